Source: an optimization exercise on an open RTL-to-GDS flow (aim: small area, a short achievable clock period and few clock cycles per item). Production flows keep margins and buffers that such runs may drop. Function was checked by simulation only, so behaviour that the tests miss may differ from the original. Order is by start time. A run may have started before the one above it ended, and the first run may already hold edits. The series may have gaps, and a smaller design here may also do less where the tests do not look. Power is estimated from default activity; no workload was simulated.

`design.v`:
```
`default_nettype none
package rv_alu_pkg;
  localparam logic [6:0] OPC_OP     = 7'b0110011;       
  localparam logic [6:0] OPC_OP_IMM = 7'b0010011;       
endpackage
`default_nettype wire
`timescale 1ns/1ns
`default_nettype none
module rv_alu_top (
  input  logic              clk_i,
  input  logic              rst_n,
  input  logic              instr_valid,
  input  logic [31:0]       instr,
  output logic              instr_ready,
  output logic              wb_valid,
  output logic [36:0]       wb,            
  input  logic              wb_ready
);
  logic        d_v;
  logic [31:7] d_ins;
  logic        d_imm;
  logic        e_v;
  logic [4:0]  e_rd;
  logic [31:0] e_a;
  logic [31:0] e_b;          
  logic        e_sub;        
  logic        e_sgn;        
  logic        e_left;       
  logic        e_arith;      
  logic        e_sel_add;
  logic        e_sel_lt;
  logic        e_sel_sh;
  logic        e_sel_xor;
  logic        e_sel_or;
  logic        e_sel_and;
  logic [4:0]  e_sh;         
  logic        s_v;
  logic [36:0] s_wb;
  logic        w_v;          
  logic [4:0]  w_rd;
  logic [31:0] w_val;
  logic        rdy_q;
  logic [31:1][31:0] rf;
  logic [31:1]       rf_v;
  logic e_stall;
  logic e_fire;
  logic out_free;
  assign e_stall     = e_v & s_v;
  assign e_fire      = e_v & ~s_v;
  assign instr_ready = rdy_q;
  assign out_free    = ~wb_valid | wb_ready;
  logic in_alu;
  assign in_alu = (instr[6:0] == rv_alu_pkg::OPC_OP) || (instr[6:0] == rv_alu_pkg::OPC_OP_IMM);
  always_ff @(posedge clk_i or negedge rst_n) begin
    if (!rst_n) begin
      d_v <= 1'b0;
    end else if (instr_ready) begin
      d_v <= instr_valid & in_alu & (instr[11:7] != 5'd0);
    end
  end
  logic d_v_nx, e_v_nx, s_v_nx;
  assign d_v_nx = instr_ready ? (instr_valid & in_alu & (instr[11:7] != 5'd0)) : d_v;
  assign e_v_nx = e_stall ? e_v : d_v;
  assign s_v_nx = ~out_free & (s_v | e_fire);
  always_ff @(posedge clk_i or negedge rst_n) begin
    if (!rst_n) begin
      rdy_q <= 1'b1;
    end else begin
      rdy_q <= ~(d_v_nx & e_v_nx & s_v_nx);
    end
  end
  always_ff @(posedge clk_i) begin
    if (instr_ready) begin
      d_ins <= instr[31:7];
      d_imm <= ~instr[5];
    end
  end
  logic [2:0]  f3;
  logic [4:0]  rs1;
  logic [4:0]  rs2;
  logic [31:0] imm;
  assign f3  = d_ins[14:12];
  assign rs1 = d_ins[19:15];
  assign rs2 = d_ins[24:20];
  assign imm = {{20{d_ins[31]}}, d_ins[31:20]};
  logic [31:0] ra;
  logic [31:0] rb;
  always_comb begin
    ra = '0;
    rb = '0;
    for (int j = 1; j < 32; j++) begin
      ra = ra | ({32{(rs1 == 5'(j)) & rf_v[j]}} & rf[j]);
      rb = rb | ({32{(rs2 == 5'(j)) & rf_v[j]}} & rf[j]);
    end
  end
  logic        sub_nx;
  assign sub_nx = (f3 == 3'b000 && !d_imm && d_ins[30]) || f3 == 3'b010 || f3 == 3'b011;
  logic [31:0] res;
  logic [31:0] a_nx;
  logic [31:0] b_nx;
  logic [31:0] ra_w;
  logic [31:0] rb_w;
  assign ra_w = (w_v && w_rd == rs1) ? w_val : ra;
  assign rb_w = (w_v && w_rd == rs2) ? w_val : rb;
  assign a_nx = (e_v && e_rd == rs1) ? res : ra_w;
  assign b_nx = d_imm ? imm : ((e_v && e_rd == rs2) ? res : rb_w);
  always_ff @(posedge clk_i or negedge rst_n) begin
    if (!rst_n) begin
      e_v <= 1'b0;
    end else if (!e_stall) begin
      e_v <= d_v;
    end
  end
  always_ff @(posedge clk_i) begin
    if (!e_stall) begin
      e_rd      <= d_ins[11:7];
      e_a       <= a_nx;
      e_b       <= b_nx ^ {32{sub_nx}};            
      e_sh      <= b_nx[4:0];
      e_sub     <= sub_nx;
      e_sgn     <= (f3 == 3'b010);
      e_left    <= (f3 == 3'b001);
      e_arith   <= (f3 == 3'b101) && d_ins[30];
      e_sel_add <= (f3 == 3'b000);
      e_sel_lt  <= (f3 == 3'b010) || (f3 == 3'b011);
      e_sel_sh  <= (f3 == 3'b001) || (f3 == 3'b101);
      e_sel_xor <= (f3 == 3'b100);
      e_sel_or  <= (f3 == 3'b110);
      e_sel_and <= (f3 == 3'b111);
    end
  end
  logic [33:0] sum;
  logic        ext_a;
  logic        ext_b;
  assign ext_a = e_sgn & e_a[31];
  assign ext_b = ~e_sgn | e_b[31];
  assign sum   = {ext_a, e_a, 1'b1} + {ext_b, e_b, e_sub};
  logic [31:0] sh_in;
  logic [32:0] sh_r;
  logic [31:0] sh_out;
  always_comb begin
    for (int i = 0; i < 32; i++) begin
      sh_in[i] = e_left ? e_a[31-i] : e_a[i];
    end
    sh_r = $signed({e_arith & e_a[31], sh_in}) >>> e_sh;
    for (int i = 0; i < 32; i++) begin
      sh_out[i] = e_left ? sh_r[31-i] : sh_r[i];
    end
  end
  assign res = ({32{e_sel_add}} & sum[32:1])
             | ({32{e_sel_sh}}  & sh_out)
             | ({32{e_sel_xor}} & (e_a ^ e_b))
             | ({32{e_sel_or}}  & (e_a | e_b))
             | ({32{e_sel_and}} & (e_a & e_b))
             | {31'd0, e_sel_lt & sum[33]};
  always_ff @(posedge clk_i or negedge rst_n) begin
    if (!rst_n) begin
      w_v <= 1'b0;
    end else begin
      w_v <= e_v;
    end
  end
  always_ff @(posedge clk_i) begin
    w_rd  <= e_rd;
    w_val <= res;
  end
  always_ff @(posedge clk_i or negedge rst_n) begin
    if (!rst_n) begin
      rf_v <= '0;
    end else if (w_v) begin
      rf_v[w_rd] <= 1'b1;
    end
  end
  for (genvar j = 1; j < 32; j++) begin : g_rf
    always_ff @(posedge clk_i) begin
      if (w_v && w_rd == 5'(j)) begin
        rf[j] <= w_val;
      end
    end
  end
  always_ff @(posedge clk_i or negedge rst_n) begin
    if (!rst_n) begin
      wb_valid <= 1'b0;
      s_v      <= 1'b0;
    end else begin
      wb_valid <= s_v | e_fire | ~out_free;
      s_v      <= ~out_free & (s_v | e_fire);
    end
  end
  always_ff @(posedge clk_i) begin
    if (out_free) begin
      wb <= s_v ? s_wb : {e_rd, res};
    end
    if (!s_v) begin
      s_wb <= {e_rd, res};
    end
  end
endmodule
`default_nettype wire
```
`run.sh`:
```
#!/bin/bash
# synth_recipe.tcl (not shown) runs the flow's synth.tcl, then flattens the netlist and writes it again
# the make line also repeats each setting of config.mk as NAME=value (left out here)
make -C /OpenROAD-flow-scripts/flow DESIGN_CONFIG=/design/flow/config.mk WORK_HOME=/design/flow/orfs CLKGATE_MAP_FILE= SYNTH_SCRIPT=/design/flow/synth_recipe.tcl finish
```
`config.mk`:
```
export PLATFORM = sky130hd
export DESIGN_NAME = rv_alu_top
export DESIGN_NICKNAME = rv_alu_top
export VERILOG_FILES = /design/flow/design.v
export SDC_FILE = /design/flow/constraint.sdc
export NUM_CORES = 4
export LEC_CHECK = 0
export CAP_MARGIN = 20
export CELL_PAD_IN_SITES_DETAIL_PLACEMENT = 1
export CELL_PAD_IN_SITES_GLOBAL_PLACEMENT = 1
export CORE_MARGIN = 2
export CORE_UTILIZATION = 40
export CTS_CLUSTER_DIAMETER = 100
export CTS_CLUSTER_SIZE = 25
export PLACE_DENSITY = 0.5
export SETUP_SLACK_MARGIN = 5
export SLEW_MARGIN = 20
```
`constraint.sdc`:
```
create_clock -name core_clock -period 8.5 [get_ports {clk_i}]
set_input_delay 1.7000 -clock core_clock [delete_from_list [all_inputs] [get_ports {clk_i}]]
set_output_delay 1.7000 -clock core_clock [all_outputs]
set_load 0.01 [all_outputs]
```
==> impl_metrics.json, run 1 <==
{
  "place_area_mm2": 0.0622,
  "hold_buffers": 0,
  "cts_buffers": 59,
  "power.total_mw": 11.6,
  "crit_path_max_incr_delay_ns": 0.58,
  "ir_worst_vdd_v": 0.000194,
  "ios": 75,
  "ctsLongestPathBuffers": 3,
  "clkLatencyLatePin_ns": 0.78,
  "cts_htree_levels": 2,
  "first_global_vias": 47825,
  "core_area_mm2": 0.146,
  "gr-total-overflow": 0,
  "vias_per_cell": 7.62,
  "ant_nets": 0,
  "hp-start": "d_ins[11]$_DFFE_PP_",
  "power_density_mw_per_mm2": 169,
  "maxCapViolations": 0,
  "yosysTopAreaCell": "edfxtp_1",
  "startpoint": "e_sh[4]$_DFFE_PN_",
  "drt_iter0_drc": 9204,
  "num_vias": 50018,
  "cts_tree": "done",
  "layout_commonest_cell": "edfxtp_1",
  "nNetsFinal": 4722,
  "core.rowCount": 140,
  "critPathTopFamily": "compound AO/OA/AOI/OAI gates",
  "clk_pin_slew_ns": 0.10,
  "track_usage_pct": 42.4,
  "crit_fanout": 13,
  "multi_input_area_mm2": 0.0224,
  "ys.flop_type": "edfxtp_1",
  "hold_class": "flip-flop to flip-flop",
  "hpwlAfterDp_um": 190000,
  "holdPathStages": 0,
  "end_kind": "flip-flop",
  "synth_cells": 4448,
  "gp_congestion": 0.977,
  "drt_first_pass_iters": 10,
  "path_common_cell": "buf_4",
  "worstPathArrival_ns": 4.10,
  "ys_types": 104,
  "finalSetupTns_ns": 0,
  "critPathLaunchType": "flip-flop",
  "fillCellCount": 14597,
  "rr_endpoint": "e_b[1]$_DFFE_PN_",
  "cts_sinks": 1250,
  "drive_above_1_share_pct": 20.9,
  "wire_per_inst_um": 50.0,
  "period_share_pct": 42.6,
  "synth_edf_count": 1139,
  "crit_path_cell_trace": "buf_4 > nor2_2 > nor2_1 > a21oi_1 > a211oi_2 > o21ai_1 > buf_4 > nand2_1 > a31oi_2 > xnor2_1",
  "drt-total-wl_um": 329000,
  "die_h_um": 387,
  "relSlewSlack_pct": 17.3,
  "syn_area_mm2": 0.0587,
  "die_area_mm2": 0.150,
  "slowest_stage": "nor2_2",
  "reg2regPathDepth": 10,
  "critPathKind": "flip-flop to flip-flop",
  "drc": 0,
  "p_leak_nw": 23.4,
  "io_buffer_count": 74,
  "grt_setup_unrepaired": "yes",
  "maxSlewViolCount": 0,
  "async_flop_share_pct": 2.96,
  "finalSetupViolCount": 0,
  "synthTopCellsByArea": "edfxtp_1 (58%), a22oi_1 (7.5%), dfxtp_1 (2.5%), a22o_1 (2.3%), a221oi_1 (2.1%)",
  "yosys_register_bits": 1250,
  "whs_endpoint": "e_rd[4]$_DFFE_PN_",
  "start_util_pct": 40.3,
  "synth_area_per_cell_um2": 13.2,
  "design_area_mm2": 0.0684,
  "rrSetupSlack_ns": 4.88,
  "ys_seq_area_share_pct": 62.3,
  "grt_max_degree": 55,
  "grt_pass1_wl_um": 433000,
  "fin_skew_ns": 0.0841,
  "antenna_found_initial": 26,
  "die_w_um": 387,
  "syn_nets": 4562,
  "fmax_mhz": 276,
  "ys_warn_count": 1,
  "synthToLayoutAreaGrowth_pct": 16.4,
  "crit_buf_inv": 2,
  "cts_root_buf": "clkbuf_16",
  "fin_crit_ns": 3.62,
  "critPathRequiredTime_ns": 8.98,
  "tightest_slew_ns": 1.24,
  "r2r-start": "e_sh[4]$_DFFE_PN_",
  "regArea_mm2": 0.0366,
  "yosysTopAreaCellShare_pct": 58.2,
  "hold_viol": 0,
  "most-common-layout-cells": "edfxtp_1 (1139), a22oi_1 (584), buf_4 (280), nand2_1 (205), a22o_1 (152)",
  "run_status": "finished clean"
}
==> per-layer routing <==
metal	vias to the layer above	share of wire, %	global-route usage [%]
li1	18546	-	-
met1	25759	37	53.4
met2	4400	43	63.3
met3	1293	13	13.4
met4	20	7.8	26.3
met5	-	0.071	0
==> worst max-delay path by stage <==
stage	slack [ns]	to	cells past startpoint
CTS	4.87	e_b[7]$_DFFE_PN_	12
global placement	3.66	e_b[7]$_DFFE_PN_	9
global route	4.79	e_b[8]$_DFFE_PN_	12
floorplan	4.99	rf_v[12]$_DFFE_PN0P_	13
finish	4.88	e_b[1]$_DFFE_PN_	10
detailed placement	3.56	e_b[7]$_DFFE_PN_	9
==> layout make-up <==
| type | instances | area share [%] |
|---|---|---|
| flip-flops and latches | 1250 | 53.6 |
| multi-input cells | 2733 | 32.7 |
| repair buffers | 468 | 6.91 |
| well taps | 1917 | 3.51 |
| clock buffers | 86 | 2.37 |
| inverters | 95 | 0.555 |
| clock inverters | 11 | 0.293 |
| diodes | 7 | 0.0256 |
| repair inverters | 1 | 0.00732 |
==> where the power goes <==
part	total [mW]	internal, mW	leakage (nW)	switching [mW]
combinational	0.994	0.359	10.6	0.635
sequential	7.08	6.91	11.9	0.166
clock	3.49	1.39	0.867	2.10
total	11.6	8.66	23.4	2.90
==> repair_timing <==
| item | 4_1_cts | 5_1_grt |
|---|---|---|
| gates cloned | 7 | 3 |
| setup buffers | 154 | 51 |
| hold endpoints to repair | 0 | 0 |
| pin swaps | 53 | 72 |
| gates resized for setup | 330 | 204 |
| endpoints found under the setup margin | 187 | 123 |
==> cells by family after synthesis <==
logic type	share of synthesized area, %
flops	62.3
compound gates	18.8
xor+xnor	0.835
simple gates	8.79
fa+ha+maj	1.67
buf+inv	3.17
mux	4.37
==> synthesized netlist by cell type (17+ instances only) <==
library cell and instances:
edfxtp_1 1139, a22oi_1 584, clkbuf_1 282, nand2_1 216, nor2_1 161, a22o_1 152, a221oi_1 144, nand3_1 140
and3_1 124, nand4_1 113, o21ai_0 95, a21oi_1 88, inv_1 88, ha_1 77, dfxtp_1 74, a222oi_1 66
mux2_2 55, nor3_1 55, mux2i_1 53, a21o_1 46, buf_1 44, mux4_2 44, dfrtp_1 36, nor4_1 34
xnor2_1 32, buf_2 30, o211ai_1 29, a31oi_1 27, and2_1 24, xor2_1 24, a211oi_1 22, o221ai_1 22
o22ai_1 20, nor2b_1 18, a31o_2 17
==> flip-flops by register name, indices dropped and copies added, names as in the netlist, 5 cells and up <==
| name | flops |
|---|---|
| e_b | 32 |
| e_rd | 5 |
| e_a | 32 |
| wb | 37 |
| e_sh | 5 |
| d_ins | 25 |
| rf | 992 |
| rf_v | 31 |
| w_rd | 5 |
| w_val | 32 |
| s_wb | 37 |
==> through the flow <==
step           hold WS, ns  setup slack (ns)  utilization, %  instances
4_1_cts              0.443              4.87            45.9       6506
3_5_place_dp         0.412              3.56            42.7       6248
2_1_floorplan        0.400              4.99               -       4448
6_report             0.439              4.88            46.9       6568
3_3_place_gp         0.412              3.66            42.6       6244
5_1_grt              0.456              4.79            46.9       6561
==> worst reg2reg max path: stages, from the launching register on <==
cell and delay (ns):
edfxtp_1 0.57, buf_4 0.28, nor2_2 0.58, nor2_1 0.30
a21oi_1 0.51, a211oi_2 0.19, o21ai_1 0.23, buf_4 0.21
nand2_1 0.06, a31oi_2 0.35, xnor2_1 0.10
Testbench counts, summed over its fixed seeds: cycles 16,024, items 16,000.
==> run 2: changes to the inputs <==
==> flow/run.sh (new file) <==
#!/bin/bash
set -uo pipefail
bash standard.sh SETUP_SLACK_MARGIN=6 finish > run_standard.log 2>&1
==> standard.sh (new file) <==
#!/bin/bash
# synth_recipe.tcl (not shown) runs the flow's synth.tcl, then flattens the netlist and writes it again
# the make line also repeats each setting of config.mk as NAME=value (left out here)
make -C /OpenROAD-flow-scripts/flow DESIGN_CONFIG=/design/flow/config.mk WORK_HOME=/design/flow/orfs CLKGATE_MAP_FILE= SYNTH_SCRIPT=/design/flow/synth_recipe.tcl "${@:-finish}"
--- a/config.mk
+++ b/config.mk
@@ -13,5 +13,5 @@
 export CTS_CLUSTER_DIAMETER = 100
 export CTS_CLUSTER_SIZE = 25
 export PLACE_DENSITY = 0.5
-export SETUP_SLACK_MARGIN = 5
 export SLEW_MARGIN = 20
+export TNS_END_PERCENT = 10
removed: run.sh
==> run 2 against run 1 <==
Still clean on timing, DRC and antenna; worst setup slack better by 0.070 ns; critical path depth up 1; non-clock buffer count up 196; design area up 5.7%; clock power about the same; cell count up 3.0%; via count up 3.2%; first-iteration DRC count up 8.0%; global-route usage up 1.2 points.
==> impl_metrics.json, run 2 <==
{
  "synthTopCellsByArea": "edfxtp_1 (58%), a22oi_1 (7.5%), dfxtp_1 (2.5%), a22o_1 (2.3%), a221oi_1 (2.1%)",
  "p_int_mw": 8.72,
  "clkLatencyLatePin_ns": 0.79,
  "crit_path_cell_trace": "buf_6 > buf_4 > and3b_4 > and2_4 > buf_12 > a22oi_1 > nand4_1 > or4_4 > mux2i_4 > mux2_4 > nor4_4",
  "most-common-layout-cells": "edfxtp_1 (1139), a22oi_1 (578), buf_4 (370), nand2_1 (195), a22o_1 (152)",
  "p_seq_share_pct": 60.5,
  "first_global_vias": 49288,
  "ys_types": 104,
  "num_vias": 51613,
  "ir_worst_vdd_v": 0.000194,
  "cts_buffers": 59,
  "synth-xor-area-share_pct": 0.835,
  "cts_sinks": 1250,
  "slowest_stage": "or4_4",
  "start_util_pct": 40.3,
  "relSlewSlack_pct": 18.7,
  "design_area_mm2": 0.0723,
  "critPathTopFamily": "simple AND/OR/NAND/NOR gates",
  "ctsLongestPathBuffers": 3,
  "maxCapViolations": 0,
  "p_sw_mw": 2.99,
  "crit_fanout": 8,
  "p_comb_share_pct": 9.5,
  "synthSimpleGateAreaFrac_pct": 8.79,
  "clockPowerShare_pct": 29.9,
  "nNetsFinal": 4919,
  "finalSetupViolCount": 0,
  "power_density_mw_per_mm2": 162,
  "synth_edf_count": 1139,
  "largest_registers": "rf: 992 flops, s_wb: 37 flops, wb: 37 flops",
  "antenna_found_initial": 19,
  "regMostFlops": "rf",
  "syn_nets": 4562,
  "ys_warn_count": 1,
  "hpwlAfterDp_um": 188000,
  "cts_htree_levels": 2,
  "tightest_slew_ns": 1.22,
  "crit_buf_inv": 3,
  "core.rowCount": 140,
  "yosysMostFrequentCell": "edfxtp_1",
  "crit_path_max_incr_delay_ns": 0.61,
  "drt_first_pass_iters": 9,
  "synth_compound_area_share_pct": 18.8,
  "die_area_mm2": 0.150,
  "drt-total-wl_um": 339000,
  "clk_pin_slew_ns": 0.10,
  "drive_above_1_share_pct": 27.9,
  "io_buffer_count": 74,
  "hold_class": "flip-flop to flip-flop",
  "yosys-top-cells-count": "edfxtp_1 (1139), a22oi_1 (584), clkbuf_1 (282)",
  "yosysTopAreaCellShare_pct": 58.2,
  "die_w_um": 387,
  "largest_reg_flops": 992,
  "critPathRequiredTime_ns": 9.07,
  "critPathLaunchType": "flip-flop",
  "drt_iter0_drc": 9937,
  "drc": 0,
  "period_share_pct": 41.8,
  "ys.flop_type": "edfxtp_1",
  "finalSetupTns_ns": 0,
  "hold_viol": 0,
  "ys_seq_area_share_pct": 62.3,
  "fmax_mhz": 281,
  "fin_crit_ns": 3.55,
  "p_leak_nw": 25.1,
  "cts_root_buf": "clkbuf_16",
  "core_area_mm2": 0.146,
  "fin_ws_ns": 4.95,
  "maxSlewViolCount": 0,
  "fillCellCount": 14274,
  "grt_max_degree": 57,
  "run_status": "finished clean",
  "yosys_register_bits": 1250,
  "gp_congestion": 0.972,
  "yosysTopAreaCell": "edfxtp_1",
  "synth_comb_area_leader": "compound AO/OA/AOI/OAI gates",
  "vias_per_cell": 7.63,
  "track_usage_pct": 43.6,
  "syn_area_mm2": 0.0587,
  "synth_cells": 4448,
  "synth_area_per_cell_um2": 13.2,
  "wire_per_inst_um": 50.1,
  "gr-total-overflow": 0,
  "yosys.area_share.adder_pct": 1.67,
  "switching_share_pct": 25.5,
  "fin_skew_ns": 0.0613,
  "grt_pass1_wl_um": 446000,
  "cts_tree": "done",
  "worstPathArrival_ns": 4.12,
  "synth.mux.area_fraction_pct": 4.37,
  "async_flop_share_pct": 2.96,
  "ios": 75,
  "end_kind": "flip-flop",
  "layout_commonest_cell": "edfxtp_1",
  "grt_setup_unrepaired": "yes",
  "pre_cts_slack_ns": 3.34,
  "ant_nets": 0,
  "die_h_um": 387,
  "synthToLayoutAreaGrowth_pct": 23.1,
  "hold_buffers": 0,
  "critPathKind": "flip-flop to flip-flop",
  "place_area_mm2": 0.0623
}
[run 2: timing repair]
item	4_1_cts	5_1_grt
gates resized for setup	664	288
gates cloned	24	1
pin swaps	152	151
setup endpoints to repair	1195	1222
setup buffers	311	83
[run 2: metal layers]
layer,track usage (%),routed length (µm)
met1,55.3,121000
met2,63.9,143000
met3,14.1,46300
met4,28.5,28300
met5,0.766,256
[run 2: kinds of logic (layout without fill, tap and decap cells)]
logic type	Yosys count	in the layout
xor gates and xnor gates	56	56
other	0	8
and+or+nand+nor	990	992
buffers and inverters	465	858
muxes	169	169
AOI/OAI and AO/OA	1440	1440
DFF	1250	1250
adders and majority gates	78	78
[run 2: path summary, 6_finish.rpt]
check / from / endpoint / slack [ns] / cells past startpoint
worst min register to register: d_ins[8]$_DFFE_PP_ / e_rd[1]$_DFFE_PN_ / 0.43 / 0
worst max register to register: d_ins[20]$_DFFE_PP_ / e_b[8]$_DFFE_PN_ / 4.95 / 11
min in group asynchronous: rst_n / rf_v[31]$_DFFE_PN0P_ / 1.08 / 1
worst min-delay path: d_ins[8]$_DFFE_PP_ / e_rd[1]$_DFFE_PN_ / 0.43 / 0
max in group asynchronous: rst_n / s_v$_DFF_PN0_ / 6.80 / 1
worst max-delay path: d_ins[20]$_DFFE_PP_ / e_b[8]$_DFFE_PN_ / 4.95 / 11
[run 2: layout make-up]
cell class / instances / area, µm² / area share, %
diodes: 8 / 20.0 / 0.0277
clock buffers: 87 / 1600 / 2.22
clock inverters: 12 / 174 / 0.241
inverters: 95 / 399 / 0.552
multi-input cells: 2735 / 23700 / 32.8
flip-flops and latches: 1250 / 36600 / 50.7
well taps: 1917 / 2400 / 3.32
repair buffers: 664 / 7310 / 10.1
[run 2: power by group through the flow]
stage | logic (mW) | clock network (mW) | registers, mW
floorplan | 0.391 | 0 | 7.18
global placement | 0.783 | 0 | 7.23
detailed placement | 0.791 | 0 | 7.23
CTS | 1.01 | 3.51 | 7.08
global route | 1.16 | 3.70 | 7.10
finish | 1.11 | 3.51 | 7.09
[run 2: metrics by stage]
step           utilization, %  hold WS [ns]  total power [mW]  instances
5_1_grt                  49.6         0.445              11.9       6760
3_3_place_gp             42.7         0.410              8.01       6241
3_5_place_dp             42.7         0.420              8.02       6242
2_1_floorplan               -         0.400              7.58       4448
4_1_cts                  48.3         0.433              11.6       6676
6_report                 49.6         0.431              11.7       6768
==> run 3: changes to the inputs <==
--- a/design.v
+++ b/design.v
@@ -25,54 +25,58 @@
   logic [31:0] e_b;          
   logic        e_sub;        
   logic        e_sgn;        
-  logic        e_left;       
+  logic        e_sel_sll;    
+  logic        e_sel_sr;     
   logic        e_arith;      
   logic        e_sel_add;
   logic        e_sel_lt;
-  logic        e_sel_sh;
   logic        e_sel_xor;
   logic        e_sel_or;
   logic        e_sel_and;
-  logic [4:0]  e_sh;         
+  logic [4:0]  e_shl;        
+  logic [4:0]  e_shr_n;      
   logic        s_v;
   logic [36:0] s_wb;
   logic        w_v;          
   logic [4:0]  w_rd;
   logic [31:0] w_val;
-  logic        rdy_q;
+  logic        q_v;          
+  logic [31:7] q_ins;
+  logic        q_imm;
   logic [31:1][31:0] rf;
   logic [31:1]       rf_v;
-  logic e_stall;
-  logic e_fire;
   logic out_free;
-  assign e_stall     = e_v & s_v;
-  assign e_fire      = e_v & ~s_v;
-  assign instr_ready = rdy_q;
+  logic go;                  
+  logic d_free;              
+  logic take;                
+  logic acc;
   assign out_free    = ~wb_valid | wb_ready;
+  assign go          = out_free | (~s_v & ~e_v);
+  assign d_free      = ~d_v | go;
+  assign instr_ready = ~q_v;
+  assign acc         = instr_valid & ~q_v;
   logic in_alu;
   assign in_alu = (instr[6:0] == rv_alu_pkg::OPC_OP) || (instr[6:0] == rv_alu_pkg::OPC_OP_IMM);
+  assign take   = acc & in_alu & (instr[11:7] != 5'd0);
   always_ff @(posedge clk_i or negedge rst_n) begin
     if (!rst_n) begin
       d_v <= 1'b0;
-    end else if (instr_ready) begin
-      d_v <= instr_valid & in_alu & (instr[11:7] != 5'd0);
-    end
-  end
-  logic d_v_nx, e_v_nx, s_v_nx;
-  assign d_v_nx = instr_ready ? (instr_valid & in_alu & (instr[11:7] != 5'd0)) : d_v;
-  assign e_v_nx = e_stall ? e_v : d_v;
-  assign s_v_nx = ~out_free & (s_v | e_fire);
-  always_ff @(posedge clk_i or negedge rst_n) begin
-    if (!rst_n) begin
-      rdy_q <= 1'b1;
+      q_v <= 1'b0;
     end else begin
-      rdy_q <= ~(d_v_nx & e_v_nx & s_v_nx);
+      if (d_free) begin
+        d_v <= q_v | take;
+      end
+      q_v <= q_v ? ~d_free : (take & ~d_free);
     end
   end
   always_ff @(posedge clk_i) begin
-    if (instr_ready) begin
-      d_ins <= instr[31:7];
-      d_imm <= ~instr[5];
+    if (d_free) begin
+      d_ins <= q_v ? q_ins : instr[31:7];
+      d_imm <= q_v ? q_imm : ~instr[5];
+    end
+    if (!q_v) begin
+      q_ins <= instr[31:7];
+      q_imm <= ~instr[5];
     end
   end
   logic [2:0]  f3;
@@ -107,27 +111,26 @@
   always_ff @(posedge clk_i or negedge rst_n) begin
     if (!rst_n) begin
       e_v <= 1'b0;
-    end else if (!e_stall) begin
-      e_v <= d_v;
+    end else begin
+      e_v <= d_v & go;
     end
   end
   always_ff @(posedge clk_i) begin
-    if (!e_stall) begin
-      e_rd      <= d_ins[11:7];
-      e_a       <= a_nx;
-      e_b       <= b_nx ^ {32{sub_nx}};            
-      e_sh      <= b_nx[4:0];
-      e_sub     <= sub_nx;
-      e_sgn     <= (f3 == 3'b010);
-      e_left    <= (f3 == 3'b001);
-      e_arith   <= (f3 == 3'b101) && d_ins[30];
-      e_sel_add <= (f3 == 3'b000);
-      e_sel_lt  <= (f3 == 3'b010) || (f3 == 3'b011);
-      e_sel_sh  <= (f3 == 3'b001) || (f3 == 3'b101);
-      e_sel_xor <= (f3 == 3'b100);
-      e_sel_or  <= (f3 == 3'b110);
-      e_sel_and <= (f3 == 3'b111);
-    end
+    e_rd      <= d_ins[11:7];
+    e_a       <= a_nx;
+    e_b       <= b_nx ^ {32{sub_nx}};            
+    e_shl     <= b_nx[4:0];
+    e_shr_n   <= ~b_nx[4:0];
+    e_sub     <= sub_nx;
+    e_sgn     <= (f3 == 3'b010);
+    e_arith   <= (f3 == 3'b101) && d_ins[30];
+    e_sel_add <= (f3 == 3'b000);
+    e_sel_lt  <= (f3 == 3'b010) || (f3 == 3'b011);
+    e_sel_sll <= (f3 == 3'b001);
+    e_sel_sr  <= (f3 == 3'b101);
+    e_sel_xor <= (f3 == 3'b100);
+    e_sel_or  <= (f3 == 3'b110);
+    e_sel_and <= (f3 == 3'b111);
   end
   logic [33:0] sum;
   logic        ext_a;
@@ -135,20 +138,13 @@
   assign ext_a = e_sgn & e_a[31];
   assign ext_b = ~e_sgn | e_b[31];
   assign sum   = {ext_a, e_a, 1'b1} + {ext_b, e_b, e_sub};
-  logic [31:0] sh_in;
+  logic [31:0] sh_l;
   logic [32:0] sh_r;
-  logic [31:0] sh_out;
-  always_comb begin
-    for (int i = 0; i < 32; i++) begin
-      sh_in[i] = e_left ? e_a[31-i] : e_a[i];
-    end
-    sh_r = $signed({e_arith & e_a[31], sh_in}) >>> e_sh;
-    for (int i = 0; i < 32; i++) begin
-      sh_out[i] = e_left ? sh_r[31-i] : sh_r[i];
-    end
-  end
+  assign sh_l = e_a << e_shl;
+  assign sh_r = $signed({e_arith & e_a[31], e_a}) >>> ~e_shr_n;
   assign res = ({32{e_sel_add}} & sum[32:1])
-             | ({32{e_sel_sh}}  & sh_out)
+             | ({32{e_sel_sll}} & sh_l)
+             | ({32{e_sel_sr}}  & sh_r[31:0])
              | ({32{e_sel_xor}} & (e_a ^ e_b))
              | ({32{e_sel_or}}  & (e_a | e_b))
              | ({32{e_sel_and}} & (e_a & e_b))
@@ -183,8 +179,8 @@
       wb_valid <= 1'b0;
       s_v      <= 1'b0;
     end else begin
-      wb_valid <= s_v | e_fire | ~out_free;
-      s_v      <= ~out_free & (s_v | e_fire);
+      wb_valid <= s_v | e_v | ~out_free;
+      s_v      <= ~out_free & (s_v | e_v);
     end
   end
   always_ff @(posedge clk_i) begin
==> run.sh (new file) <==
#!/bin/bash
# synth_recipe.tcl (not shown) runs the flow's synth.tcl, then flattens the netlist and writes it again
# the make line also repeats each setting of config.mk as NAME=value (left out here)
make -C /OpenROAD-flow-scripts/flow DESIGN_CONFIG=/design/flow/config.mk WORK_HOME=/design/flow/orfs CLKGATE_MAP_FILE= SYNTH_SCRIPT=/design/flow/synth_recipe.tcl finish
--- a/config.mk
+++ b/config.mk
@@ -13,5 +13,5 @@
 export CTS_CLUSTER_DIAMETER = 100
 export CTS_CLUSTER_SIZE = 25
 export PLACE_DENSITY = 0.5
+export SETUP_SLACK_MARGIN = 5
 export SLEW_MARGIN = 20
-export TNS_END_PERCENT = 10
removed: flow/run.sh
removed: standard.sh
==> run 3 against run 2 <==
Still clean; count of clock-buffer cells in the layout increased by 17; synthesized cell count increased by 4.7%; core utilization decreased by 4.1 points; sequential share of layout area increased by 3.6 points; design area decreased by 7.0%; critical path depth decreased by 2; clock power increased by 3%; via count decreased by 1.4%; flip-flop and latch count increased by 31; combinational power decreased by 26%; register-to-register slack got worse by 0.10 ns; critical endpoint is now e_b[20]$_DFF_P_; largest power group unchanged; highest routed layer unchanged.
==> impl_metrics.json, run 3 <==
{
  "synth_area_per_cell_um2": 12.8,
  "most-common-layout-cells": "edfxtp_1 (1055), a22oi_1 (693), nand2_1 (208), buf_4 (204), nand3_1 (189)",
  "critPathRequiredTime_ns": 9.19,
  "synth_edf_count": 1055,
  "track_usage_pct": 42.6,
  "synthToLayoutAreaGrowth_pct": 13.0,
  "vias_per_cell": 7.60,
  "ctsLongestPathBuffers": 3,
  "p_int_mw": 8.70,
  "cts_buffers": 61,
  "critPathLaunchType": "flip-flop",
  "critPathTopFamily": "simple AND/OR/NAND/NOR gates",
  "path_depth": 9,
  "core_area_mm2": 0.148,
  "startpoint": "d_ins[23]$_DFFE_PN_",
  "syn_nets": 4768,
  "fin_skew_ns": 0.0542,
  "nNetsFinal": 4807,
  "antenna_found_initial": 29,
  "synthTopCellsByArea": "edfxtp_1 (53%), a22oi_1 (8.8%), dfxtp_1 (6.4%), and3_1 (1.9%), clkbuf_1 (1.8%)",
  "clk_pin_slew_ns": 0.11,
  "fmax_mhz": 274,
  "maxSlewViolCount": 0,
  "p_sw_mw": 2.94,
  "period_share_pct": 43.0,
  "die_h_um": 390,
  "start_util_pct": 40.3,
  "power_density_mw_per_mm2": 173,
  "cts_root_buf": "clkbuf_16",
  "cts_tree": "done",
  "core.rowCount": 141,
  "die_area_mm2": 0.152,
  "wire_per_inst_um": 49.9,
  "yosys_register_bits": 1281,
  "drt_first_pass_iters": 13,
  "yosysTopAreaCellShare_pct": 53.2,
  "gr-total-overflow": 0,
  "switching_share_pct": 25.3,
  "fin_crit_ns": 3.65,
  "ant_nets": 0,
  "synth_cells": 4655,
  "holdPathStages": 0,
  "reg2regPathDepth": 9,
  "hpwlAfterDp_um": 197000,
  "syn_area_mm2": 0.0595,
  "ys_seq_area_share_pct": 61.2,
  "cts_htree_levels": 2,
  "critPathKind": "flip-flop to flip-flop",
  "relSlewSlack_pct": 15.4,
  "io_buffer_count": 74,
  "clockPowerShare_pct": 31.2,
  "ys_warn_count": 1,
  "largest_registers": "rf: 992 flops, s_wb: 37 flops, wb: 37 flops",
  "p_leak_nw": 22.5,
  "gp_congestion": 0.950,
  "ys_types": 95,
  "cts_sinks": 1281,
  "crit_fanout": 30,
  "ios": 75,
  "crit_buf_inv": 1,
  "finalSetupTns_ns": 0,
  "drc": 0,
  "grt_max_degree": 53,
  "slowest_stage": "and2_4",
  "ir_worst_vdd_v": 0.000226,
  "die_w_um": 390,
  "r2r-start": "d_ins[23]$_DFFE_PN_",
  "hold_viol": 0,
  "tightest_slew_ns": 1.26,
  "async_flop_share_pct": 2.89,
  "hold_class": "flip-flop to flip-flop",
  "maxCapViolations": 0,
  "drt-total-wl_um": 334000,
  "end_kind": "flip-flop",
  "clkLatencyLatePin_ns": 0.79,
  "run_status": "finished clean",
  "yosys-top-cells-count": "edfxtp_1 (1055), a22oi_1 (694), clkbuf_1 (278)",
  "p_comb_share_pct": 7.1,
  "worstPathArrival_ns": 4.34,
  "power.total_mw": 11.6,
  "first_global_vias": 48270,
  "num_vias": 50878,
  "drt_iter0_drc": 9936,
  "drive_above_1_share_pct": 17.2,
  "finalSetupViolCount": 0,
  "crit_path_cell_trace": "buf_8 > and4b_1 > and2_4 > a2111oi_0 > and4_1 > nand3_1 > a21boi_0 > a221oi_1 > xnor2_1",
  "largest_reg_flops": 992,
  "crit_path_max_incr_delay_ns": 0.86,
  "p_seq_share_pct": 61.7,
  "hp-start": "d_ins[8]$_DFFE_PN_",
  "ys.flop_type": "edfxtp_1",
  "yosysMostFrequentCell": "edfxtp_1",
  "layout_commonest_cell": "edfxtp_1",
  "regMostFlops": "rf",
  "grt_setup_unrepaired": "yes",
  "grt_pass1_wl_um": 439000,
  "yosysTopAreaCell": "edfxtp_1"
}
## run 3: cell types whose count changed after synthesis, sizes merged, moves of 27 or more
cell | previous run | this run
nor2 | 161 | 121
a221oi | 146 | 75
o21ai | 100 | 130
nand3 | 140 | 196
and3 | 124 | 179
dfxtp | 74 | 189
a22oi | 585 | 694
a22o | 152 | 63
edfxtp | 1139 | 1055
a2111oi | 16 | 50
nor4 | 36 | 64
nor3 | 56 | 29
## run 3: stage by stage
stage	cells	hold slack [ns]	instance area, µm²	utilization [%]	worst slack (ns)
after floorplan	4655	0.323	59500	-	5.05
after global placement	6465	0.331	62900	42.6	3.23
after detailed placement	6467	0.331	63000	42.6	3.89
after CTS	6618	0.358	66100	44.7	4.94
after global routing	6680	0.368	67200	45.5	4.91
final	6698	0.353	67200	45.5	4.85
## run 3: kinds of logic after synthesis
kind of cell | count (synthesis) | synth area share, %
simple gates | 1090 | 9.92
mux | 205 | 4.79
xor+xnor | 68 | 1.00
fa+ha+maj | 77 | 1.63
compound gates | 1452 | 18.3
buf+inv | 482 | 3.23
flops | 1281 | 61.2
## run 3: final timing paths
kind                                        endpoint  slack (ns)
worst max-delay path                 e_b[20]$_DFF_P_        4.85
max in group asynchronous              s_v$_DFF_PN0_        6.84
worst min register to register       e_rd[1]$_DFF_P_        0.35
min in group asynchronous       rf_v[30]$_DFFE_PN0P_        1.06
worst min-delay path                 e_rd[1]$_DFF_P_        0.35
worst max register to register       e_b[20]$_DFF_P_        4.85
## run 3: final cells by class
class                      count  area (µm²)
fill                       14904       80400
sequential                  1281       36500
multi-input combinational   2895       22700
timing repair buffer         349        3270
tap                         1930        2410
clock buffer                 104        1710
inverter                     106         408
clock inverter                11         171
antenna                       22        55.1
## run 3: worst reg2reg max path: stages, from the launching register on
cell       delay (ns)
edfxtp_1         0.43
buf_8            0.20
and4b_1          0.57
and2_4           0.87
a2111oi_0        0.27
and4_1           0.24
nand3_1          0.32
a21boi_0         0.18
a221oi_1         0.36
xnor2_1          0.15
## run 3: per-layer routing
layer,vias up,part of all wire (%),GRT usage (%)
met5,-,0.13,0.319
met4,22,7.1,24.1
met3,1168,13,13.7
met2,4547,42,62.7
met1,26192,37,55.2
li1,18949,-,-
## run 3: power by group through the flow
stage               combinational (mW)  clock (mW)  sequential [mW]
floorplan                        0.367           0             7.24
global placement                 0.707           0             7.32
detailed placement               0.714           0             7.32
CTS                              0.760        3.63             7.18
global route                     0.864        3.83             7.20
finish                           0.823        3.63             7.19
## run 3: timing repair
| action | in CTS | in global routing |
|---|---|---|
| hold buffers | 0 | 0 |
| setup endpoints to repair | 191 | 116 |
| setup buffers | 34 | 56 |
| cloned | 2 | 2 |
| pin swaps | 24 | 42 |
| gates resized for setup | 246 | 164 |
Testbench counts for the RTL of run 3, summed over its fixed seeds: cycles 16,024, items 16,000.
==> run 4: changes to the inputs <==
--- a/design.v
+++ b/design.v
@@ -39,7 +39,12 @@
   logic [36:0] s_wb;
   logic        w_v;          
   logic [4:0]  w_rd;
+  logic [31:1] w_we;         
   logic [31:0] w_val;
+  logic [3:0]  d_r1h;        
+  logic [7:0]  d_r1l;        
+  logic [3:0]  d_r2h;        
+  logic [7:0]  d_r2l;
   logic        q_v;          
   logic [31:7] q_ins;
   logic        q_imm;
@@ -69,10 +74,20 @@
       q_v <= q_v ? ~d_free : (take & ~d_free);
     end
   end
+  logic [31:7] d_src;
+  assign d_src = q_v ? q_ins : instr[31:7];
   always_ff @(posedge clk_i) begin
     if (d_free) begin
-      d_ins <= q_v ? q_ins : instr[31:7];
+      d_ins <= d_src;
       d_imm <= q_v ? q_imm : ~instr[5];
+      for (int i = 0; i < 4; i++) begin
+        d_r1h[i] <= d_src[19:18] == 2'(i);
+        d_r2h[i] <= d_src[24:23] == 2'(i);
+      end
+      for (int i = 0; i < 8; i++) begin
+        d_r1l[i] <= d_src[17:15] == 3'(i);
+        d_r2l[i] <= d_src[22:20] == 3'(i);
+      end
     end
     if (!q_v) begin
       q_ins <= instr[31:7];
@@ -87,14 +102,24 @@
   assign rs1 = d_ins[19:15];
   assign rs2 = d_ins[24:20];
   assign imm = {{20{d_ins[31]}}, d_ins[31:20]};
+  logic [31:1] sel_a;
+  logic [31:1] sel_b;
+  logic        sel_aw;
+  logic        sel_bw;
   logic [31:0] ra;
   logic [31:0] rb;
   always_comb begin
-    ra = '0;
-    rb = '0;
     for (int j = 1; j < 32; j++) begin
-      ra = ra | ({32{(rs1 == 5'(j)) & rf_v[j]}} & rf[j]);
-      rb = rb | ({32{(rs2 == 5'(j)) & rf_v[j]}} & rf[j]);
+      sel_a[j] = d_r1h[j / 8] & d_r1l[j % 8] & rf_v[j] & ~w_we[j];
+      sel_b[j] = d_r2h[j / 8] & d_r2l[j % 8] & rf_v[j] & ~w_we[j];
+    end
+    sel_aw = w_v && w_rd == rs1;
+    sel_bw = w_v && w_rd == rs2;
+    ra = {32{sel_aw}} & w_val;
+    rb = {32{sel_bw}} & w_val;
+    for (int j = 1; j < 32; j++) begin
+      ra = ra | ({32{sel_a[j]}} & rf[j]);
+      rb = rb | ({32{sel_b[j]}} & rf[j]);
     end
   end
   logic        sub_nx;
@@ -102,12 +127,8 @@
   logic [31:0] res;
   logic [31:0] a_nx;
   logic [31:0] b_nx;
-  logic [31:0] ra_w;
-  logic [31:0] rb_w;
-  assign ra_w = (w_v && w_rd == rs1) ? w_val : ra;
-  assign rb_w = (w_v && w_rd == rs2) ? w_val : rb;
-  assign a_nx = (e_v && e_rd == rs1) ? res : ra_w;
-  assign b_nx = d_imm ? imm : ((e_v && e_rd == rs2) ? res : rb_w);
+  assign a_nx = (e_v && e_rd == rs1) ? res : ra;
+  assign b_nx = d_imm ? imm : ((e_v && e_rd == rs2) ? res : rb);
   always_ff @(posedge clk_i or negedge rst_n) begin
     if (!rst_n) begin
       e_v <= 1'b0;
@@ -159,17 +180,20 @@
   always_ff @(posedge clk_i) begin
     w_rd  <= e_rd;
     w_val <= res;
+    for (int j = 1; j < 32; j++) begin
+      w_we[j] <= e_v && e_rd == 5'(j);
+    end
   end
   always_ff @(posedge clk_i or negedge rst_n) begin
     if (!rst_n) begin
       rf_v <= '0;
-    end else if (w_v) begin
-      rf_v[w_rd] <= 1'b1;
+    end else begin
+      rf_v <= rf_v | w_we;
     end
   end
   for (genvar j = 1; j < 32; j++) begin : g_rf
     always_ff @(posedge clk_i) begin
-      if (w_v && w_rd == 5'(j)) begin
+      if (w_we[j]) begin
         rf[j] <= w_val;
       end
     end
==> run 4 against run 3 <==
Still clean; global-route usage decreased by 1.1 points; fmax is 1.5% higher; die area about the same; register-to-register slack better by 0.05 ns.
==> impl_metrics.json, run 4 <==
{
  "core_area_mm2": 0.148,
  "finalSetupViolCount": 0,
  "crit_path_cell_trace": "inv_1 > ha_2 > and2_1 > nand4_1 > a2111oi_4 > buf_4 > nor3_2 > or2_2 > a211oi_4 > o31ai_1 > xnor2_1",
  "yosysTopAreaCellShare_pct": 54.5,
  "hp-start": "d_ins[7]$_DFFE_PN_",
  "slowest_stage": "a2111oi_4",
  "grt_pass1_wl_um": 425000,
  "fmax_mhz": 278,
  "syn_nets": 4460,
  "track_usage_pct": 41.5,
  "most-common-layout-cells": "edfxtp_1 (1079), a221oi_1 (325), a22o_1 (325), a22oi_1 (251), buf_4 (219)",
  "end_kind": "flip-flop",
  "ant_nets": 0,
  "die_w_um": 390,
  "period_share_pct": 42.4,
  "io_buffer_count": 74,
  "ir_worst_vdd_v": 0.000182,
  "synth_area_per_cell_um2": 13.6,
  "worstPathArrival_ns": 4.16,
  "vias_per_cell": 7.66,
  "num_vias": 48853,
  "first_global_vias": 46384,
  "reg2regPathDepth": 11,
  "hpwlAfterDp_um": 184000,
  "final_cells": 6381,
  "die_area_mm2": 0.152,
  "tightest_slew_ns": 1.19,
  "synthToLayoutAreaGrowth_pct": 12.5,
  "place_area_mm2": 0.0628,
  "post-route-util_pct": 45.3,
  "critPathRequiredTime_ns": 9.06,
  "cts_htree_levels": 3,
  "critPathLaunchType": "flip-flop",
  "yosys-top-cells-count": "edfxtp_1 (1079), a221oi_1 (328), a22o_1 (325)",
  "maxSlewViolCount": 0,
  "gr-total-overflow": 0,
  "async_flop_share_pct": 2.77,
  "clkLatencyLatePin_ns": 0.73,
  "finalSetupTns_ns": 0,
  "fillCellCount": 14627,
  "start_util_pct": 40.3,
  "ys_types": 86,
  "power_density_mw_per_mm2": 180,
  "cts_sinks": 1336,
  "yosysTopAreaCell": "edfxtp_1",
  "hold_viol": 0,
  "syn_area_mm2": 0.0595,
  "synth_cells": 4359,
  "maxCapViolations": 0,
  "drive_above_1_share_pct": 17.6,
  "cts_root_buf": "clkbuf_16",
  "clk_pin_slew_ns": 0.10,
  "synthTopCellsByArea": "edfxtp_1 (54%), dfxtp_1 (7.4%), a221oi_1 (4.8%), a22o_1 (4.8%), a22oi_1 (3.2%)",
  "die_h_um": 390,
  "place_inst": 6174,
  "yosysMostFrequentCell": "edfxtp_1",
  "ys_seq_area_share_pct": 63.4,
  "ctsLongestPathBuffers": 3,
  "fin_skew_ns": 0.0566,
  "largest_reg_flops": 992,
  "relSlewSlack_pct": 20.6,
  "drt_first_pass_iters": 9,
  "design_area_mm2": 0.0669,
  "crit_path_max_incr_delay_ns": 0.54,
  "run_status": "finished clean",
  "core.rowCount": 141,
  "drt-total-wl_um": 322000,
  "hold_class": "flip-flop to flip-flop",
  "ios": 75,
  "cts_buffers": 66,
  "rr_endpoint": "e_b[31]$_DFF_P_",
  "gp_congestion": 0.956,
  "layout_commonest_cell": "edfxtp_1",
  "drc": 0,
  "grt_max_degree": 64,
  "largest_registers": "rf: 992 flops, s_wb: 37 flops, wb: 37 flops",
  "ys.flop_type": "edfxtp_1",
  "p_leak_nw": 21.7,
  "hold_buffers": 0,
  "whs_endpoint": "e_rd[0]$_DFF_P_",
  "critPathKind": "flip-flop to flip-flop",
  "fin_crit_ns": 3.60,
  "synth_edf_count": 1079,
  "antenna_found_initial": 18,
  "ys_warn_count": 1,
  "r2r-start": "e_a[17]$_DFF_P_",
  "nNetsFinal": 4498,
  "holdPathStages": 0,
  "grt_setup_unrepaired": "yes",
  "drt_iter0_drc": 10279,
  "yosys_register_bits": 1336,
  "regMostFlops": "rf",
  "rrSetupSlack_ns": 4.90,
  "cts_tree": "done",
  "wire_per_inst_um": 50.5,
  "crit_fanout": 11
}
[run 4: changes by cell type after synthesis, moves of 37 or more]
cell,change
and4b_1,+61
nand4_1,+46
nor2_1,+37
a22oi_1,-443
a22o_1,+262
and3_1,-164
nor4_1,-57
nand3_1,-136
nand2_1,-57
a221oi_1,+255
[run 4: logic make-up after synthesis]
family	Yosys count	synth area share (%)
AO/OA/AOI/OAI	1445	19.1
XOR/XNOR	62	0.925
adder cells (fa/ha/maj)	65	1.38
buffers and inverters	477	3.19
flip-flops	1336	63.4
multiplexers	210	5.02
AND/OR/NAND/NOR	764	6.98
[run 4: what timing repair did]
item / CTS / global route
pin swaps: 8 / 18
gates resized for setup: 168 / 91
setup buffers: 62 / 21
endpoints found under the setup margin: 129 / 89
cloned: 2 / 0
hold endpoints to repair: 0 / 0
[run 4: layer usage]
layer	routed length, µm	part of all wire [%]	GRT usage, %
met1	125000	39	57.7
met2	131000	41	58.1
met3	44000	14	11.8
met4	22500	7.0	22.8
met5	145	0.045	0.319
[run 4: cell type report]
| type | instances | area [µm²] | area share, % |
|---|---|---|---|
| timing repair buffer | 344 | 3400 | 5.09 |
| clock buffer | 103 | 1860 | 2.79 |
| antenna | 5 | 12.5 | 0.0187 |
| multi-input combinational | 2546 | 20600 | 30.9 |
| sequential | 1336 | 37900 | 56.7 |
| inverter | 103 | 390 | 0.583 |
| tap | 1930 | 2410 | 3.61 |
| clock inverter | 14 | 239 | 0.357 |
[run 4: worst max-delay path by stage]
stage,startpoint,endpoint,cells past startpoint
finish,e_a[17]$_DFF_P_,e_b[31]$_DFF_P_,11
global route,d_r2h[0]$_DFFE_PN_,e_b[24]$_DFF_P_,10
detailed placement,e_a[13]$_DFF_P_,e_b[23]$_DFF_P_,11
global placement,w_we[6]$_DFF_P_,e_b[22]$_DFF_P_,9
CTS,d_r2h[1]$_DFFE_PN_,e_b[23]$_DFF_P_,9
floorplan,wb_ready,d_imm$_DFFE_PN_,3
[run 4: metrics by stage]
step                      hold WS (ns)  setup WS [ns]  power [mW]
after detailed placement         0.328           3.96        8.20
final                            0.348           4.90        12.0
after floorplan                  0.323           5.22        7.82
after global placement           0.323           2.95        8.20
after global routing             0.355           4.87        12.3
after CTS                        0.351           4.80        12.0
[run 4: where the power goes]
part | total (mW) | internal (mW) | switching, mW
Clock | 3.93 | 1.66 | 2.26
Combinational | 0.771 | 0.248 | 0.522
Sequential | 7.33 | 7.23 | 0.107
Total | 12.0 | 9.14 | 2.89
[run 4: worst max-delay path, delay by kind of cell, from the launching register on]
| kind | cells | cell delay, ns |
|---|---|---|
| AO/OA/AOI/OAI | 3 | 1.10 |
| XOR/XNOR | 1 | 0.16 |
| adder cells (fa/ha/maj) | 1 | 0.43 |
| buffers and inverters | 2 | 0.32 |
| flip-flops | 1 | 0.50 |
| AND/OR/NAND/NOR | 4 | 0.94 |
Testbench counts for the RTL of run 4, summed over its fixed seeds: cycles 16,024, items 16,000.
==> run 5: changes to the inputs <==
==> flow/run.sh (new file) <==
#!/bin/bash
# The standard layout, with
#  - met1 derated more in global routing (flow/fastroute.tcl).
set -uo pipefail
bash standard.sh SETUP_SLACK_MARGIN=5.3 FASTROUTE_TCL="$PWD/flow/fastroute.tcl" finish > run_standard.log 2>&1
==> flow/fastroute.tcl (new file) <==
# Global routing layers as the platform sets them, but with met1 derated
# harder: sky130hd's flip-flops block most of met1 across the cell, so guides
# on met1 are what the detailed router fights with.
set_global_routing_layer_adjustment met1 0.6
set_global_routing_layer_adjustment met2-met5 0.2
set_routing_layers -clock met3-met5
set_routing_layers -signal met1-met5
==> standard.sh (new file) <==
#!/bin/bash
# synth_recipe.tcl (not shown) runs the flow's synth.tcl, then flattens the netlist and writes it again
# the make line also repeats each setting of config.mk as NAME=value (left out here)
make -C /OpenROAD-flow-scripts/flow DESIGN_CONFIG=/design/flow/config.mk WORK_HOME=/design/flow/orfs CLKGATE_MAP_FILE= SYNTH_SCRIPT=/design/flow/synth_recipe.tcl "${@:-finish}"
--- a/config.mk
+++ b/config.mk
@@ -13,5 +13,4 @@
 export CTS_CLUSTER_DIAMETER = 100
 export CTS_CLUSTER_SIZE = 25
 export PLACE_DENSITY = 0.5
-export SETUP_SLACK_MARGIN = 5
 export SLEW_MARGIN = 20
removed: run.sh
==> run 5 against run 4 <==
Still clean on timing, DRC and antenna; cell count up 2.9%; non-clock buffer count up 182; clock skew up 0.0085 ns; worst setup slack better by 0.33 ns; critical endpoint is now e_a[12]$_DFF_P_.
==> impl_metrics.json, run 5 <==
{
  "hp-start": "d_ins[9]$_DFFE_PN_",
  "synthTopCellsByArea": "edfxtp_1 (54%), dfxtp_1 (7.4%), a221oi_1 (4.8%), a22o_1 (4.8%), a22oi_1 (3.2%)",
  "synthToLayoutAreaGrowth_pct": 17.8,
  "nNetsFinal": 4676,
  "ios": 75,
  "clk_pin_slew_ns": 0.10,
  "cts_root_buf": "clkbuf_16",
  "gr-total-overflow": 0,
  "cts_htree_levels": 2,
  "start_util_pct": 40.3,
  "holdWs_ns": 0.351,
  "cts_tree": "done",
  "yosys.area_share.adder_pct": 1.38,
  "gr-usage-met1_pct": 74.2,
  "drt-total-wl_um": 340000,
  "drt_first_pass_iters": 9,
  "critPathTopFamily": "compound AO/OA/AOI/OAI gates",
  "worstPathArrival_ns": 3.86,
  "place_area_mm2": 0.0626,
  "crit_end": "e_a[12]$_DFF_P_",
  "relSlewSlack_pct": 24.9,
  "p_sw_mw": 2.90,
  "syn_area_mm2": 0.0595,
  "slowest_stage": "a211oi_2",
  "drt_iter0_drc": 4128,
  "layout_commonest_cell": "edfxtp_1",
  "fmax_mhz": 306,
  "hold_viol": 0,
  "path_depth": 7,
  "wire_per_inst_um": 51.8,
  "ant_nets": 0,
  "ys.flop_type": "edfxtp_1",
  "ys_warn_count": 1,
  "r2r-start": "d_r1l[0]$_DFFE_PN_",
  "synth_comb_area_leader": "compound AO/OA/AOI/OAI gates",
  "synth.mux.area_fraction_pct": 5.02,
  "track_usage_pct": 52.5,
  "yosys-top-cells-count": "edfxtp_1 (1079), a221oi_1 (328), a22o_1 (325)",
  "startpoint": "d_r1l[0]$_DFFE_PN_",
  "p_seq_share_pct": 62.0,
  "synth_compound_area_share_pct": 19.1,
  "fin_crit_ns": 3.27,
  "yosysTopAreaCell": "edfxtp_1",
  "maxSlewViolCount": 0,
  "yosysTopAreaCellShare_pct": 54.5,
  "core_area_mm2": 0.148,
  "fillCellCount": 14434,
  "grt_max_degree": 53,
  "rrSetupSlack_ns": 5.23,
  "p_leak_nw": 23.0,
  "power_density_mw_per_mm2": 169,
  "grt_setup_unrepaired": "yes",
  "synth_cells": 4359,
  "finalSetupTns_ns": 0,
  "hpwlAfterDp_um": 186000,
  "yosysMostFrequentCell": "edfxtp_1",
  "busiest_layer": "met1",
  "antenna_found_initial": 13,
  "synth-xor-area-share_pct": 0.925,
  "crit_path_max_incr_delay_ns": 0.57,
  "hold_buffers": 0,
  "grt_pass1_wl_um": 443000,
  "reg2regPathDepth": 7,
  "clockPowerShare_pct": 30.5,
  "crit_buf_inv": 1,
  "critPathLaunchType": "flip-flop",
  "switching_share_pct": 24.5,
  "vias_per_cell": 7.37,
  "drc": 0,
  "regMostFlops": "rf",
  "ir_worst_vdd_v": 0.000242,
  "met2_usage_pct": 60.5,
  "synthSimpleGateAreaFrac_pct": 6.98,
  "tightest_slew_ns": 1.13,
  "finalSetupViolCount": 0,
  "most-common-layout-cells": "edfxtp_1 (1079), a22o_1 (325), buf_4 (323), a221oi_1 (321), a22oi_1 (248)",
  "crit_path_cell_trace": "and4b_2 > buf_4 > a22o_1 > a221oi_1 > nand4_1 > a211oi_2 > a21oi_1",
  "ys_types": 86,
  "ys_seq_area_share_pct": 63.4,
  "end_kind": "flip-flop",
  "syn_nets": 4460,
  "gp_congestion": 1.00,
  "io_buffer_count": 74,
  "crit_fanout": 25,
  "drive_above_1_share_pct": 24.1,
  "run_status": "finished clean",
  "clkLatencyLatePin_ns": 0.77,
  "ctsLongestPathBuffers": 3,
  "core.rowCount": 141,
  "maxCapViolations": 0,
  "die_h_um": 390,
  "rr_endpoint": "e_a[12]$_DFF_P_",
  "largest_reg_flops": 992,
  "synth_edf_count": 1079,
  "gr-usage-met3_pct": 48.6,
  "critPathKind": "flip-flop to flip-flop",
  "hold_class": "flip-flop to flip-flop",
  "period_share_pct": 38.5,
  "p_comb_share_pct": 7.5,
  "die_w_um": 390,
  "critPathRequiredTime_ns": 9.09,
  "async_flop_share_pct": 2.77,
  "fin_skew_ns": 0.0650,
  "p_int_mw": 8.94,
  "cts_buffers": 61,
  "largest_registers": "rf: 992 flops, s_wb: 37 flops, wb: 37 flops",
  "synth_area_per_cell_um2": 13.6,
  "design_area_mm2": 0.0701,
  "die_area_mm2": 0.152,
  "num_vias": 48392,
  "cts_sinks": 1336,
  "first_global_vias": 51289,
  "yosys_register_bits": 1336
}
[run 5: cell count changes in the layout (fill, tap and decap cells not counted), sizes merged]
cell,change
bufinv,-3
clkbuf,+16
buf,+162
diode,+8
inv,-3
bufbuf,+8
dlygate4sd2,+33
clkinv,+1
and4b,+1
clkdlybuf4s15,+3
clkinvlp,-1
clkdlybuf4s18,+1
clkdlybuf4s50,-38
[run 5: cell families (layout without fill, tap and decap cells)]
| logic type | Yosys count | in the layout |
|---|---|---|
| and+or+nand+nor | 764 | 765 |
| other | 0 | 13 |
| DFF | 1336 | 1336 |
| buffers and inverters | 477 | 743 |
| muxes | 210 | 210 |
| xor gates and xnor gates | 62 | 62 |
| adders and majority gates | 65 | 65 |
| AOI/OAI and AO/OA | 1445 | 1445 |
[run 5: final cells by class]
cell class	count	area (µm²)	share of cell area [%]
antenna	13	32.5	0.0464
clock buffer	106	1710	2.43
clock inverter	8	98.8	0.141
inverter	103	390	0.557
multi-input combinational	2547	21800	31.1
sequential	1336	38000	54.2
tap	1930	2410	3.45
timing repair buffer	526	5640	8.05
[run 5: how the worst min path moves through the flow]
stage	depth (start not counted)	to
6_report	0	e_rd[2]$_DFF_P_
3_3_place_gp	0	e_rd[0]$_DFF_P_
4_1_cts	0	e_rd[2]$_DFF_P_
5_1_grt	0	e_rd[4]$_DFF_P_
2_1_floorplan	0	e_rd[0]$_DFF_P_
3_5_place_dp	0	e_rd[2]$_DFF_P_
[run 5: power by group through the flow]
stage / Sequential, mW / Clock [mW] / Combinational [mW]
2_1_floorplan: 7.51 / 0 / 0.319
3_3_place_gp: 7.50 / 0 / 0.706
3_5_place_dp: 7.50 / 0 / 0.710
4_1_cts: 7.34 / 3.62 / 0.795
5_1_grt: 7.35 / 3.80 / 0.948
6_report: 7.34 / 3.61 / 0.893
[run 5: metal layers]
metal,share of wire [%],wire length (µm)
met1,29,98500
met2,40,135000
met3,22,76400
met4,8.1,27400
met5,0.73,2500
[run 5: timing repair]
| item | CTS | global route |
|---|---|---|
| resized for setup | 467 | 245 |
| setup buffers | 154 | 120 |
| pin swaps | 39 | 84 |
| setup endpoints to repair | 221 | 118 |
| endpoints found under the hold margin | 0 | 0 |
| gates cloned | 11 | 11 |
[run 5: per-stage QoR]
stage               utilization [%]  total power, mW  setup WS (ns)  cells
finish                         47.5             11.8           5.23   6569
global route                   47.5             12.1           5.10   6558
CTS                            46.0             11.8           5.02   6425
detailed placement             42.4             8.21           3.74   6146
global placement               42.4             8.20           3.82   6144
floorplan                         -             7.82           5.46   4359
==> run 6: changes to the inputs <==
--- a/design.v
+++ b/design.v
@@ -35,8 +35,7 @@
   logic        e_sel_and;
   logic [4:0]  e_shl;        
   logic [4:0]  e_shr_n;      
-  logic        s_v;
-  logic [36:0] s_wb;
+  logic        s_v;          
   logic        w_v;          
   logic [4:0]  w_rd;
   logic [31:1] w_we;         
@@ -178,8 +177,10 @@
     end
   end
   always_ff @(posedge clk_i) begin
-    w_rd  <= e_rd;
-    w_val <= res;
+    if (e_v) begin                       
+      w_rd  <= e_rd;
+      w_val <= res;
+    end
     for (int j = 1; j < 32; j++) begin
       w_we[j] <= e_v && e_rd == 5'(j);
     end
@@ -209,10 +210,7 @@
   end
   always_ff @(posedge clk_i) begin
     if (out_free) begin
-      wb <= s_v ? s_wb : {e_rd, res};
-    end
-    if (!s_v) begin
-      s_wb <= {e_rd, res};
+      wb <= s_v ? {w_rd, w_val} : {e_rd, res};
     end
   end
 endmodule
==> run 6 against run 5 <==
Non-clock buffer count fell by 90; routed wire length down 5.3%; first-iteration DRC count decreased by 1.7%; count of clock-buffer cells in the layout decreased by 28; worst hold slack got worse by 0.0042 ns; global-route usage decreased by 1.9 points; critical path type unchanged; critical endpoint is now e_a[28]$_DFF_P_.
==> impl_metrics.json, run 6 <==
{
  "synth_area_per_cell_um2": 13.8,
  "cts_tree": "done",
  "p_int_mw": 8.44,
  "cts_sinks": 1299,
  "grt_setup_unrepaired": "yes",
  "core.rowCount": 141,
  "most-common-layout-cells": "edfxtp_1 (1116), a22o_1 (328), a221oi_1 (326), buf_4 (254), a22oi_1 (250)",
  "first_global_vias": 50499,
  "power.total_mw": 11.0,
  "clkLatencyLatePin_ns": 0.79,
  "wire_per_inst_um": 50.6,
  "ir_worst_vdd_v": 0.000195,
  "maxCapViolations": 0,
  "gr-total-overflow": 0,
  "cts_buffers": 59,
  "ant_nets": 0,
  "crit_fanout": 27,
  "worstPathArrival_ns": 3.75,
  "fmax_mhz": 312,
  "period_share_pct": 37.7,
  "nNetsFinal": 4499,
  "drt_iter0_drc": 4057,
  "yosysMostFrequentCell": "edfxtp_1",
  "synthToLayoutAreaGrowth_pct": 14.6,
  "core_area_mm2": 0.147,
  "antenna_found_initial": 19,
  "yosysTopAreaCellShare_pct": 56.6,
  "finalSetupViolCount": 0,
  "hpwlAfterDp_um": 186000,
  "critPathKind": "flip-flop to flip-flop",
  "syn_area_mm2": 0.0592,
  "yosys_register_bits": 1299,
  "run_status": "finished clean",
  "holdWs_ns": 0.347,
  "syn_nets": 4386,
  "clk_pin_slew_ns": 0.10,
  "p_seq_share_pct": 63.1,
  "tightest_slew_ns": 1.22,
  "die_area_mm2": 0.151,
  "synth_edf_count": 1116,
  "cts_root_buf": "clkbuf_16",
  "fin_skew_ns": 0.0916,
  "final_cells": 6361,
  "maxSlewViolCount": 0,
  "hold_viol": 0,
  "p_comb_share_pct": 5.8,
  "grt_pass1_wl_um": 427000,
  "async_flop_share_pct": 2.85,
  "regMostFlops": "rf",
  "hold_class": "flip-flop to flip-flop",
  "finalSetupTns_ns": 0,
  "ios": 75,
  "largest_reg_flops": 992,
  "vias_per_cell": 7.37,
  "critPathLaunchType": "flip-flop",
  "drt-total-wl_um": 322000,
  "relSlewSlack_pct": 18.8,
  "ys_seq_area_share_pct": 63.1,
  "drt_first_pass_iters": 9,
  "hold_buffers": 0,
  "power_density_mw_per_mm2": 162,
  "end_kind": "flip-flop",
  "switching_share_pct": 23.4,
  "fin_crit_ns": 3.21,
  "io_buffer_count": 74,
  "track_usage_pct": 50.7,
  "cts_htree_levels": 2,
  "ys_types": 90,
  "synth_cells": 4285,
  "place_inst": 6063,
  "ctsLongestPathBuffers": 3,
  "largest_registers": "rf: 992 flops, wb: 37 flops",
  "start_util_pct": 40.2,
  "drive_above_1_share_pct": 21.4,
  "critPathRequiredTime_ns": 9.05,
  "synthTopCellsByArea": "edfxtp_1 (57%), dfxtp_1 (4.9%), a221oi_1 (4.9%), a22o_1 (4.9%), a22oi_1 (3.2%)",
  "ys_warn_count": 1,
  "design_area_mm2": 0.0679,
  "gp_congestion": 1.00,
  "layout_commonest_cell": "edfxtp_1",
  "clockPowerShare_pct": 31.1,
  "grt_max_degree": 59,
  "p_leak_nw": 22.0,
  "die_w_um": 389,
  "fillCellCount": 14516,
  "yosys-top-cells-count": "edfxtp_1 (1116), a221oi_1 (331), a22o_1 (328)",
  "yosysTopAreaCell": "edfxtp_1",
  "ys.flop_type": "edfxtp_1",
  "place_area_mm2": 0.0624,
  "num_vias": 46877,
  "p_sw_mw": 2.58,
  "die_h_um": 389,
  "drc": 0
}
-- run 6: changes by cell type after synthesis, moves of 9 or more --
cell	change
o21ai_0	-35
nand3_1	+9
a2111oi_0	-9
dfxtp_1	-74
mux2i_1	-25
edfxtp_1	+37
buf_1	+12
mux4_2	+35
clkbuf_1	+10
nor2_1	-24
inv_1	+9
-- run 6: per-layer routing --
layer | global-route usage (%) | up-vias | share of wire (%)
li1 | - | 17992 | -
met1 | 74.7 | 22944 | 30
met2 | 59.6 | 4728 | 41
met3 | 43.2 | 1145 | 21
met4 | 25.0 | 68 | 7.2
met5 | 8.55 | - | 0.68
-- run 6: metrics by stage --
step                utilization (%)  setup WS [ns]
floorplan                         -           5.33
global placement               42.3           3.94
detailed placement             42.3           3.96
CTS                            45.2           5.19
global route                   46.1           5.16
finish                         46.1           5.29
-- run 6: cells by family (layout without fill, tap and decap cells) --
family / after synthesis / after routing / share of synthesized area (%)
XOR/XNOR: 61 / 61 / 0.902
buffers and inverters: 498 / 635 / 3.27
other: 0 / 8 / 0
adder cells (fa/ha/maj): 65 / 65 / 1.39
AO/OA/AOI/OAI: 1419 / 1419 / 18.9
flip-flops: 1299 / 1299 / 63.1
multiplexers: 210 / 210 / 5.64
AND/OR/NAND/NOR: 733 / 734 / 6.79
-- run 6: worst paths after layout --
| path | endpoint | depth (start not counted) | slack, ns | start |
|---|---|---|---|---|
| max reg2reg | e_a[28]$_DFF_P_ | 7 | 5.29 | d_r1l[4]$_DFFE_PN_ |
| max | e_a[28]$_DFF_P_ | 7 | 5.29 | d_r1l[4]$_DFFE_PN_ |
| max in group asynchronous | s_v$_DFF_PN0_ | 1 | 6.74 | rst_n |
| min | e_rd[4]$_DFF_P_ | 0 | 0.35 | d_ins[11]$_DFFE_PN_ |
| min in group asynchronous | d_v$_DFFE_PN0N_ | 1 | 1.09 | rst_n |
| min reg2reg | e_rd[4]$_DFF_P_ | 0 | 0.35 | d_ins[11]$_DFFE_PN_ |
-- run 6: critical path: stages, from the launching register on --
cell	delay [ns]
edfxtp_1	0.53
buf_4	0.20
and4b_2	0.37
buf_8	0.29
a222oi_1	0.42
nand4_1	0.24
a211oi_4	0.65
a21oi_1	0.22
-- run 6: power by group through the flow --
stage / registers, mW / clock network, mW / logic, mW
floorplan: 7.09 / 0 / 0.312
global placement: 7.11 / 0 / 0.537
detailed placement: 7.11 / 0 / 0.541
CTS: 6.95 / 3.46 / 0.590
global route: 6.96 / 3.63 / 0.685
finish: 6.95 / 3.43 / 0.638
-- run 6: final cells by class --
cell class	count	area, µm²	area share, %
repair buffers	436	4520	6.65
clock inverters	8	104	0.153
well taps	1930	2410	3.56
multi-input cells	2489	21300	31.3
diodes	8	20.0	0.0295
clock buffers	78	1550	2.28
flip-flops and latches	1299	37600	55.4
inverters	113	432	0.636
-- run 6: timing repair --
| item | 4_1_cts | 5_1_grt |
|---|---|---|
| gates cloned | 8 | 6 |
| pin swaps | 36 | 51 |
| setup buffers | 140 | 50 |
| endpoints found under the setup margin | 222 | 139 |
| hold endpoints to repair | 0 | 0 |
| gates resized for setup | 351 | 160 |
Testbench counts for the RTL of run 6, summed over its fixed seeds: cycles 16,024, items 16,000.
==> run 7: changes to the inputs <==
--- a/config.mk
+++ b/config.mk
@@ -14,3 +14,4 @@
 export CTS_CLUSTER_SIZE = 25
 export PLACE_DENSITY = 0.5
 export SLEW_MARGIN = 20
+export TNS_END_PERCENT = 5
==> run 7 against run 6 <==
Area after synthesis stayed put; non-clock buffer count decreased by 74; global-route usage rose by 0.19 points; register-to-register slack worse by 0.23 ns; clock power up 5%; core utilization decreased by 0.75 points; power increased by 1.3%; worst hold slack worse by 0.0032 ns; sequential power about the same; cell count shrank 0.86%; critical endpoint is now wb[23]; largest cell class unchanged; largest power group unchanged; highest routed layer unchanged.
==> impl_metrics.json, run 7 <==
{
  "final_cells": 6306,
  "fin_ws_ns": 5.02,
  "clkLatencyLatePin_ns": 0.79,
  "cts_buffers": 61,
  "fin_skew_ns": 0.0711,
  "ir_worst_vdd_v": 0.000196,
  "end_kind": "primary output",
  "synthTopCellsByArea": "edfxtp_1 (57%), dfxtp_1 (4.9%), a221oi_1 (4.9%), a22o_1 (4.9%), a22oi_1 (3.2%)",
  "core.rowCount": 141,
  "cts_htree_levels": 2,
  "cts_sinks": 1299,
  "critPathKind": "flip-flop to primary output",
  "most-common-layout-cells": "edfxtp_1 (1116), a22o_1 (328), a221oi_1 (327), a22oi_1 (250), buf_4 (214)",
  "synth-xor-area-share_pct": 0.902,
  "track_usage_pct": 50.8,
  "synthToLayoutAreaGrowth_pct": 12.8,
  "die_h_um": 389,
  "grt_pass1_wl_um": 428000,
  "synth.mux.area_fraction_pct": 5.64,
  "place_area_mm2": 0.0625,
  "syn_area_mm2": 0.0592,
  "slowest_stage": "clkdlybuf4s50_1",
  "ctsLongestPathBuffers": 3,
  "synth_edf_count": 1116,
  "drc": 0,
  "first_global_vias": 50286,
  "synth_comb_area_leader": "compound AO/OA/AOI/OAI gates",
  "gr-usage-met1_pct": 73.9,
  "worstPathArrival_ns": 1.78,
  "gr-total-overflow": 0,
  "ys_types": 90,
  "syn_nets": 4386,
  "yosysTopAreaCellShare_pct": 56.6,
  "synth_area_per_cell_um2": 13.8,
  "drt_iter0_drc": 4018,
  "pre_cts_slack_ns": 4.09,
  "synth_compound_area_share_pct": 18.9,
  "yosysMostFrequentCell": "edfxtp_1",
  "cts_root_buf": "clkbuf_16",
  "gr-usage-met3_pct": 44.1,
  "hold_viol": 0,
  "ys.flop_type": "edfxtp_1",
  "nNetsFinal": 4426,
  "yosys_register_bits": 1299,
  "regMostFlops": "rf",
  "period_share_pct": 40.9,
  "design_area_mm2": 0.0668,
  "critPathLaunchType": "flip-flop",
  "gp_congestion": 0.986,
  "run_status": "finished clean",
  "finalSetupTns_ns": 0,
  "num_vias": 46738,
  "met2_usage_pct": 59.3,
  "crit_fanout": 1,
  "grt_setup_unrepaired": "yes",
  "critPathRequiredTime_ns": 6.80,
  "yosys.area_share.adder_pct": 1.39,
  "clk_pin_slew_ns": 0.11,
  "grt_max_degree": 59,
  "hold_class": "flip-flop to flip-flop",
  "rrSetupSlack_ns": 5.06,
  "finalSetupViolCount": 0,
  "synth_cells": 4285,
  "yosys-top-cells-count": "edfxtp_1 (1116), a221oi_1 (331), a22o_1 (328)",
  "relSlewSlack_pct": 16.7,
  "drt-total-wl_um": 323000,
  "largest_reg_flops": 992,
  "place_inst": 6088,
  "power_density_mw_per_mm2": 167,
  "die_w_um": 389,
  "drive_above_1_share_pct": 18.9,
  "ant_nets": 0,
  "ys_seq_area_share_pct": 63.1,
  "yosysTopAreaCell": "edfxtp_1",
  "die_area_mm2": 0.151,
  "drt_first_pass_iters": 7,
  "critPathTopFamily": "buffers and inverters",
  "busiest_layer": "met1",
  "hold_buffers": 0,
  "io_buffer_count": 74,
  "fmax_mhz": 287,
  "layout_commonest_cell": "edfxtp_1",
  "largest_registers": "rf: 992 flops, wb: 37 flops",
  "crit_buf_inv": 1,
  "p_leak_nw": 21.5,
  "crit_path_max_incr_delay_ns": 0.57,
  "fin_crit_ns": 3.48,
  "synthSimpleGateAreaFrac_pct": 6.79,
  "vias_per_cell": 7.41,
  "maxSlewViolCount": 0,
  "start_util_pct": 40.2,
  "async_flop_share_pct": 2.85,
  "tightest_slew_ns": 1.25,
  "cts_tree": "done",
  "ios": 75,
  "core_area_mm2": 0.147,
  "crit_path_cell_trace": "clkdlybuf4s50_1",
  "antenna_found_initial": 12,
  "hpwlAfterDp_um": 190000,
  "wire_per_inst_um": 51.2,
  "ys_warn_count": 1,
  "maxCapViolations": 0
}
run 7: power breakdown:
part,switching (mW),internal [mW],total [mW]
combinational,0.374,0.240,0.615
sequential,0.0690,6.89,6.95
clock,2.18,1.41,3.60
run 7: kinds of logic (layout without fill, tap and decap cells):
logic type | after synthesis | after routing
AND/OR/NAND/NOR | 733 | 733
adder cells (fa/ha/maj) | 65 | 65
flip-flops | 1299 | 1299
AO/OA/AOI/OAI | 1419 | 1419
XOR/XNOR | 61 | 61
buffers and inverters | 498 | 577
multiplexers | 210 | 210
other | 0 | 12
run 7: layout make-up:
| type | instances | area (µm²) |
|---|---|---|
| Inverter | 113 | 428 |
| Fill cell | 14537 | 80500 |
| Multi-Input combinational cell | 2488 | 20900 |
| Timing Repair Buffer | 362 | 3630 |
| Sequential cell | 1299 | 37600 |
| Clock buffer | 91 | 1690 |
| Antenna cell | 12 | 30.0 |
| Clock inverter | 11 | 158 |
| Tap cell | 1930 | 2410 |
run 7: path summary, 6_finish.rpt:
path	startpoint	endpoint	depth (start not counted)
hold reg to reg	d_ins[7]$_DFFE_PN_	e_rd[0]$_DFF_P_	0
setup / recovery	wb[23]$_DFFE_PN_	wb[23]	1
min in group asynchronous	rst_n	q_v$_DFF_PN0_	1
max in group asynchronous	rst_n	rf_v[11]$_DFF_PN0_	1
hold / removal	d_ins[7]$_DFFE_PN_	e_rd[0]$_DFF_P_	0
setup reg to reg	w_we[7]$_DFF_P_	e_b[31]$_DFF_P_	10
run 7: through the flow:
stage | utilization, % | total power [mW] | hold slack, ns
global placement | 42.4 | 7.65 | 0.324
detailed placement | 42.5 | 7.66 | 0.328
floorplan | - | 7.40 | 0.323
global route | 45.3 | 11.4 | 0.355
finish | 45.3 | 11.2 | 0.344
CTS | 44.8 | 11.2 | 0.348
run 7: per-layer routing:
metal,up-vias,share of wire (%)
li1,17873,-
met4,51,7.6
met3,1158,21
met5,-,0.58
met2,4765,41
met1,22891,30
run 7: what timing repair did:
item	in CTS	in global routing
pin swaps	17	17
setup buffers	69	27
gates cloned	3	4
gates resized for setup	190	134
endpoints found under the hold margin	0	0
setup endpoints to repair	222	197
==> run 8: changes to the inputs <==
==> flow/run.sh (replaced) <==
#!/bin/bash
# The standard layout, with
#  - met1 derated more in global routing (flow/fastroute.tcl).
set -uo pipefail
bash standard.sh SETUP_SLACK_MARGIN=5.5 FASTROUTE_TCL="$PWD/flow/fastroute.tcl" finish > run_standard.log 2>&1
--- a/config.mk
+++ b/config.mk
@@ -14,4 +14,3 @@
 export CTS_CLUSTER_SIZE = 25
 export PLACE_DENSITY = 0.5
 export SLEW_MARGIN = 20
-export TNS_END_PERCENT = 5
==> run 8 against run 7 <==
Combinational power is 25% higher; power is 2.2% higher; largest power group unchanged; highest routed layer unchanged; register-to-register slack better by 0.24 ns; sequential share of layout area is 4.0 points lower; area after synthesis stayed put.
==> impl_metrics.json, run 8 <==
{
  "run_status": "finished clean",
  "startpoint": "d_r2l[5]$_DFFE_PN_",
  "holdWs_ns": 0.348,
  "die_area_mm2": 0.151,
  "synthToLayoutAreaGrowth_pct": 21.6,
  "drive_above_1_share_pct": 29.6,
  "finalSetupViolCount": 0,
  "synth_edf_count": 1116,
  "finalSetupTns_ns": 0,
  "whs_endpoint": "e_rd[4]$_DFF_P_",
  "cts_sinks": 1299,
  "cts_buffers": 61,
  "synthTopCellsByArea": "edfxtp_1 (57%), dfxtp_1 (4.9%), a221oi_1 (4.9%), a22o_1 (4.9%), a22oi_1 (3.2%)",
  "drc": 0,
  "first_global_vias": 52058,
  "yosys_register_bits": 1299,
  "fillCellCount": 14220,
  "largest_reg_flops": 992,
  "holdPathStages": 0,
  "start_util_pct": 40.2,
  "critPathRequiredTime_ns": 9.15,
  "maxSlewViolCount": 0,
  "period_share_pct": 37.6,
  "ys_warn_count": 1,
  "ys_types": 90,
  "core_area_mm2": 0.147,
  "nNetsFinal": 4692,
  "yosysMostFrequentCell": "edfxtp_1",
  "cts_htree_levels": 2,
  "fmax_mhz": 313,
  "num_vias": 48779,
  "ctsLongestPathBuffers": 3,
  "worstPathArrival_ns": 3.85,
  "design_area_mm2": 0.0720,
  "hpwlAfterDp_um": 185000,
  "largest_registers": "rf: 992 flops, wb: 37 flops",
  "ios": 75,
  "gp_congestion": 1.00,
  "die_h_um": 389,
  "die_w_um": 389,
  "r2r-start": "d_r2l[5]$_DFFE_PN_",
  "tightest_slew_ns": 1.09,
  "critPathKind": "flip-flop to flip-flop",
  "ir_worst_vdd_v": 0.000218,
  "ys.flop_type": "edfxtp_1",
  "gr-total-overflow": 0,
  "place_area_mm2": 0.0624,
  "fin_skew_ns": 0.109,
  "reg2regPathDepth": 9,
  "syn_nets": 4386,
  "core.rowCount": 141,
  "drt-total-wl_um": 341000,
  "async_flop_share_pct": 2.85,
  "io_buffer_count": 74,
  "critPathTopFamily": "compound AO/OA/AOI/OAI gates",
  "grt_setup_unrepaired": "yes",
  "p_leak_nw": 23.7,
  "crit_path_cell_trace": "and4b_4 > buf_4 > clkbuf_16 > a22o_1 > a221oi_1 > nand4_1 > a2111oi_4 > o31ai_4 > xnor2_1",
  "cts_root_buf": "clkbuf_16",
  "relSlewSlack_pct": 27.5,
  "vias_per_cell": 7.41,
  "fin_crit_ns": 3.20,
  "antenna_found_initial": 20,
  "regMostFlops": "rf",
  "hp-start": "d_ins[11]$_DFFE_PN_",
  "syn_area_mm2": 0.0592,
  "crit_fanout": 11,
  "ys_seq_area_share_pct": 63.1,
  "wire_per_inst_um": 51.8,
  "drt_iter0_drc": 4158,
  "drt_first_pass_iters": 9,
  "critPathLaunchType": "flip-flop",
  "layout_commonest_cell": "edfxtp_1",
  "power_density_mw_per_mm2": 158,
  "crit_path_max_incr_delay_ns": 0.80,
  "cts_tree": "done",
  "synth_area_per_cell_um2": 13.8,
  "clkLatencyLatePin_ns": 0.81,
  "track_usage_pct": 52.5,
  "grt_pass1_wl_um": 441000,
  "yosys-top-cells-count": "edfxtp_1 (1116), a221oi_1 (331), a22o_1 (328)",
  "rr_endpoint": "e_b[7]$_DFF_P_",
  "grt_max_degree": 59,
  "yosysTopAreaCell": "edfxtp_1",
  "ant_nets": 0,
  "clk_pin_slew_ns": 0.11,
  "hold_class": "flip-flop to flip-flop",
  "most-common-layout-cells": "edfxtp_1 (1116), buf_4 (358), a22o_1 (328), a221oi_1 (295), a22oi_1 (250)",
  "end_kind": "flip-flop",
  "hold_viol": 0,
  "rrSetupSlack_ns": 5.30,
  "maxCapViolations": 0,
  "crit_buf_inv": 2,
  "yosysTopAreaCellShare_pct": 56.6,
  "synth_cells": 4285,
  "power.total_mw": 11.4,
  "slowest_stage": "a2111oi_4"
}
[run 8: cell counts after synthesis]
No cell type changed its count.
[run 8: area by class of cell]
type / instances / area, µm² / share of cell area, %
Multi-Input combinational cell: 2489 / 22700 / 31.6
Antenna cell: 20 / 50.0 / 0.0695
Tap cell: 1930 / 2410 / 3.35
Inverter: 113 / 445 / 0.618
Timing Repair Buffer: 627 / 6810 / 9.45
Clock buffer: 90 / 1680 / 2.33
Sequential cell: 1299 / 37600 / 52.3
Clock inverter: 14 / 241 / 0.335
[run 8: power breakdown]
part,total (mW),leakage (nW),switching [mW],internal (mW)
clock network,3.69,0.917,2.21,1.48
logic,0.771,11.5,0.445,0.327
registers,6.95,11.3,0.0660,6.88
total,11.4,23.7,2.72,8.69
[run 8: worst max path at each step]
| stage | end | slack, ns | depth (start not counted) |
|---|---|---|---|
| 2_1_floorplan | wb[27]$_DFFE_PN_ | 5.50 | 12 |
| 3_3_place_gp | e_b[24]$_DFF_P_ | 4.29 | 10 |
| 3_5_place_dp | e_b[24]$_DFF_P_ | 4.21 | 10 |
| 4_1_cts | wb[14] | 5.32 | 1 |
| 5_1_grt | wb[14] | 5.28 | 1 |
| 6_report | e_b[7]$_DFF_P_ | 5.30 | 9 |
[run 8: metal layers]
layer	part of all wire (%)	wire length, µm	up-vias	track usage (%)
met5	0.86	2920	-	12.3
met4	7.9	26900	84	26.6
met3	22	75300	1253	47.2
met2	40	136000	5297	60.6
met1	29	99200	23744	74.8
li1	-	-	18401	-
[run 8: through the flow]
step           utilization, %  cells  setup WS [ns]
6_report                 48.9   6582           5.30
2_1_floorplan               -   4285           5.50
4_1_cts                  46.5   6389           5.32
3_3_place_gp             42.3   6060           4.29
3_5_place_dp             42.3   6060           4.21
5_1_grt                  48.9   6568           5.28
[run 8: repair_timing]
action	in CTS	in global routing
setup buffers	212	162
resized for setup	669	423
setup endpoints to repair	227	131
pin swaps	64	146
gates cloned	13	11
hold buffers	0	0
[run 8: cells by family after synthesis]
family / after synthesis / share of synthesized area (%)
buffers and inverters: 498 / 3.27
flip-flops: 1299 / 63.1
AND/OR/NAND/NOR: 733 / 6.79
AO/OA/AOI/OAI: 1419 / 18.9
multiplexers: 210 / 5.64
XOR/XNOR: 61 / 0.902
adder cells (fa/ha/maj): 65 / 1.39
[run 8: worst register-to-register path, delay by kind of cell (launching register included)]
family / cells / cell delay [ns]
AO/OA/AOI/OAI: 4 / 1.37
XOR/XNOR: 1 / 0.15
buffers and inverters: 2 / 0.53
flip-flops: 1 / 0.53
AND/OR/NAND/NOR: 2 / 0.51
==> run 9: changes to the inputs <==
==> flow/run.sh (replaced) <==
#!/bin/bash
# The standard layout, with
#  - met1 derated more in global routing (flow/fastroute.tcl).
set -uo pipefail
bash standard.sh SETUP_SLACK_MARGIN=5.3 FASTROUTE_TCL="$PWD/flow/fastroute.tcl" finish > run_standard.log 2>&1
--- a/config.mk
+++ b/config.mk
@@ -9,8 +9,8 @@
 export CELL_PAD_IN_SITES_DETAIL_PLACEMENT = 1
 export CELL_PAD_IN_SITES_GLOBAL_PLACEMENT = 1
 export CORE_MARGIN = 2
-export CORE_UTILIZATION = 40
+export CORE_UTILIZATION = 48
 export CTS_CLUSTER_DIAMETER = 100
 export CTS_CLUSTER_SIZE = 25
-export PLACE_DENSITY = 0.5
+export PLACE_DENSITY = 0.65
 export SLEW_MARGIN = 20
==> run 9 against run 8 <==
Still clean; combinational power is 15% lower; global-route usage is 4.9 points higher; register-to-register slack worse by 0.09 ns.
==> impl_metrics.json, run 9 <==
{
  "end_kind": "flip-flop",
  "relSlewSlack_pct": 24.0,
  "ant_nets": 0,
  "antenna_found_initial": 22,
  "place_inst": 5776,
  "clkLatencyLatePin_ns": 0.76,
  "die_w_um": 355,
  "pre_cts_slack_ns": 4.20,
  "drt_first_pass_iters": 9,
  "reg2regPathDepth": 8,
  "drive_above_1_share_pct": 20.9,
  "yosys-top-cells-count": "edfxtp_1 (1116), a221oi_1 (331), a22o_1 (328)",
  "syn_nets": 4386,
  "synthTopCellsByArea": "edfxtp_1 (57%), dfxtp_1 (4.9%), a221oi_1 (4.9%), a22o_1 (4.9%), a22oi_1 (3.2%)",
  "nNetsFinal": 4470,
  "ys_seq_area_share_pct": 63.1,
  "grt_setup_unrepaired": "yes",
  "ys_warn_count": 1,
  "syn_area_mm2": 0.0592,
  "track_usage_pct": 57.3,
  "ys.flop_type": "edfxtp_1",
  "yosysTopAreaCellShare_pct": 56.6,
  "crit_fanout": 35,
  "whs_endpoint": "e_rd[3]$_DFF_P_",
  "tightest_slew_ns": 1.14,
  "drc": 0,
  "synth_area_per_cell_um2": 13.8,
  "wire_per_inst_um": 51.5,
  "maxSlewViolCount": 0,
  "finalSetupTns_ns": 0,
  "gr-usage-met3_pct": 53.0,
  "cts_tree": "done",
  "design_area_mm2": 0.0678,
  "final_cells": 6049,
  "hold_class": "flip-flop to flip-flop",
  "fillCellCount": 11594,
  "largest_reg_flops": 992,
  "yosysTopAreaCell": "edfxtp_1",
  "maxCapViolations": 0,
  "hold_viol": 0,
  "busiest_layer": "met1",
  "clk_pin_slew_ns": 0.11,
  "critPathKind": "flip-flop to flip-flop",
  "fmax_mhz": 304,
  "p_leak_nw": 22.0,
  "start_util_pct": 48.5,
  "core.rowCount": 128,
  "fin_crit_ns": 3.29,
  "rrSetupSlack_ns": 5.21,
  "multi_input_area_mm2": 0.0213,
  "power_density_mw_per_mm2": 162,
  "yosysMostFrequentCell": "edfxtp_1",
  "power.total_mw": 11.0,
  "synthToLayoutAreaGrowth_pct": 14.5,
  "met2_usage_pct": 65.2,
  "gr-usage-met1_pct": 79.5,
  "largest_registers": "rf: 992 flops, wb: 37 flops",
  "synth_edf_count": 1116,
  "hp-start": "d_ins[10]$_DFFE_PN_",
  "period_share_pct": 38.7,
  "drt-total-wl_um": 311000,
  "layout_commonest_cell": "edfxtp_1",
  "drt_iter0_drc": 4582,
  "first_global_vias": 51661,
  "async_flop_share_pct": 2.85,
  "core_area_mm2": 0.122,
  "grt_max_degree": 59,
  "fin_skew_ns": 0.0406,
  "vias_per_cell": 7.94,
  "gr-total-overflow": 0,
  "r2r-start": "w_we[17]$_DFF_P_",
  "yosys_register_bits": 1299,
  "cts_htree_levels": 2,
  "regMostFlops": "rf",
  "place_area_mm2": 0.0620,
  "ir_worst_vdd_v": 0.000194,
  "most-common-layout-cells": "edfxtp_1 (1116), a22o_1 (328), a221oi_1 (326), a22oi_1 (250), buf_4 (221)",
  "run_status": "finished clean",
  "rr_endpoint": "e_a[21]$_DFF_P_",
  "critPathLaunchType": "flip-flop",
  "finalSetupViolCount": 0,
  "critPathRequiredTime_ns": 9.11,
  "fin_ws_ns": 5.21,
  "synth_cells": 4285,
  "cts_sinks": 1299,
  "ctsLongestPathBuffers": 3,
  "ios": 75,
  "startpoint": "w_we[17]$_DFF_P_",
  "ys_types": 90,
  "worstPathArrival_ns": 3.89,
  "gp_congestion": 1.01,
  "num_vias": 48004,
  "holdPathStages": 0,
  "hpwlAfterDp_um": 177000,
  "die_area_mm2": 0.126,
  "io_buffer_count": 74,
  "cts_buffers": 59,
  "die_h_um": 355,
  "grt_pass1_wl_um": 408000,
  "cts_root_buf": "clkbuf_16",
  "regArea_mm2": 0.0376
}
run 9: what timing repair did:
item                                    in CTS  in global routing
pin swaps                                   22                 47
hold buffers                                 0                  0
setup buffers                               51                 76
gates resized for setup                    408                213
endpoints found under the setup margin     220                136
gates cloned                                12                 18
run 9: kinds of logic (layout without fill, tap and decap cells):
logic type               after synthesis  in the layout  synth area share, %
flip-flops                          1299           1299                 63.1
AO/OA/AOI/OAI                       1419           1419                 18.9
buffers and inverters                498            618                 3.27
other                                  0             19                    0
multiplexers                         210            210                 5.64
XOR/XNOR                              61             61                0.902
adder cells (fa/ha/maj)               65             65                 1.39
AND/OR/NAND/NOR                      733            733                 6.79
run 9: worst max path at each step:
stage / end / cells after the start
floorplan: wb[27]$_DFFE_PN_ / 12
global placement: e_b[4]$_DFF_P_ / 11
detailed placement: e_b[4]$_DFF_P_ / 11
CTS: wb[0]$_DFFE_PN_ / 9
global route: e_b[15]$_DFF_P_ / 10
finish: e_a[21]$_DFF_P_ / 8
run 9: final cells by class:
type / instances / area share, %
Clock inverter: 5 / 0.107
Clock buffer: 92 / 2.36
Inverter: 113 / 0.646
Timing Repair Buffer: 408 / 7.01
Tap cell: 1625 / 3.00
Antenna cell: 19 / 0.0701
Sequential cell: 1299 / 55.4
Multi-Input combinational cell: 2488 / 31.4
run 9: metal layers:
| layer | vias up | wire [µm] | part of all wire (%) |
|---|---|---|---|
| li1 | 17946 | - | - |
| met1 | 23120 | 88300 | 28 |
| met2 | 5447 | 123000 | 40 |
| met3 | 1404 | 70600 | 23 |
| met4 | 87 | 26500 | 8.5 |
| met5 | - | 2930 | 0.94 |
run 9: report_power, final:
group / internal, mW / switching (mW) / leakage, nW
clock: 1.32 / 2.09 / 0.800
combinational: 0.252 / 0.402 / 9.96
sequential: 6.89 / 0.0620 / 11.3
run 9: critical path, stage by stage (launching register included):
cell and delay [ns]:
dfxtp_2 0.38, buf_16 0.30, and4b_2 0.51, buf_6 0.38
a222oi_1 0.68, nand4_1 0.17, a211oi_1 0.33, buf_4 0.24
a21oi_1 0.09
run 9: stage by stage:
step	utilization [%]	hold WS, ns
3_5_place_dp	50.8	0.334
2_1_floorplan	-	0.323
3_3_place_gp	50.8	0.326
4_1_cts	54.0	0.356
6_report	55.6	0.352
5_1_grt	55.5	0.366
==> run 10: changes to the inputs <==
--- a/design.v
+++ b/design.v
@@ -74,14 +74,16 @@
     end
   end
   logic [31:7] d_src;
-  assign d_src = q_v ? q_ins : instr[31:7];
+  logic        src_imm;
+  assign d_src   = q_v ? q_ins : instr[31:7];
+  assign src_imm = q_v ? q_imm : ~instr[5];
   always_ff @(posedge clk_i) begin
     if (d_free) begin
       d_ins <= d_src;
-      d_imm <= q_v ? q_imm : ~instr[5];
+      d_imm <= src_imm;
       for (int i = 0; i < 4; i++) begin
         d_r1h[i] <= d_src[19:18] == 2'(i);
-        d_r2h[i] <= d_src[24:23] == 2'(i);
+        d_r2h[i] <= d_src[24:23] == 2'(i) && !src_imm;
       end
       for (int i = 0; i < 8; i++) begin
         d_r1l[i] <= d_src[17:15] == 3'(i);
@@ -101,6 +103,7 @@
   assign rs1 = d_ins[19:15];
   assign rs2 = d_ins[24:20];
   assign imm = {{20{d_ins[31]}}, d_ins[31:20]};
+  logic [31:1] rd_ok;
   logic [31:1] sel_a;
   logic [31:1] sel_b;
   logic        sel_aw;
@@ -109,13 +112,14 @@
   logic [31:0] rb;
   always_comb begin
     for (int j = 1; j < 32; j++) begin
-      sel_a[j] = d_r1h[j / 8] & d_r1l[j % 8] & rf_v[j] & ~w_we[j];
-      sel_b[j] = d_r2h[j / 8] & d_r2l[j % 8] & rf_v[j] & ~w_we[j];
+      rd_ok[j] = rf_v[j] & ~w_we[j];
+      sel_a[j] = d_r1h[j / 8] & d_r1l[j % 8] & rd_ok[j];
+      sel_b[j] = d_r2h[j / 8] & d_r2l[j % 8] & rd_ok[j];
     end
     sel_aw = w_v && w_rd == rs1;
-    sel_bw = w_v && w_rd == rs2;
+    sel_bw = w_v && w_rd == rs2 && !d_imm;
     ra = {32{sel_aw}} & w_val;
-    rb = {32{sel_bw}} & w_val;
+    rb = ({32{sel_bw}} & w_val) | ({32{d_imm}} & imm);
     for (int j = 1; j < 32; j++) begin
       ra = ra | ({32{sel_a[j]}} & rf[j]);
       rb = rb | ({32{sel_b[j]}} & rf[j]);
@@ -127,7 +131,7 @@
   logic [31:0] a_nx;
   logic [31:0] b_nx;
   assign a_nx = (e_v && e_rd == rs1) ? res : ra;
-  assign b_nx = d_imm ? imm : ((e_v && e_rd == rs2) ? res : rb);
+  assign b_nx = (e_v && e_rd == rs2 && !d_imm) ? res : rb;
   always_ff @(posedge clk_i or negedge rst_n) begin
     if (!rst_n) begin
       e_v <= 1'b0;
==> run 10 against run 9 <==
Routed wire length is 0.59% higher; largest power group unchanged; count of clock-buffer cells in the layout is 1 lower; first-iteration DRC count is 7.7% higher; largest cell class unchanged; highest routed layer unchanged; sequential share of layout area is 0.051 points lower; critical path type unchanged.
==> impl_metrics.json, run 10 <==
{
  "run_status": "finished clean",
  "drt-total-wl_um": 313000,
  "pre_cts_slack_ns": 4.26,
  "drt_iter0_drc": 4937,
  "largest_registers": "rf: 992 flops, wb: 37 flops",
  "p_leak_nw": 21.9,
  "yosys-top-cells-count": "edfxtp_1 (1116), clkbuf_1 (334), a22oi_1 (319)",
  "largest_reg_flops": 992,
  "grt_pass1_wl_um": 416000,
  "ys.flop_type": "edfxtp_1",
  "core.rowCount": 128,
  "drc": 0,
  "io_buffer_count": 74,
  "die_w_um": 355,
  "syn_area_mm2": 0.0592,
  "die_h_um": 355,
  "fin_crit_ns": 3.38,
  "cts_sinks": 1299,
  "fin_skew_ns": 0.0814,
  "die_area_mm2": 0.126,
  "most-common-layout-cells": "edfxtp_1 (1116), a22oi_1 (319), a221oi_1 (303), a22o_1 (302), buf_4 (205)",
  "multi_input_area_mm2": 0.0212,
  "regArea_mm2": 0.0376,
  "regMostFlops": "rf",
  "crit_buf_inv": 3,
  "tightest_slew_ns": 1.17,
  "drive_above_1_share_pct": 20.3,
  "hold_buffers": 0,
  "gp_congestion": 1.07,
  "synth_edf_count": 1116,
  "fillCellCount": 11734,
  "gr-total-overflow": 0,
  "cts_root_buf": "clkbuf_16",
  "num_vias": 48310,
  "crit_path_max_incr_delay_ns": 0.46,
  "syn_nets": 4464,
  "relSlewSlack_pct": 22.1,
  "ys_seq_area_share_pct": 63.1,
  "ant_nets": 0,
  "maxCapViolations": 0,
  "cts_tree": "done",
  "crit_fanout": 20,
  "yosys_register_bits": 1299,
  "fin_ws_ns": 5.12,
  "ys_types": 86,
  "async_flop_share_pct": 2.85,
  "ios": 75,
  "critPathLaunchType": "flip-flop",
  "hpwlAfterDp_um": 181000,
  "fmax_mhz": 296,
  "start_util_pct": 48.5,
  "ir_worst_vdd_v": 0.000193,
  "holdWs_ns": 0.353,
  "cts_buffers": 66,
  "worstPathArrival_ns": 3.99,
  "antenna_found_initial": 18,
  "ctsLongestPathBuffers": 3,
  "end_kind": "flip-flop",
  "critPathKind": "flip-flop to flip-flop",
  "ys_warn_count": 1,
  "synthToLayoutAreaGrowth_pct": 14.6,
  "synth_area_per_cell_um2": 13.6,
  "power_density_mw_per_mm2": 166,
  "period_share_pct": 39.8,
  "slowest_stage": "dfxtp_4",
  "finalSetupTns_ns": 0,
  "drt_first_pass_iters": 10,
  "critPathRequiredTime_ns": 9.10,
  "core_area_mm2": 0.122,
  "track_usage_pct": 58.6,
  "yosysMostFrequentCell": "edfxtp_1",
  "nNetsFinal": 4540,
  "yosysTopAreaCellShare_pct": 56.6,
  "clk_pin_slew_ns": 0.11,
  "layout_commonest_cell": "edfxtp_1",
  "synthTopCellsByArea": "edfxtp_1 (57%), dfxtp_1 (4.9%), a221oi_1 (4.5%), a22o_1 (4.5%), a22oi_1 (4.0%)",
  "vias_per_cell": 7.90,
  "wire_per_inst_um": 51.3,
  "synth_cells": 4363,
  "yosysTopAreaCell": "edfxtp_1",
  "hold_viol": 0,
  "grt_max_degree": 63,
  "clkLatencyLatePin_ns": 0.73,
  "cts_htree_levels": 3,
  "maxSlewViolCount": 0,
  "hold_class": "flip-flop to flip-flop",
  "grt_setup_unrepaired": "yes",
  "first_global_vias": 51780,
  "finalSetupViolCount": 0,
  "crit_path_cell_trace": "buf_16 > and4b_2 > buf_4 > buf_12 > a22oi_1 > nand4_1 > a2111oi_1 > nand3_2 > mux2_2",
  "critPathTopFamily": "buffers and inverters"
}
run 10: repair_timing:
item / in CTS / in global routing
endpoints found under the setup margin: 225 / 107
gates resized for setup: 403 / 213
setup buffers: 36 / 81
pin swaps: 22 / 41
gates cloned: 14 / 11
run 10: final timing paths:
path                                    start                 end  slack, ns  cells after the start
max reg2reg                   w_we[9]$_DFF_P_     e_a[21]$_DFF_P_       5.12                      9
min in group asynchronous               rst_n  rf_v[21]$_DFF_PN0_       1.12                      1
min reg2reg                d_ins[7]$_DFFE_PN_     e_rd[0]$_DFF_P_       0.35                      0
min                        d_ins[7]$_DFFE_PN_     e_rd[0]$_DFF_P_       0.35                      0
max                           w_we[9]$_DFF_P_     e_a[21]$_DFF_P_       5.12                      9
max in group asynchronous               rst_n       e_v$_DFF_PN0_       6.75                      1
run 10: report_power, final:
group / total [mW] / switching, mW / leakage [nW] / internal (mW)
registers: 6.96 / 0.0778 / 11.3 / 6.89
clock network: 3.70 / 2.15 / 0.945 / 1.55
logic: 0.631 / 0.392 / 9.70 / 0.239
total: 11.3 / 2.62 / 21.9 / 8.67
run 10: cells by family (layout without fill, tap and decap cells):
kind of cell / count (synthesis) / after routing / share of synthesized area [%]
AO/OA/AOI/OAI: 1446 / 1446 / 19.0
flip-flops: 1299 / 1299 / 63.1
AND/OR/NAND/NOR: 780 / 781 / 7.14
buffers and inverters: 495 / 603 / 3.26
multiplexers: 208 / 208 / 5.06
XOR/XNOR: 70 / 70 / 1.04
adder cells (fa/ha/maj): 65 / 65 / 1.39
other: 0 / 15 / 0
run 10: per-stage QoR:
stage	cell area, µm²	std cells	util [%]	total power, mW
finish	67800	6112	55.6	11.3
detailed placement	62000	5852	50.8	7.65
CTS	65900	6003	54.0	11.2
global route	67800	6106	55.6	11.5
floorplan	59200	4363	-	7.38
global placement	62000	5852	50.8	7.65
run 10: area by class of cell:
cell class | count | share of cell area, %
Antenna cell | 15 | 0.0553
Clock buffer | 91 | 2.70
Clock inverter | 10 | 0.192
Inverter | 103 | 0.586
Multi-Input combinational cell | 2570 | 31.3
Sequential cell | 1299 | 55.4
Tap cell | 1625 | 3.00
Timing Repair Buffer | 399 | 6.79
run 10: per-layer routing:
metal	share of wire (%)	routed length (µm)	GRT usage, %	vias to the layer above
met5	0.84	2630	14.9	-
met4	9.0	28300	33.5	67
met3	23	70500	53.4	1516
met2	40	125000	67.6	5494
met1	28	87000	79.7	23106
li1	-	-	-	18127
Testbench counts for the RTL of run 10, summed over its fixed seeds: cycles 16,024, items 16,000.
==> run 11: changes to the inputs <==
--- a/config.mk
+++ b/config.mk
@@ -9,8 +9,8 @@
 export CELL_PAD_IN_SITES_DETAIL_PLACEMENT = 1
 export CELL_PAD_IN_SITES_GLOBAL_PLACEMENT = 1
 export CORE_MARGIN = 2
-export CORE_UTILIZATION = 48
+export CORE_UTILIZATION = 40
 export CTS_CLUSTER_DIAMETER = 100
 export CTS_CLUSTER_SIZE = 25
-export PLACE_DENSITY = 0.65
+export PLACE_DENSITY = 0.5
 export SLEW_MARGIN = 20
==> run 11 against run 10 <==
Still clean; die area is 20% higher; synthesized cell count stayed put; sequential share of layout area is 0.10 points lower; clock skew decreased by 0.038 ns; core utilization fell by 9.4 points; flip-flop and latch count did not move; register-to-register slack better by 0.11 ns; count of clock-buffer cells in the layout down 4; area after synthesis is the same; cell count is 5.2% higher; critical path type unchanged; critical endpoint is now wb[27]$_DFFE_PN_; largest power group unchanged.
==> impl_metrics.json, run 11 <==
{
  "cts_root_buf": "clkbuf_16",
  "layout_commonest_cell": "edfxtp_1",
  "p_seq_share_pct": 61.2,
  "ios": 75,
  "crit_path_cell_trace": "buf_12 > mux4_2 > nand2_1 > a21oi_1 > a31oi_2 > o22ai_2 > or3_1 > mux2_2",
  "cts_tree": "done",
  "clkLatencyLatePin_ns": 0.74,
  "cts_sinks": 1299,
  "wl_met1_um": 98300,
  "wire_per_inst_um": 52.7,
  "switching_share_pct": 23.7,
  "first_global_vias": 50908,
  "p_int_mw": 8.68,
  "synthTopCellsByArea": "edfxtp_1 (57%), dfxtp_1 (4.9%), a221oi_1 (4.5%), a22o_1 (4.5%), a22oi_1 (4.0%)",
  "run_status": "finished clean",
  "hold_class": "flip-flop to flip-flop",
  "fin_skew_ns": 0.0438,
  "dr_wl_met3_um": 76300,
  "period_share_pct": 38.5,
  "fmax_mhz": 306,
  "ir_worst_vdd_v": 0.000201,
  "die_area_mm2": 0.151,
  "core_area_mm2": 0.147,
  "finalSetupTns_ns": 0,
  "drive_above_1_share_pct": 21.0,
  "cts_buffers": 66,
  "grt_max_degree": 63,
  "largest_registers": "rf: 992 flops, wb: 37 flops",
  "gp_congestion": 1.01,
  "synth_cells": 4363,
  "yosysMostFrequentCell": "edfxtp_1",
  "crit_fanout": 24,
  "ant_nets": 0,
  "tightest_slew_ns": 1.24,
  "crit_path_max_incr_delay_ns": 0.71,
  "gr-total-overflow": 0,
  "clk_pin_slew_ns": 0.10,
  "fin_ws_ns": 5.23,
  "nNetsFinal": 4544,
  "clockPowerShare_pct": 33.2,
  "finalSetupViolCount": 0,
  "syn_area_mm2": 0.0592,
  "ys_seq_area_share_pct": 63.1,
  "multi_input_area_mm2": 0.0213,
  "p_comb_share_pct": 5.6,
  "critPathRequiredTime_ns": 8.93,
  "end_kind": "flip-flop",
  "slowest_stage": "mux4_2",
  "drc": 0,
  "ys_warn_count": 1,
  "maxCapViolations": 0,
  "critPathLaunchType": "flip-flop",
  "post-route-util_pct": 46.2,
  "power.total_mw": 11.4,
  "final_cells": 6427,
  "synth_edf_count": 1116,
  "yosys_register_bits": 1299,
  "antenna_found_initial": 21,
  "fillCellCount": 14412,
  "grt_setup_unrepaired": "yes",
  "power_density_mw_per_mm2": 167,
  "synthToLayoutAreaGrowth_pct": 15.0,
  "most-common-layout-cells": "edfxtp_1 (1116), a22oi_1 (319), a22o_1 (302), a221oi_1 (293), buf_4 (230)",
  "regArea_mm2": 0.0376,
  "worstPathArrival_ns": 3.70,
  "start_util_pct": 40.2,
  "vias_per_cell": 7.41,
  "grt_pass1_wl_um": 443000,
  "fin_crit_ns": 3.27,
  "pre_cts_slack_ns": 4.16,
  "io_buffer_count": 74,
  "track_usage_pct": 53.2,
  "drt_iter0_drc": 4569,
  "synth_area_per_cell_um2": 13.6,
  "regMostFlops": "rf",
  "wl_met2_um": 135000,
  "top_layer_used": "met5",
  "drt-total-wl_um": 339000,
  "p_sw_mw": 2.70,
  "largest_reg_flops": 992,
  "ctsLongestPathBuffers": 3,
  "hpwlAfterDp_um": 192000,
  "maxSlewViolCount": 0,
  "core.rowCount": 141,
  "p_leak_nw": 21.9,
  "die_w_um": 389,
  "yosys-top-cells-count": "edfxtp_1 (1116), clkbuf_1 (334), a22oi_1 (319)",
  "cts_htree_levels": 3,
  "async_flop_share_pct": 2.85,
  "syn_nets": 4464,
  "drt_first_pass_iters": 6,
  "ys_types": 86,
  "die_h_um": 389,
  "critPathKind": "flip-flop to flip-flop",
  "hold_viol": 0,
  "place_inst": 6129,
  "yosysTopAreaCellShare_pct": 56.6,
  "relSlewSlack_pct": 17.5,
  "yosysTopAreaCell": "edfxtp_1",
  "ys.flop_type": "edfxtp_1",
  "num_vias": 47644
}
==> run 11: cell counts after synthesis <==
No cell type changed its count.
==> run 11: critical path, delay by kind of cell (launching register included) <==
family                 cells  cell delay [ns]
AOI/OAI and AO/OA          3             0.59
buffers and inverters      1             0.23
DFF                        1             0.46
muxes                      2             1.06
and+or+nand+nor            2             0.64
==> run 11: layer usage <==
metal | vias to the layer above | global-route usage [%]
met2 | 5133 | 60.6
met4 | 79 | 27.9
met1 | 23025 | 75.7
met5 | - | 11.3
li1 | 18140 | -
met3 | 1267 | 48.5
==> run 11: through the flow <==
stage / hold WS (ns) / area [µm²]
finish: 0.350 / 68000
global route: 0.358 / 68000
CTS: 0.351 / 66700
detailed placement: 0.329 / 62200
global placement: 0.327 / 62200
floorplan: 0.323 / 59200
==> run 11: what timing repair did <==
action / 4_1_cts / 5_1_grt
cloned: 6 / 7
endpoints found under the setup margin: 221 / 107
pin swaps: 20 / 34
resized for setup: 368 / 159
setup buffers: 120 / 42
endpoints found under the hold margin: 0 / 0
hold buffers: 0 / 0
==> run 11: power by group through the flow <==
stage | logic [mW] | registers, mW | clock network [mW]
2_1_floorplan | 0.301 | 7.08 | 0
3_3_place_gp | 0.542 | 7.12 | 0
3_5_place_dp | 0.542 | 7.12 | 0
4_1_cts | 0.586 | 6.96 | 3.84
5_1_grt | 0.674 | 6.97 | 4.00
6_report | 0.635 | 6.96 | 3.78
==> run 11: logic make-up (layout without fill, tap and decap cells) <==
group | count (synthesis) | count (layout) | synth area share, %
AO/OA/AOI/OAI | 1446 | 1446 | 19.0
flip-flops | 1299 | 1299 | 63.1
AND/OR/NAND/NOR | 780 | 781 | 7.14
buffers and inverters | 495 | 611 | 3.26
multiplexers | 208 | 208 | 5.06
XOR/XNOR | 70 | 70 | 1.04
adder cells (fa/ha/maj) | 65 | 65 | 1.39
other | 0 | 17 | 0
==> run 11: area by class of cell <==
class | instances | area share [%]
antenna | 17 | 0.0625
clock buffer | 87 | 2.61
clock inverter | 18 | 0.371
inverter | 103 | 0.579
multi-input combinational | 2570 | 31.3
sequential | 1299 | 55.3
tap | 1930 | 3.55
timing repair buffer | 403 | 6.24
==> run 11: final timing paths <==
kind                       slack (ns)  depth (start not counted)                  to          startpoint
max in group asynchronous        6.66                          1       e_v$_DFF_PN0_               rst_n
max                              5.23                          8    wb[27]$_DFFE_PN_    e_shl[0]$_DFF_P_
min                              0.35                          0     e_rd[2]$_DFF_P_  d_ins[9]$_DFFE_PN_
max reg2reg                      5.23                          8    wb[27]$_DFFE_PN_    e_shl[0]$_DFF_P_
min reg2reg                      0.35                          0     e_rd[2]$_DFF_P_  d_ins[9]$_DFFE_PN_
min in group asynchronous        1.14                          1  wb_valid$_DFF_PN0_               rst_n

[what the ideal ports hide]
The flow's constraints put no driver on any port. The routed layouts listed below were extracted and timed again, unchanged, in two steps.
Step 1: set_driving_cell puts a clkbuf_16 on clk_i and a buf_2 on each other input, an assumption about the parent block.
Step 2 also shifts input and output timing later by t, the mid clock arrival at the registers, as if the neighbouring blocks saw the same clock.
Three values: ideal, step 1, step 2; two values: the first two.
run	t (ns)	setup slack, ns	worst hold slack (ns)	slew at the worst register clock pin (ns)	worst slew at a driven data input, ns
run 1	0.824	4.878 / 4.878 / 4.878	0.439 / 0.439 / 0.439	0.11 / 0.11	0.07
run 2	0.843	4.947 / 4.947 / 4.947	0.431 / 0.431 / 0.431	0.12 / 0.12	0.05
run 3	0.841	4.846 / 4.846 / 4.652	0.353 / 0.353 / 0.353	0.12 / 0.12	0.05
run 4	0.792	4.899 / 4.899 / 4.430	0.348 / 0.348 / 0.348	0.11 / 0.11	0.08
run 5	0.832	5.228 / 5.228 / 4.656	0.351 / 0.351 / 0.351	0.11 / 0.11	0.07
run 6	0.834	5.295 / 5.210 / 4.720	0.347 / 0.347 / 0.347	0.12 / 0.12	0.09
run 7	0.850	5.021 / 4.931 / 4.426	0.344 / 0.344 / 0.344	0.11 / 0.11	0.07
run 8	0.838	5.304 / 5.266 / 4.854	0.348 / 0.348 / 0.348	0.12 / 0.12	0.09
run 9	0.827	5.215 / 5.215 / 4.759	0.352 / 0.352 / 0.352	0.12 / 0.12	0.06
run 10	0.768	5.116 / 5.116 / 4.848	0.353 / 0.353 / 0.353	0.12 / 0.12	0.12
run 11	0.798	5.229 / 5.166 / 4.759	0.350 / 0.350 / 0.350	0.11 / 0.11	0.09
After both steps setup and hold are still met in every run listed. The setup slack of run 7, which loses most, moves by -0.090 ns with the drivers and by -0.595 ns with both steps.
